This is an optimization exercise on Yosys and OpenROAD, whose aim is small area, not a production implementation. RTL that was checked went through simulation tests only; none was proved equivalent to the original. The runs stand in the order in which they began. Some may have run side by side, so a run need not build on the results above it, and the first need not be the original design. Some runs may be left out. An edit can pass the tests and still lose a function that they never use. The RTL of run 2 was laid out without a check of its function. Power is estimated from default activity; no workload was simulated.

**flow/run.sh**
```bash
#!/bin/bash
# synth_recipe.tcl (not shown) runs the flow's synth.tcl, then flattens the netlist and writes it again
# the make line also repeats each setting of config.mk as NAME=value (left out here)
make -C /OpenROAD-flow-scripts/flow DESIGN_CONFIG=/design/flow/config.mk WORK_HOME=/design/flow/orfs CLKGATE_MAP_FILE= SYNTH_SCRIPT=/design/flow/synth_recipe.tcl finish
```
**flow/config.mk**
```make
export PLATFORM = sky130hd
export DESIGN_NAME = apb3_slave_regbank
export DESIGN_NICKNAME = apb3_slave_regbank
export VERILOG_FILES = /design/flow/design.v
export SDC_FILE = /design/flow/constraint.sdc
export NUM_CORES = 4
export LEC_CHECK = 0
export CAP_MARGIN = 20
export CORE_MARGIN = 2
export CORE_UTILIZATION = 40
export SLEW_MARGIN = 20
```
**flow/constraint.sdc**
```tcl
create_clock -name core_clock -period 5.0 [get_ports {clk}]
set_input_delay 1.0000 -clock core_clock [delete_from_list [all_inputs] [get_ports {clk}]]
set_output_delay 1.0000 -clock core_clock [all_outputs]
set_load 0.01 [all_outputs]
```
**flow/design.v**
```verilog
module apb3_slave_regbank (
    input  logic        clk,
    input  logic        rst,
    input  logic [7:0]  paddr,
    input  logic        pwrite,
    input  logic        psel,
    input  logic        penable,
    input  logic [31:0] pwdata,
    output logic [31:0] prdata,
    output logic        pready,
    output logic        pslverr
);
    localparam int N = 48;
    logic        act_q;               
    logic        err_q, rd_q, wv_q;   
    logic [31:0] wd_q;
    logic [3:0]  p16_q, t16_q;        
    logic [1:0]  p3_q, t3_q;
    logic        pend_q;              
    logic        clr1_q;              
    logic [31:0] ring [N];
    logic        err_in, complete, commit, clr;
    logic [N-1:0] sel;
    logic [N/2-1:0] wsel;
    logic [3:0]  p16_in;
    logic [1:0]  p3_in, t3_inc, p3_inc;
    assign err_in   = (paddr[1:0] != 2'b00) || (paddr[7:6] == 2'b11);
    assign complete = act_q & psel & penable;
    assign commit   = ~rst & (pend_q | (complete & wv_q)) & p16_q[0];
    assign clr      = rst | clr1_q;
    function automatic logic [1:0] inc3(input logic [1:0] x);
        inc3 = (x == 2'd2) ? 2'd0 : x + 2'd1;
    endfunction
    always_comb begin
        logic [2:0] s3;
        p16_in = paddr[5:2] + t16_q + 4'd1;
        s3     = {1'b0, paddr[7:6]} + {1'b0, t3_q} + 3'd1;
        p3_in  = (s3 >= 3'd6) ? 2'(s3 - 3'd6) : (s3 >= 3'd3) ? 2'(s3 - 3'd3) : s3[1:0];
        t3_inc = inc3(t3_q);
        p3_inc = inc3(p3_q);
    end
    always_comb begin
        for (int p = 0; p < N; p++)
            sel[p] = (p16_q == 4'(p % 16)) && (p3_q == 2'(p % 3));
        for (int k = 0; k < N / 2; k++)
            wsel[k] = commit && sel[(2 * k + N - 1) % N];
    end
    always_ff @(posedge clk) begin
        act_q  <= ~rst & psel & ~penable;
        pend_q <= ~rst & complete & wv_q & ~p16_q[0];
        clr1_q <= rst;
        if (rst) begin
            t16_q <= '0;
            t3_q  <= '0;
        end else begin
            t16_q <= t16_q + 4'd1;
            t3_q  <= t3_inc;
        end
        if (!act_q) begin
            err_q <= err_in;
            rd_q  <= ~pwrite & ~err_in;
            wv_q  <= pwrite & ~err_in;
            wd_q  <= pwdata;
            p16_q <= p16_in;
            p3_q  <= p3_in;
        end else begin
            p16_q <= p16_q + 4'd1;
            p3_q  <= p3_inc;
        end
    end
    always_ff @(posedge clk) begin
        for (int k = 0; k < N / 2; k++) begin
            if (k % 2 == 0)
                ring[2 * k] <= ~(({32{wsel[k] | clr}} | ring[2 * k - 1 + (k == 0 ? N : 0)]) &
                                 ({32{~wsel[k]}} | ~wd_q));
            else
                ring[2 * k] <= ~(({32{~wsel[k] & ~clr}} & ring[2 * k - 1]) |
                                 ({32{wsel[k]}} & wd_q));
            ring[2 * k + 1] <= ring[2 * k];
        end
    end
    always_comb begin
        logic rden;
        rden   = act_q & rd_q;
        prdata = '0;
        for (int p = 0; p < N; p++)
            prdata = prdata | ({32{rden & sel[p]}} & (((p / 2) % 2 == 1) ? ~ring[p] : ring[p]));
    end
    assign pready  = act_q;
    assign pslverr = act_q & err_q;
endmodule
```
==> results of run 1 <==
-- synth_stat cells (39+ instances only) --
cell type / number
o31ai_1: 397
mux2_2: 45
nand3_1: 39
buf_2: 195
mux2i_1: 68
and3_1: 392
nor3_1: 39
o221ai_1: 41
nor2_1: 168
o21ai_0: 196
nand2_1: 643
o22ai_1: 145
a21oi_1: 524
a221oi_1: 55
o211ai_1: 43
clkbuf_1: 302
dfxtp_1: 1551
a2bb2oi_1: 68
a22oi_1: 88
-- final cells by class --
type / count / area, sq um
Multi-Input combinational cell: 3360 / 20800
Timing Repair Buffer: 382 / 3670
Inverter: 37 / 180
Tap cell: 1794 / 2240
Antenna cell: 15 / 37.5
Fill cell: 12600 / 72500
Sequential cell: 1586 / 32100
Clock buffer: 245 / 4870
Clock inverter: 47 / 514
-- what timing repair did --
| action | CTS | global route |
|---|---|---|
| gates resized for setup | 22 | 18 |
| pin swaps | 1 | 5 |
| endpoints found under the setup margin | 32 | 26 |
| setup buffers | 21 | 10 |
-- logic make-up after synthesis --
logic type	count (synthesis)	synth area share [%]
buffers and inverters	589	4.68
xor gates and xnor gates	6	0.0954
DFF	1586	58.3
and+or+nand+nor	1402	12.2
AOI/OAI and AO/OA	1824	22.2
muxes	114	2.20
adders and majority gates	14	0.345
-- worst paths after layout --
kind	to	slack (ns)	cells after the start
setup / recovery	prdata[13]	-0.05	10
hold / removal	ring[11][26]	0.33	0
setup reg to reg	ring[8][10]	1.32	8
hold reg to reg	ring[11][26]	0.33	0
-- through the flow --
| stage | area [sq um] | TNS (ns) | setup slack, ns |
|---|---|---|---|
| 2_1_floorplan | 55100 | 0 | 1.51 |
| 3_3_place_gp | 58600 | 0 | 0.348 |
| 3_5_place_dp | 58600 | 0 | 0.319 |
| 4_1_cts | 64300 | -0.00361 | -0.00265 |
| 5_1_grt | 64400 | -0.381 | -0.0879 |
| 6_report | 64500 | -0.184 | -0.0518 |
-- flip-flops by register name, summed over array words and instances, names as in the netlist --
name    count
wv_q        1
ring     1536
pend_q      1
p16_q       4
t16_q       4
wd_q       32
clr1_q      1
err_q       1
rd_q        1
act_q       1
p3_q        2
t3_q        2
-- metal layers --
layer / vias to the layer above / share of wire (%) / global-route usage (%)
li1: 20300 / - / -
met1: 23900 / 37 / 45.8
met2: 4561 / 40 / 50.2
met3: 1139 / 15 / 13.5
met4: 6 / 7.7 / 23.2
met5: - / 0.013 / 0
-- report_power, final --
| part | switching, W | leakage, nW | internal (W) |
|---|---|---|---|
| registers | 0.000222 | 12.9 | 0.0127 |
| logic | 0.00306 | 8.58 | 0.00100 |
| clock network | 0.00537 | 2.65 | 0.00693 |
==> impl_metrics.json, run 1 <==
{
  "drive_gt1_share_pct": 12.9,
  "clk_pin_slew_ns": 0.06,
  "timing.critical_path.from": "p16_q[1]",
  "worst_slew_pin_slew_ns": 1.18,
  "period_share_pct": 101,
  "ys_types": 81,
  "portBuffers": 78,
  "crit_slowest_cell": "clkdlybuf4s50_1",
  "fmax_mhz": 198,
  "grt.total_usage_pct": 35.8,
  "drc": 0,
  "cap_violations": 0,
  "core_sq_um": 137000,
  "die_area_sq_um": 141000,
  "wl_per_cell_um": 35.1,
  "synth-edff-count": 35,
  "synth_top_area_share_pct": 56.4,
  "cts_tree": "built",
  "end_kind": "output pin",
  "crit_buf_inv": 3,
  "area_growth_pct": 17.0,
  "dr.pass1.iters": 8,
  "syn_nets": 5594,
  "fin_skew_ns": 0.0433,
  "layout_common_cells": "dfxtp_1 (1545), nand2_1 (625), a21oi_1 (524)",
  "layout_commonest_cell": "dfxtp_1",
  "cp-start-kind": "flop",
  "slowest_delay_ns": 0.59,
  "setup-violations-final": 8,
  "avgSynthCellArea_sq_um": 9.95,
  "syn_inst": 5535,
  "grt_pass1_wl_mm": 360,
  "rsz0062_at_grt": "true",
  "hold_class": "reg2reg",
  "drt-initial-drc-count": 8622,
  "ioPinCount": 79,
  "die_h_um": 375,
  "worst-setup-path-type": "reg2out",
  "fin_nets": 5587,
  "initial_core_util_pct": 40.2,
  "r2r_start": "act_q",
  "fin_util_pct": 47.1,
  "ys.flop_type": "dfxtp_1",
  "crit_family": "buffers and inverters",
  "gp_congestion": 0.968,
  "ant_nets": 0,
  "yosys_warnings": 2,
  "fin_total_pwr_w": 0.0293,
  "vias": 49900,
  "cts_sinks": 1586,
  "grt_pass1_vias": 46500,
  "violatedChecks": "negative setup slack",
  "grt-ovfl-total": 0,
  "hold_start": "ring[10][26]",
  "report.final.slew_viol_count": 0,
  "final_cells": 7466,
  "ys_seq_area_share_pct": 58.3,
  "routed_wl_mm": 262,
  "antenna_found_initial": 17,
  "die_x_um": 375,
  "arrival_ns": 4.05,
  "clkLatencyLatePin_ns": 0.85,
  "worstPathCellList": "inv_1, ha_4, and2b_4, buf_4, nand4_1, o32ai_1, a311oi_1, o211ai_1, a211o_1, clkdlybuf4s50_1",
  "fin_crit_ns": 5.05,
  "numCtsBuffers": 161,
  "h-tree-depth": 4,
  "row_count": 136,
  "ys_ff_latch": 1586,
  "yosys.area.top_type": "dfxtp_1",
  "worst_ep_required_time_ns": 4.00,
  "syn_area_sq_um": 55100,
  "relSlewSlack_pct": 21.0,
  "p_per_area_nw_per_um2": 455,
  "status": "complete, but fails checks",
  "place_hpwl_mm": 155,
  "ctsHoldBuffers": 0,
  "placed_cells": 7128,
  "whs_ns": 0.332,
  "crit_fanout": 17,
  "setup_slack_ns": -0.0518,
  "cts_max_path_buffers": 3,
  "ys_async_sr_fraction_pct": 0,
  "peakVddDrop_mv": 0.459,
  "via_per_inst": 6.68,
  "cts_root_buf": "clkbuf_16",
  "ys_top_cells_by_area": "dfxtp_1 (56%), o31ai_1 (5.4%), a21oi_1 (4.8%)",
  "finalHoldViolCount": 0,
  "leakage_nw": 24.1,
  "grt_max_degree": 167
}
==> run 2, diff against run 1 <==
--- a/flow/design.v
+++ b/flow/design.v
@@ -70,10 +70,26 @@
     end
+    logic [31:0] tap_d [N/2];
+    logic [N/2-1:0] ka, kb;
+    logic [31:0] nb_t, nb_i;
+    logic [31:0] nbk [N/2];
+    assign nb_t = ~wd_q;
+    assign nb_i = wd_q & {32{~clr}};
+    for (genvar k = 0; k < N / 2; k++) begin : g_tap
+        if (k % 2 == 0) begin : g_t
+            assign ka[k] = wsel[k] | clr;
+            assign kb[k] = ~wsel[k];
+            assign nbk[k] = nb_t;
+        end else begin : g_i
+            assign ka[k] = wsel[k] | clr;
+            assign kb[k] = ~(wsel[k] | clr);
+            assign nbk[k] = nb_i;
+        end
+        for (genvar b = 0; b < 32; b++) begin : g_b
+            rb_tap u (.ka(ka[k]), .s(ring[(2 * k + N - 1) % N][b]), .kb(kb[k]),
+                      .nb(nbk[k][b]), .y(tap_d[k][b]));
+        end
+    end
     always_ff @(posedge clk) begin
         for (int k = 0; k < N / 2; k++) begin
-            if (k % 2 == 0)
-                ring[2 * k] <= ~(({32{wsel[k] | clr}} | ring[2 * k - 1 + (k == 0 ? N : 0)]) &
-                                 ({32{~wsel[k]}} | ~wd_q));
-            else
-                ring[2 * k] <= ~(({32{~wsel[k] & ~clr}} & ring[2 * k - 1]) |
-                                 ({32{wsel[k]}} & wd_q));
+            ring[2 * k]     <= tap_d[k];
             ring[2 * k + 1] <= ring[2 * k];
@@ -81,8 +97,29 @@
     end
-    always_comb begin
-        logic rden;
-        rden   = act_q & rd_q;
-        prdata = '0;
-        for (int p = 0; p < N; p++)
-            prdata = prdata | ({32{rden & sel[p]}} & (((p / 2) % 2 == 1) ? ~ring[p] : ring[p]));
+    logic        rden;
+    logic [N-1:0] rsel;
+    assign rden = act_q & rd_q;
+    assign rsel = sel & {N{rden}};
+    for (genvar b = 0; b < 32; b++) begin : g_rd
+        logic [7:0]  lo;
+        logic [11:0] hi;
+        for (genvar g = 0; g < 8; g++) begin : g_t
+            localparam int P0 = 4 * ((3 * g) / 2) + (3 * g) % 2;
+            localparam int P1 = 4 * ((3 * g + 1) / 2) + (3 * g + 1) % 2;
+            localparam int P2 = 4 * ((3 * g + 2) / 2) + (3 * g + 2) % 2;
+            rb_rdt u (.s0(rsel[P0]), .d0(ring[P0][b]), .s1(rsel[P1]), .d1(ring[P1][b]),
+                      .s2(rsel[P2]), .d2(ring[P2][b]), .y(lo[g]));
+        end
+        for (genvar j = 0; j < 12; j++) begin : g_i
+            rb_rdi u (.ns0(~rsel[4 * j + 2]), .d0(ring[4 * j + 2][b]),
+                      .ns1(~rsel[4 * j + 3]), .d1(ring[4 * j + 3][b]), .y(hi[j]));
+        end
+        logic [2:0] lo2, hi2;
+        for (genvar j = 0; j < 3; j++) begin : g_n
+            rb_nor4 u (.a(hi[4 * j]), .b(hi[4 * j + 1]), .c(hi[4 * j + 2]), .d(hi[4 * j + 3]),
+                       .y(lo2[j]));
+        end
+        rb_nand4 u_n0 (.a(lo[0]), .b(lo[1]), .c(lo[2]), .d(lo[3]), .y(hi2[0]));
+        rb_nand4 u_n1 (.a(lo[4]), .b(lo[5]), .c(lo[6]), .d(lo[7]), .y(hi2[1]));
+        rb_nand3 u_n2 (.a(lo2[0]), .b(lo2[1]), .c(lo2[2]), .y(hi2[2]));
+        rb_or3   u_o  (.a(hi2[0]), .b(hi2[1]), .c(hi2[2]), .y(prdata[b]));
     end
@@ -91 +128,22 @@
 endmodule
+module rb_tap (input logic ka, s, kb, nb, output logic y);
+    assign y = ~((ka | s) & (kb | nb));
+endmodule
+module rb_rdt (input logic s0, d0, s1, d1, s2, d2, output logic y);
+    assign y = ~((s0 & d0) | (s1 & d1) | (s2 & d2));
+endmodule
+module rb_rdi (input logic ns0, d0, ns1, d1, output logic y);
+    assign y = ~((ns0 | d0) & (ns1 | d1));
+endmodule
+module rb_nor4 (input logic a, b, c, d, output logic y);
+    assign y = ~(a | b | c | d);
+endmodule
+module rb_nand4 (input logic a, b, c, d, output logic y);
+    assign y = ~(a & b & c & d);
+endmodule
+module rb_nand3 (input logic a, b, c, output logic y);
+    assign y = ~(a & b & c);
+endmodule
+module rb_or3 (input logic a, b, c, output logic y);
+    assign y = a | b | c;
+endmodule
--- a/flow/config.mk
+++ b/flow/config.mk
@@ -9,3 +9,6 @@
 export CORE_MARGIN = 2
-export CORE_UTILIZATION = 40
+export CORE_UTILIZATION = 50
+export CTS_BUF_LIST = sky130_fd_sc_hd__clkbuf_4 sky130_fd_sc_hd__clkbuf_8
 export SLEW_MARGIN = 20
+export SYNTH_HIERARCHICAL = 1
+export SYNTH_MINIMUM_KEEP_SIZE = 0
==> run 2 against run 1 <==
Compared with the run above:
- the layout still fails its checks (negative setup slack)
- first-iteration DRC count decreased by 12%
- non-clock buffer count down 44
- utilization grew 16 points
- clock skew is 0.0048 ns higher
- largest cell class unchanged
- largest power group unchanged
- highest routed layer unchanged
==> impl_metrics.json, run 2 <==
{
  "status": "complete, but fails checks",
  "violatedChecks": "negative setup slack",
  "worst_ep_required_time_ns": 4.00,
  "finalHoldViolCount": 0,
  "yosys.area.top_type": "dfxtp_1",
  "cts_root_buf": "clkbuf_8",
  "grt.total_usage_pct": 42.9,
  "synth.area.mux_share_pct": 0.0717,
  "ys_types": 41,
  "crit_fanout": 20,
  "grt_pass1_vias": 39900,
  "portBuffers": 78,
  "clk_pin_slew_ns": 0.07,
  "syn_inst": 3514,
  "num-fill-cells": 6944,
  "fin_crit_ns": 5.05,
  "cts_sinks": 1586,
  "arrival_ns": 4.05,
  "die_h_um": 305,
  "grt_pass1_wl_mm": 286,
  "timing.critical_path.from": "p16_q[1]",
  "post-synth-top-count-cell": "dfxtp_1",
  "grt-ovfl-total": 0,
  "fin_nets": 4129,
  "synth_comb_area_leader": "compound AO/OA/AOI/OAI gates",
  "synth_xor_area_share_pct": 0.116,
  "setup-violations-final": 1,
  "ys_top_cells_by_area": "dfxtp_1 (68%), o22ai_1 (16%), a222oi_1 (5.6%)",
  "synth_top_area_share_pct": 68.5,
  "relSlewSlack_pct": 25.2,
  "drc": 0,
  "die_area_sq_um": 93100,
  "wl_per_cell_um": 37.9,
  "ys_ff_latch": 1586,
  "grt_max_degree": 38,
  "cts_max_path_buffers": 3,
  "antenna_found_initial": 11,
  "r2r_start": "act_q",
  "cts_tree": "built",
  "die_x_um": 305,
  "area_growth_pct": 25.9,
  "placed_cells": 4938,
  "p_per_area_nw_per_um2": 472,
  "fmax_mhz": 198,
  "worst-setup-path-type": "reg2out",
  "layout_commonest_cell": "dfxtp_1",
  "cap_violations": 0,
  "hold_class": "reg2reg",
  "cp-start-kind": "flop",
  "top_regs": "ring (1536), wd_q (32)",
  "drt-initial-drc-count": 7581,
  "yosys_warnings": 12,
  "initial_core_util_pct": 50.4,
  "layout_common_cells": "dfxtp_1 (1545), o22ai_1 (1152), clkbuf_8 (306)",
  "end_kind": "output pin",
  "r2r-end": "ring[34][2]",
  "syn_area_sq_um": 45400,
  "top_register": "ring",
  "worst_slew_pin_slew_ns": 1.12,
  "syn_nets": 3573,
  "ant_nets": 0,
  "via_per_inst": 7.40,
  "synth-edff-count": 35,
  "largest_reg_flops": 1536,
  "period_share_pct": 101,
  "ys.flop_type": "dfxtp_1",
  "avgSynthCellArea_sq_um": 12.9,
  "ys_seq_area_share_pct": 70.8,
  "synthAdderAreaFrac_pct": 0.419,
  "leakage_nw": 21.5,
  "rsz0062_at_grt": "true",
  "fin_skew_ns": 0.0481,
  "final_cells": 5447,
  "r2r_slack_ns": 1.70,
  "peakVddDrop_mv": 0.274,
  "dr.pass1.iters": 12,
  "synth-simple-area-share_pct": 5.86,
  "vias": 40300,
  "ioPinCount": 79,
  "drive_gt1_share_pct": 22.1,
  "endpoint": "prdata[21]",
  "synth_common_cells": "dfxtp_1 (1551), o22ai_1 (1152), a222oi_1 (256)",
  "routed_wl_mm": 207,
  "hold_start": "ring[20][10]",
  "h-tree-depth": 4,
  "dpl_worst_slack_ns": 0.439,
  "row_count": 110,
  "report.final.slew_viol_count": 0,
  "setup_slack_ns": -0.0527,
  "place_hpwl_mm": 119,
  "reg2reg_depth": 6,
  "clkLatencyLatePin_ns": 0.93,
  "numCtsBuffers": 236,
  "gp_congestion": 0.925,
  "core_sq_um": 90000,
  "ys_async_sr_fraction_pct": 0,
  "synth-compound-area-share_pct": 22.2
}
[run 2: cell types whose count changed after synthesis, moves of 88 or more]
cell / before / now
and3_1: 392 / 3
o22ai_1: 145 / 1152
o31ai_1: 397 / 0
a21oi_1: 524 / 4
o21ai_0: 196 / 18
clkbuf_1: 302 / 22
a222oi_1: 17 / 256
a22oi_1: 88 / 0
nor4_2: 0 / 97
nand2_1: 643 / 41
nor2_1: 168 / 68
buf_2: 195 / 4
[run 2: kinds of logic (layout without fill, tap and decap cells)]
| kind of cell | count (synthesis) | in the layout |
|---|---|---|
| flip-flops | 1586 | 1586 |
| adder cells (fa/ha/maj) | 14 | 14 |
| multiplexers | 3 | 3 |
| other | 0 | 4 |
| XOR/XNOR | 6 | 6 |
| AO/OA/AOI/OAI | 1456 | 1456 |
| buffers and inverters | 69 | 816 |
| AND/OR/NAND/NOR | 380 | 386 |
[run 2: critical path, stage by stage, from the launching register on]
cell and delay [ns]:
dfxtp_4 0.37, inv_1 0.08, ha_2 0.22, buf_12 0.18
nand2_4 0.13, nor2_4 0.12, buf_12 0.20, a222oi_1 0.49
nand4_1 0.39, or3_4 0.45, clkdlybuf4s50_1 0.50
[run 2: cell type report]
| cell class | count | area, sq um | area share (%) |
|---|---|---|---|
| tap | 1176 | 1470 | 2.58 |
| multi-input combinational | 1865 | 14400 | 25.2 |
| sequential | 1586 | 32100 | 56.3 |
| clock buffer | 383 | 4790 | 8.39 |
| inverter | 43 | 161 | 0.283 |
| antenna | 4 | 10.0 | 0.0175 |
| clock inverter | 52 | 589 | 1.03 |
| timing repair buffer | 338 | 3550 | 6.22 |
[run 2: where the power goes]
group,switching (W),total (W),internal (W)
clock,0.00508,0.0117,0.00662
sequential,0.000462,0.0139,0.0135
combinational,0.000888,0.00131,0.000421
[run 2: layer usage]
layer  up-vias  track usage (%)  share of wire [%]
met5         -            0.672              0.081
met4        20             19.5                5.0
met3       792             19.8                 17
met2      3941             58.3                 40
met1     19700             57.7                 38
li1      15900                -                  -
[run 2: Yosys stat by module (local to each module, per instance)]
module,flip-flops and latches,cells inside
rb_nand4,0,1
rb_nor4,0,1
apb3_slave_regbank,1586,1882
rb_rdt,0,1
rb_rdi,0,1
rb_nand3,0,1
rb_tap,0,1
rb_or3,0,1
[run 2: stage by stage]
stage	power (W)	setup TNS [ns]	util, %	area [sq um]	hold slack, ns
2_1_floorplan	0.0146	0	-	45400	0.330
3_3_place_gp	0.0152	0	55.9	50300	0.333
3_5_place_dp	0.0153	0	55.9	50300	0.335
4_1_cts	0.0268	-0.210	63.0	56700	0.311
5_1_grt	0.0276	-0.127	63.4	57100	0.328
6_report	0.0269	-0.0527	63.4	57100	0.309
[run 2: repair_timing]
action / 4_1_cts / 5_1_grt
resized for setup: 114 / 47
setup buffers: 51 / 11
setup endpoints to repair: 32 / 28
endpoints found under the hold margin: 0 / 0
cloned: 6 / 2
pin swaps: 76 / 59
hold buffers: 0 / 0
[run 2: worst min path at each step]
stage                              end  slack [ns]  depth (start not counted)
after detailed placement   ring[3][30]        0.33                          0
after global placement     ring[9][12]        0.33                          0
after floorplan            ring[13][0]        0.33                          0
after CTS                 ring[21][10]        0.31                          0
after global routing      ring[35][18]        0.33                          0
final                     ring[21][10]        0.31                          0
==> run 3, diff against run 2 <==
--- a/flow/design.v
+++ b/flow/design.v
@@ -14,6 +14,8 @@
     logic        act_q;               
-    logic        err_q, rd_q, wv_q;   
+    logic        err_q, wv_q;         
     logic [31:0] wd_q;
-    logic [3:0]  p16_q, t16_q;        
-    logic [1:0]  p3_q, t3_q;
+    logic [3:0]  t16_q;
+    logic [1:0]  t3_q;
+    logic [15:0] o16_q;
+    logic [2:0]  o3w_q, o3r_q;
     logic        pend_q;              
@@ -21,14 +23,16 @@
     logic [31:0] ring [N];
-    logic        err_in, complete, commit, clr;
-    logic [N-1:0] sel;
+    logic        err_in, act_d, complete, odd, commit, clr;
+    logic [3:0]  p16_in;
+    logic [1:0]  p3_in;
+    logic [15:0] dec16;
+    logic [2:0]  dec3;
+    logic [N-1:0]   rsel;
     logic [N/2-1:0] wsel;
-    logic [3:0]  p16_in;
-    logic [1:0]  p3_in, t3_inc, p3_inc;
     assign err_in   = (paddr[1:0] != 2'b00) || (paddr[7:6] == 2'b11);
+    assign act_d    = ~rst & psel & ~penable;
     assign complete = act_q & psel & penable;
-    assign commit   = ~rst & (pend_q | (complete & wv_q)) & p16_q[0];
+    assign odd      = |{o16_q[15], o16_q[13], o16_q[11], o16_q[9],
+                        o16_q[7], o16_q[5], o16_q[3], o16_q[1]};
+    assign commit   = ~rst & (pend_q | (complete & wv_q)) & odd;
     assign clr      = rst | clr1_q;
-    function automatic logic [1:0] inc3(input logic [1:0] x);
-        inc3 = (x == 2'd2) ? 2'd0 : x + 2'd1;
-    endfunction
     always_comb begin
@@ -38,14 +42,8 @@
         p3_in  = (s3 >= 3'd6) ? 2'(s3 - 3'd6) : (s3 >= 3'd3) ? 2'(s3 - 3'd3) : s3[1:0];
-        t3_inc = inc3(t3_q);
-        p3_inc = inc3(p3_q);
-    end
-    always_comb begin
-        for (int p = 0; p < N; p++)
-            sel[p] = (p16_q == 4'(p % 16)) && (p3_q == 2'(p % 3));
-        for (int k = 0; k < N / 2; k++)
-            wsel[k] = commit && sel[(2 * k + N - 1) % N];
+        dec16  = 16'b1 << p16_in;
+        dec3   = 3'b1 << p3_in;
     end
     always_ff @(posedge clk) begin
-        act_q  <= ~rst & psel & ~penable;
-        pend_q <= ~rst & complete & wv_q & ~p16_q[0];
+        act_q  <= act_d;
+        pend_q <= ~rst & complete & wv_q & ~odd;
         clr1_q <= rst;
@@ -56,3 +54,3 @@
             t16_q <= t16_q + 4'd1;
-            t3_q  <= t3_inc;
+            t3_q  <= (t3_q == 2'd2) ? 2'd0 : t3_q + 2'd1;
         end
@@ -60,11 +58,22 @@
             err_q <= err_in;
-            rd_q  <= ~pwrite & ~err_in;
             wv_q  <= pwrite & ~err_in;
             wd_q  <= pwdata;
-            p16_q <= p16_in;
-            p3_q  <= p3_in;
+            o16_q <= dec16;
+            o3w_q <= dec3;
         end else begin
-            p16_q <= p16_q + 4'd1;
-            p3_q  <= p3_inc;
+            o16_q <= {o16_q[14:0], o16_q[15]};
+            o3w_q <= {o3w_q[1:0], o3w_q[2]};
         end
+        if (!act_d)
+            o3r_q <= '0;
+        else if (!act_q)
+            o3r_q <= dec3 & {3{~pwrite & ~err_in}};
+        else
+            o3r_q <= {o3r_q[1:0], o3r_q[2]};
+    end
+    always_comb begin
+        for (int p = 0; p < N; p++)
+            rsel[p] = o16_q[p % 16] & o3r_q[p % 3];
+        for (int k = 0; k < N / 2; k++)
+            wsel[k] = commit & o16_q[(2 * k + N - 1) % 16] & o3w_q[(2 * k + N - 1) % 3];
     end
@@ -78,8 +87,8 @@
         if (k % 2 == 0) begin : g_t
-            assign ka[k] = wsel[k] | clr;
-            assign kb[k] = ~wsel[k];
+            assign ka[k]  = wsel[k] | clr;
+            assign kb[k]  = ~wsel[k];
             assign nbk[k] = nb_t;
         end else begin : g_i
-            assign ka[k] = wsel[k] | clr;
-            assign kb[k] = ~(wsel[k] | clr);
+            assign ka[k]  = wsel[k] | clr;
+            assign kb[k]  = ~(wsel[k] | clr);
             assign nbk[k] = nb_i;
@@ -97,6 +106,2 @@
     end
-    logic        rden;
-    logic [N-1:0] rsel;
-    assign rden = act_q & rd_q;
-    assign rsel = sel & {N{rden}};
     for (genvar b = 0; b < 32; b++) begin : g_rd
@@ -115,6 +120,6 @@
         end
-        logic [2:0] lo2, hi2;
-        for (genvar j = 0; j < 3; j++) begin : g_n
-            rb_nor4 u (.a(hi[4 * j]), .b(hi[4 * j + 1]), .c(hi[4 * j + 2]), .d(hi[4 * j + 3]),
-                       .y(lo2[j]));
+        logic [5:0] lo2;
+        logic [3:0] hi2;
+        for (genvar j = 0; j < 6; j++) begin : g_n
+            rb_nor2 u (.a(hi[2 * j]), .b(hi[2 * j + 1]), .y(lo2[j]));
         end
@@ -122,4 +127,5 @@
         rb_nand4 u_n1 (.a(lo[4]), .b(lo[5]), .c(lo[6]), .d(lo[7]), .y(hi2[1]));
-        rb_nand3 u_n2 (.a(lo2[0]), .b(lo2[1]), .c(lo2[2]), .y(hi2[2]));
-        rb_or3   u_o  (.a(hi2[0]), .b(hi2[1]), .c(hi2[2]), .y(prdata[b]));
+        rb_nand4 u_n2 (.a(lo2[0]), .b(lo2[1]), .c(lo2[2]), .d(lo2[3]), .y(hi2[2]));
+        rb_nand2 u_n3 (.a(lo2[4]), .b(lo2[5]), .y(hi2[3]));
+        rb_or4   u_o  (.a(hi2[0]), .b(hi2[1]), .c(hi2[2]), .d(hi2[3]), .y(prdata[b]));
     end
@@ -137,4 +143,4 @@
 endmodule
-module rb_nor4 (input logic a, b, c, d, output logic y);
-    assign y = ~(a | b | c | d);
+module rb_nor2 (input logic a, b, output logic y);
+    assign y = ~(a | b);
 endmodule
@@ -143,7 +149,7 @@
 endmodule
-module rb_nand3 (input logic a, b, c, output logic y);
-    assign y = ~(a & b & c);
+module rb_nand2 (input logic a, b, output logic y);
+    assign y = ~(a & b);
 endmodule
-module rb_or3 (input logic a, b, c, output logic y);
-    assign y = a | b | c;
+module rb_or4 (input logic a, b, c, d, output logic y);
+    assign y = a | b | c | d;
 endmodule
--- a/flow/config.mk
+++ b/flow/config.mk
@@ -9,4 +9,8 @@
 export CORE_MARGIN = 2
-export CORE_UTILIZATION = 50
-export CTS_BUF_LIST = sky130_fd_sc_hd__clkbuf_4 sky130_fd_sc_hd__clkbuf_8
+export CORE_UTILIZATION = 60
+export CTS_BUF_LIST = sky130_fd_sc_hd__clkbuf_8 sky130_fd_sc_hd__clkbuf_16
+export CTS_CLUSTER_DIAMETER = 80
+export CTS_CLUSTER_SIZE = 25
+export PLACE_DENSITY = 0.7
+export SETUP_SLACK_MARGIN = 0.2
 export SLEW_MARGIN = 20
==> run 3 against run 2 <==
Compared with the run above:
- now clean on timing, DRC and antenna
- clock skew fell by 0.022 ns
- critical path type unchanged
- worst setup slack better by 0.30 ns
- die area decreased by 16%
- utilization rose by 5.1 points
- count of clock-buffer cells in the layout down 304
- highest routed layer unchanged
- total power shrank 18%
- hold slack improved by 0.031 ns
- synthesized cell count is 4.5% higher
- register-to-register slack better by 0.26 ns
- cell area is 10% lower
- first-iteration DRC count is 3.2% higher
- non-clock buffer count fell by 117
==> impl_metrics.json, run 3 <==
{
  "clkLatencyLatePin_ns": 0.67,
  "num-fill-cells": 5513,
  "syn_area_sq_um": 45500,
  "relSlewSlack_pct": 24.3,
  "worst_ep_required_time_ns": 4.00,
  "final_area_sq_um": 51300,
  "die_x_um": 279,
  "top_register": "ring",
  "grt-ovfl-total": 0,
  "fin_skew_ns": 0.0261,
  "routed_wl_mm": 184,
  "grt_max_degree": 50,
  "crit_buf_inv": 2,
  "pwr-share-seq_pct": 63.9,
  "syn_inst": 3672,
  "rsz0062_at_grt": "false",
  "fin_util_pct": 68.5,
  "h-tree-depth": 3,
  "reg2reg_depth": 6,
  "ys.flop_type": "dfxtp_1",
  "grt.total_usage_pct": 45.5,
  "cts_max_path_buffers": 3,
  "drive_gt1_share_pct": 8.32,
  "regArea_sq_um": 32400,
  "ys_top_cells_by_area": "dfxtp_1 (69%), o22ai_1 (16%), a222oi_1 (5.6%)",
  "die_area_sq_um": 78100,
  "arrival_ns": 3.75,
  "yosys.area.top_type": "dfxtp_1",
  "p_clk_share_pct": 31.1,
  "syn_nets": 3727,
  "p_comb_share_pct": 5.0,
  "finalHoldViolCount": 0,
  "largest_reg_flops": 1536,
  "period_share_pct": 95.0,
  "cts_root_buf": "clkbuf_16",
  "ant_nets": 0,
  "drt-initial-drc-count": 7826,
  "layout_common_cells": "dfxtp_1 (1564), o22ai_1 (1152), a222oi_1 (256)",
  "dr.pass1.iters": 9,
  "ctsHoldBuffers": 0,
  "end_kind": "output pin",
  "synth_top_area_share_pct": 68.9,
  "area_growth_pct": 12.7,
  "fin_crit_ns": 4.75,
  "top_regs": "ring (1536), wd_q (32), o16_q (16)",
  "vias": 39200,
  "post-synth-top-count-cell": "dfxtp_1",
  "portBuffers": 78,
  "min_path_cells": 0,
  "crit_family": "simple AND/OR/NAND/NOR gates",
  "cap_violations": 0,
  "worst-setup-path-type": "reg2out",
  "fin_nets": 3996,
  "place_hpwl_mm": 111,
  "drc": 0,
  "cts_sinks": 1601,
  "slowest_delay_ns": 0.65,
  "peakVddDrop_mv": 0.312,
  "row_count": 100,
  "wl_per_cell_um": 37.2,
  "grt_pass1_wl_mm": 258,
  "ys_async_sr_fraction_pct": 0,
  "setup-violations-final": 0,
  "layout_commonest_cell": "dfxtp_1",
  "crit_fanout": 19,
  "via_per_inst": 7.93,
  "gp_congestion": 0.972,
  "placed_area_sq_um": 49100,
  "p_per_area_nw_per_um2": 429,
  "r2r_start": "wv_q",
  "initial_core_util_pct": 60.8,
  "cp-start-kind": "flop",
  "status": "timing/DRC/antenna clean",
  "report.final.slew_viol_count": 0,
  "p_switching_w": 0.00518,
  "ys_seq_area_share_pct": 71.2,
  "yosys_warnings": 12,
  "ys_types": 40,
  "core_sq_um": 74800,
  "hold_end": "ring[15][6]",
  "grt_pass1_vias": 38000,
  "fin_setup_tns_ns": 0,
  "crit_slowest_cell": "or4_1",
  "hold_class": "reg2reg",
  "synth-edff-count": 34,
  "antenna_found_initial": 6,
  "die_h_um": 279,
  "fmax_mhz": 211,
  "worstPathCellList": "and2_4, buf_4, a222oi_1, nand4_1, or4_1, clkdlybuf4s50_1",
  "leakage_nw": 18.9,
  "p_int_w": 0.0168,
  "numCtsBuffers": 74,
  "clk_pin_slew_ns": 0.10,
  "hold_start": "ring[14][6]",
  "ys_ff_latch": 1601,
  "multi_input_area_sq_um": 13200,
  "avgSynthCellArea_sq_um": 12.4,
  "synth_common_cells": "dfxtp_1 (1567), o22ai_1 (1152), a222oi_1 (256)",
  "p_sw_share_pct": 23.6,
  "worst_slew_pin_slew_ns": 1.13,
  "r2r-end": "ring[44][3]",
  "cts_tree": "built",
  "ioPinCount": 79,
  "r2r_slack_ns": 1.96
}
[run 3: cell types whose count changed after synthesis, sizes merged, moves of 14 or more]
cell	delta
nand3	-42
dfxtp	+16
or4	+33
nand4	+32
nand2	+54
a21o	+25
or3	-34
nor2	+163
o21ai	-14
nor4	-96
and2	+25
[run 3: kinds of logic (layout without fill, tap and decap cells)]
kind of cell             Yosys count  after routing  share of synthesized area [%]
AO/OA/AOI/OAI                   1476           1476                           22.5
XOR/XNOR                           8              8                          0.154
adder cells (fa/ha/maj)           10             10                          0.308
buffers and inverters             71            366                          0.616
flip-flops                      1601           1601                           71.2
other                              0              6                              0
AND/OR/NAND/NOR                  506            507                           5.25
[run 3: stage by stage]
| step | total power (W) | worst slack (ns) | instances | hold WS (ns) |
|---|---|---|---|---|
| global placement | 0.0152 | 0.719 | 4831 | 0.334 |
| detailed placement | 0.0153 | 0.659 | 4831 | 0.335 |
| global route | 0.0224 | 0.257 | 4937 | 0.352 |
| floorplan | 0.0147 | 1.77 | 3672 | 0.330 |
| finish | 0.0220 | 0.251 | 4943 | 0.340 |
| CTS | 0.0218 | 0.153 | 4934 | 0.339 |
[run 3: modules after synthesis, one instance, submodules excluded]
module              flip-flops and latches  cells inside  area (sq um)  copies in the design
apb3_slave_regbank                    1601          1912         34100                     1
rb_nand2                                 0             1          3.75                    32
rb_nand4                                 0             1          6.26                    96
rb_nor2                                  0             1          3.75                   192
rb_or4                                   0             1          7.51                    32
rb_rdi                                   0             1          6.26                   384
rb_rdt                                   0             1          10.0                   256
rb_tap                                   0             1          6.26                   768
[run 3: timing repair]
action,in CTS,in global routing
endpoints found under the setup margin,8,31
cloned,0,1
pin swaps,0,3
resized for setup,8,24
setup buffers,0,1
[run 3: final cells by class]
| cell class | instances | area share [%] |
|---|---|---|
| sequential | 1601 | 63.2 |
| multi-input combinational | 2001 | 25.7 |
| timing repair buffer | 221 | 4.31 |
| clock buffer | 79 | 3.86 |
| tap | 969 | 2.36 |
| inverter | 42 | 0.307 |
| clock inverter | 24 | 0.227 |
| antenna | 6 | 0.0293 |
[run 3: worst reg2reg max path, delay by kind of cell (launching register included)]
| family | cells | cell delay, ns |
|---|---|---|
| buf+inv | 1 | 0.31 |
| compound gates | 3 | 1.27 |
| flops | 1 | 0.33 |
| simple gates | 2 | 1.00 |
[run 3: metal layers]
layer  global-route usage (%)  part of all wire (%)  routed length [um]  vias up
li1                         -                     -                   -    15500
met1                     56.7                    35               63600    18700
met2                     65.2                    41               75200     3965
met3                     19.3                    17               30900     1098
met4                     28.5                   7.8               14300        4
met5                    0.563                 0.031                  57        -
[run 3: worst max path at each step]
| stage | startpoint | endpoint | slack [ns] | cells after the start |
|---|---|---|---|---|
| after CTS | o3r_q[0] | prdata[26] | 0.15 | 6 |
| after floorplan | rst | ring[34][0] | 1.77 | 6 |
| after global placement | o3r_q[0] | prdata[18] | 0.72 | 6 |
| after global routing | o16_q[13] | prdata[16] | 0.26 | 6 |
| final | o3r_q[0] | prdata[16] | 0.25 | 6 |
| after detailed placement | o3r_q[0] | prdata[18] | 0.66 | 6 |
[run 3: power groups by stage]
stage	Combinational [W]	Clock [W]	Sequential (W)
final	0.00110	0.00684	0.0140
after global routing	0.00111	0.00724	0.0141
after CTS	0.00103	0.00678	0.0140
after detailed placement	0.00102	0	0.0143
after global placement	0.000992	0	0.0142
after floorplan	0.000571	0	0.0141
==> run 4, diff against run 3 <==
--- a/flow/config.mk
+++ b/flow/config.mk
@@ -9,3 +9,3 @@
 export CORE_MARGIN = 2
-export CORE_UTILIZATION = 60
+export CORE_UTILIZATION = 45
 export CTS_BUF_LIST = sky130_fd_sc_hd__clkbuf_8 sky130_fd_sc_hd__clkbuf_16
@@ -13,3 +13,2 @@
 export CTS_CLUSTER_SIZE = 25
-export PLACE_DENSITY = 0.7
 export SETUP_SLACK_MARGIN = 0.2
==> run 4 against run 3 <==
Compared with the run above:
- synthesized cell count stayed put
- sequential cell count stayed put
- worst setup slack worse by 0.074 ns
- critical endpoint is now prdata[0]
- routed wire length is 2.3% lower
- global-route usage is 12 points lower
- register-to-register slack better by 0.15 ns
- critical path type unchanged
==> impl_metrics.json, run 4 <==
{
  "finalHoldViolCount": 0,
  "fmax_mhz": 207,
  "synth_xor_area_share_pct": 0.154,
  "clk_pin_slew_ns": 0.10,
  "area_growth_pct": 13.7,
  "cts_tree": "built",
  "use_met1_pct": 44.9,
  "ys_types": 40,
  "fin_setup_tns_ns": 0,
  "dr.pass1.iters": 8,
  "report.final.slew_viol_count": 0,
  "layout_common_cells": "dfxtp_1 (1565), o22ai_1 (1152), a222oi_1 (256)",
  "largest_reg_flops": 1536,
  "timing.critical_path.from": "o3r_q[0]",
  "fin_crit_ns": 4.82,
  "die_h_um": 322,
  "p_int_w": 0.0168,
  "r2r_start": "wv_q",
  "cp-start-kind": "flop",
  "yosys_warnings": 12,
  "cts_root_buf": "clkbuf_16",
  "placed_cells": 5163,
  "grt_pass1_wl_mm": 252,
  "p_clk_share_pct": 31.7,
  "ys_ff_latch": 1601,
  "postCtsSetupBuffers": 0,
  "vias": 37000,
  "die_area_sq_um": 104000,
  "setup-violations-final": 0,
  "r2r_slack_ns": 2.11,
  "drive_gt1_share_pct": 8.49,
  "ioPinCount": 79,
  "use_met2_pct": 49.2,
  "status": "timing/DRC/antenna clean",
  "peakVddDrop_mv": 0.257,
  "row_count": 116,
  "syn_area_sq_um": 45500,
  "worst-setup-path-type": "reg2out",
  "final_cells": 5270,
  "leakage_nw": 18.9,
  "p_switching_w": 0.00528,
  "gp_congestion": 0.914,
  "routed_wl_mm": 180,
  "core_sq_um": 100000,
  "top_register": "ring",
  "synth-simple-area-share_pct": 5.25,
  "clkLatencyLatePin_ns": 0.70,
  "synth_comb_area_leader": "compound AO/OA/AOI/OAI gates",
  "cts_sinks": 1601,
  "ys_seq_area_share_pct": 71.2,
  "reg2reg_depth": 6,
  "r2r-end": "ring[38][31]",
  "syn_nets": 3727,
  "synthAdderAreaFrac_pct": 0.308,
  "syn_inst": 3672,
  "drc": 0,
  "h-tree-depth": 3,
  "fin_nets": 3999,
  "synth_top_area_share_pct": 68.9,
  "end_kind": "output pin",
  "via_per_inst": 7.02,
  "synth_common_cells": "dfxtp_1 (1567), o22ai_1 (1152), a222oi_1 (256)",
  "grt_pass1_vias": 35800,
  "cap_violations": 0,
  "wl_per_cell_um": 34.1,
  "drt-initial-drc-count": 5647,
  "hold_class": "reg2reg",
  "period_share_pct": 96.5,
  "crit_fanout": 17,
  "ys.flop_type": "dfxtp_1",
  "synth-compound-area-share_pct": 22.5,
  "portBuffers": 78,
  "antenna_found_initial": 2,
  "avgSynthCellArea_sq_um": 12.4,
  "yosys.area.top_type": "dfxtp_1",
  "ys_async_sr_fraction_pct": 0,
  "die_x_um": 322,
  "synth-edff-count": 34,
  "rsz0062_at_grt": "true",
  "endpoint": "prdata[0]",
  "numCtsBuffers": 76,
  "p_sw_share_pct": 23.9,
  "top_regs": "ring (1536), wd_q (32), o16_q (16)",
  "relSlewSlack_pct": 25.5,
  "worst_ep_required_time_ns": 4.00,
  "fin_skew_ns": 0.0335,
  "place_hpwl_mm": 110,
  "initial_core_util_pct": 45.4,
  "p_comb_share_pct": 4.9,
  "pwr-share-seq_pct": 63.4,
  "p_per_area_nw_per_um2": 427,
  "worst_slew_pin_slew_ns": 1.11,
  "grt-ovfl-total": 0,
  "ys_top_cells_by_area": "dfxtp_1 (69%), o22ai_1 (16%), a222oi_1 (5.6%)",
  "grt_max_degree": 55,
  "min_path_cells": 0,
  "ant_nets": 0,
  "cts_max_path_buffers": 3,
  "grt.total_usage_pct": 33.7,
  "layout_commonest_cell": "dfxtp_1",
  "arrival_ns": 3.82,
  "synth.area.mux_share_pct": 0,
  "use_met3_pct": 10.4,
  "post-synth-top-count-cell": "dfxtp_1",
  "grt.busiest_layer": "met2"
}
run 4: stage by stage:
stage	worst slack [ns]	total power (W)	cell area, sq um	hold slack (ns)	utilization, %
global route	0.191	0.0227	51700	0.348	51.7
CTS	0.171	0.0221	51700	0.335	51.6
detailed placement	0.815	0.0153	49500	0.335	49.4
finish	0.177	0.0221	51700	0.330	51.7
floorplan	1.77	0.0147	45500	0.330	-
global placement	0.858	0.0153	49500	0.332	49.4
run 4: per-module statistics from Yosys (local to each module, per instance):
module | area, sq um | cells inside
rb_rdt | 10.0 | 1
rb_rdi | 6.26 | 1
rb_nor2 | 3.75 | 1
rb_tap | 6.26 | 1
rb_nand4 | 6.26 | 1
rb_or4 | 7.51 | 1
rb_nand2 | 3.75 | 1
apb3_slave_regbank | 34100 | 1912
run 4: critical path, stage by stage, from the launching register on:
cell,delay [ns]
dfxtp_1,0.57
nand2_2,0.75
buf_4,0.35
o22ai_1,0.11
nor2_1,0.20
nand2_1,0.13
or4_1,0.50
clkdlybuf4s50_1,0.50
run 4: worst min-delay path by stage:
| stage | endpoint | slack (ns) | start |
|---|---|---|---|
| 3_5_place_dp | ring[13][18] | 0.34 | ring[12][18] |
| 6_report | ring[41][7] | 0.33 | ring[40][7] |
| 2_1_floorplan | ring[13][0] | 0.33 | ring[12][0] |
| 5_1_grt | ring[33][13] | 0.35 | ring[32][13] |
| 3_3_place_gp | ring[43][17] | 0.33 | ring[42][17] |
| 4_1_cts | ring[27][2] | 0.34 | ring[26][2] |
run 4: what timing repair did:
action	in CTS	in global routing
hold buffers	0	0
setup endpoints to repair	24	31
gates cloned	0	0
resized for setup	13	10
run 4: kinds of logic after synthesis:
group	count (synthesis)
flops	1601
compound gates	1476
simple gates	506
buf+inv	71
fa+ha+maj	10
xor+xnor	8
run 4: cell type report:
cell class / instances / area, sq um
multi-input cells: 2000 / 13200
well taps: 1298 / 1620
clock inverters: 27 / 200
clock buffers: 78 / 1950
fillers: 8784 / 48400
diodes: 1 / 2.50
inverters: 42 / 158
flip-flops and latches: 1601 / 32400
repair buffers: 223 / 2240
run 4: per-layer routing:
| layer | part of all wire (%) | wire, um | up-vias |
|---|---|---|---|
| met5 | 0.073 | 132 | - |
| met4 | 5.9 | 10600 | 6 |
| met3 | 13 | 23500 | 676 |
| met2 | 42 | 74700 | 2760 |
| met1 | 39 | 70900 | 18100 |
| li1 | - | - | 15500 |
run 4: power groups by stage:
stage	Clock, W	Combinational, W	Sequential [W]
after global placement	0	0.00103	0.0143
after CTS	0.00707	0.00104	0.0140
final	0.00701	0.00108	0.0140
after global routing	0.00753	0.00112	0.0141
after floorplan	0	0.000571	0.0141
after detailed placement	0	0.00104	0.0143
==> run 5, diff against run 4 <==
==> flow/flow/run.sh (new file) <==
#!/bin/bash
# The standard layout, with plain buffers (instead of the default delay-cell
# choice) on the input and output ports.
set -euo pipefail
export BUFFER_PORTS_ARGS="-buffer_cell sky130_fd_sc_hd__buf_2"
bash standard.sh > standard.log 2>&1
==> flow/standard.sh (new file) <==
#!/bin/bash
# synth_recipe.tcl (not shown) runs the flow's synth.tcl, then flattens the netlist and writes it again
# the make line also repeats each setting of config.mk as NAME=value (left out here)
make -C /OpenROAD-flow-scripts/flow DESIGN_CONFIG=/design/flow/config.mk WORK_HOME=/design/flow/orfs CLKGATE_MAP_FILE= SYNTH_SCRIPT=/design/flow/synth_recipe.tcl "${@:-finish}"
--- a/flow/config.mk
+++ b/flow/config.mk
@@ -7,3 +7,3 @@
 export LEC_CHECK = 0
-export CAP_MARGIN = 20
+export CAP_MARGIN = 10
 export CORE_MARGIN = 2
@@ -11,6 +11,6 @@
 export CTS_BUF_LIST = sky130_fd_sc_hd__clkbuf_8 sky130_fd_sc_hd__clkbuf_16
-export CTS_CLUSTER_DIAMETER = 80
-export CTS_CLUSTER_SIZE = 25
-export SETUP_SLACK_MARGIN = 0.2
-export SLEW_MARGIN = 20
+export CTS_CLUSTER_DIAMETER = 50
+export CTS_CLUSTER_SIZE = 30
+export SETUP_SLACK_MARGIN = 0.1
+export SLEW_MARGIN = 10
 export SYNTH_HIERARCHICAL = 1
removed: flow/run.sh
==> run 5 against run 4 <==
Compared with the run above:
- cell count is 2.3% higher
- fmax is 0.70% lower
- combinational power hardly changed
- sequential share of layout area is 2.1 points lower
- clock power is 58% higher
- clock skew is 0.013 ns higher
- first-iteration DRC count is 25% higher
- largest power group unchanged
==> impl_metrics.json, run 5 <==
{
  "grt_pass1_vias": 36000,
  "die_x_um": 322,
  "fin_crit_ns": 4.86,
  "dpl_worst_slack_ns": 1.10,
  "post-synth-top-count-cell": "dfxtp_1",
  "fin_setup_tns_ns": 0,
  "grt_max_degree": 52,
  "ctsHoldBuffers": 0,
  "fin_total_pwr_w": 0.0262,
  "drt-initial-drc-count": 7043,
  "crit_slowest_cell": "or4_1",
  "setup_slack_ns": 0.143,
  "die_h_um": 322,
  "crit_fanout": 18,
  "drc": 0,
  "finalHoldViolCount": 0,
  "num-fill-cells": 8623,
  "postCtsSetupBuffers": 0,
  "wl_per_cell_um": 35.7,
  "synth_common_cells": "dfxtp_1 (1567), o22ai_1 (1152), a222oi_1 (256)",
  "worst_slew_pin_slew_ns": 1.31,
  "arrival_ns": 3.86,
  "ys_types": 40,
  "grt-ovfl-total": 0,
  "core_sq_um": 100000,
  "peakVddDrop_mv": 0.320,
  "cp-start-kind": "flop",
  "final_area_sq_um": 53500,
  "setup-violations-final": 0,
  "yosys_warnings": 12,
  "via_per_inst": 7.12,
  "avgSynthCellArea_sq_um": 12.4,
  "area_growth_pct": 17.6,
  "status": "timing/DRC/antenna clean",
  "dr.pass1.iters": 10,
  "h-tree-depth": 4,
  "ys_ff_latch": 1601,
  "syn_nets": 3727,
  "ys_seq_area_share_pct": 71.2,
  "die_area_sq_um": 104000,
  "largest_reg_flops": 1536,
  "p_per_area_nw_per_um2": 490,
  "ys_top_cells_by_area": "dfxtp_1 (69%), o22ai_1 (16%), a222oi_1 (5.6%)",
  "fmax_mhz": 206,
  "leakage_nw": 19.9,
  "layout_common_cells": "dfxtp_1 (1567), o22ai_1 (1152), a222oi_1 (256)",
  "worstPathCellList": "and2_2, buf_4, a222oi_1, nand4_1, or4_1, buf_2",
  "rsz0062_at_grt": "false",
  "syn_inst": 3672,
  "clkLatencyLatePin_ns": 0.78,
  "ioPinCount": 79,
  "hold_class": "reg2reg",
  "whs_ns": 0.314,
  "cts_root_buf": "clkbuf_16",
  "worst_ep_required_time_ns": 4.00,
  "layout_commonest_cell": "dfxtp_1",
  "clk_pin_slew_ns": 0.08,
  "synth_top_area_share_pct": 68.9,
  "portBuffers": 78,
  "initial_core_util_pct": 45.4,
  "top_register": "ring",
  "cts_max_path_buffers": 3,
  "yosys.area.top_type": "dfxtp_1",
  "slowest_delay_ns": 0.65,
  "grt.busiest_layer": "met2",
  "worst-setup-path-type": "reg2out",
  "ant_nets": 0,
  "ys.flop_type": "dfxtp_1",
  "fin_nets": 4036,
  "row_count": 116,
  "cts_sinks": 1601,
  "report.final.slew_viol_count": 0,
  "period_share_pct": 97.1,
  "grt_pass1_wl_mm": 265,
  "cts_tree": "built",
  "use_met2_pct": 49.9,
  "syn_area_sq_um": 45500,
  "numCtsBuffers": 130,
  "placed_area_sq_um": 48800,
  "fin_skew_ns": 0.0463,
  "routed_wl_mm": 192,
  "use_met3_pct": 11.6,
  "cap_violations": 0,
  "place_hpwl_mm": 112,
  "synth-edff-count": 34,
  "relSlewSlack_pct": 12.5,
  "cts_resized": 0,
  "vias": 38400,
  "use_met1_pct": 49.5,
  "antenna_found_initial": 2,
  "end_kind": "output pin",
  "drive_gt1_share_pct": 13.3,
  "top_regs": "ring (1536), wd_q (32), o16_q (16)",
  "gp_congestion": 0.931,
  "ys_async_sr_fraction_pct": 0,
  "grt.total_usage_pct": 36.1
}
-- run 5: cell counts after synthesis --
Identical to the previous run, type by type.
-- run 5: Yosys stat by module (local to each module, per instance) --
module	cells	area [sq um]
apb3_slave_regbank	1912	34100
rb_rdt	1	10.0
rb_or4	1	7.51
rb_nand4	1	6.26
rb_rdi	1	6.26
rb_tap	1	6.26
rb_nand2	1	3.75
rb_nor2	1	3.75
-- run 5: final cells by class --
cell class | count | area (sq um) | area share (%)
diodes | 3 | 7.51 | 0.0140
clock buffers | 149 | 3600 | 6.74
clock inverters | 93 | 1090 | 2.04
inverters | 42 | 158 | 0.295
multi-input cells | 2000 | 13100 | 24.5
flip-flops and latches | 1601 | 32400 | 60.5
well taps | 1298 | 1620 | 3.04
repair buffers | 206 | 1500 | 2.81
-- run 5: layer usage --
layer | wire [um] | vias to the layer above
met2 | 77100 | 3232
li1 | - | 15700
met4 | 11700 | 0
met3 | 28800 | 702
met1 | 74900 | 18800
met5 | 0 | -
-- run 5: per-stage QoR --
stage          utilization [%]  instances
6_report                  53.4       5392
5_1_grt                   53.4       5389
4_1_cts                   53.4       5389
3_5_place_dp              48.7       5147
3_3_place_gp              48.7       5147
2_1_floorplan                -       3672
-- run 5: worst max-delay path: cells and delay by family (launching register included) --
family / cells / cell delay, ns
simple gates: 3 / 1.37
buf+inv: 2 / 0.59
compound gates: 1 / 0.57
flops: 1 / 0.53
-- run 5: cell families after synthesis --
family                     Yosys count  share of synthesized area (%)
DFF                               1601                           71.2
buffers and inverters               71                          0.616
and+or+nand+nor                    506                           5.25
xor gates and xnor gates             8                          0.154
AOI/OAI and AO/OA                 1476                           22.5
adders and majority gates           10                          0.308
-- run 5: path summary, 6_finish.rpt --
| kind | from | end | slack [ns] | cells after the start |
|---|---|---|---|---|
| max | o3r_q[2] | prdata[28] | 0.14 | 6 |
| min | ring[14][23] | ring[15][23] | 0.31 | 0 |
| max reg2reg | wv_q | ring[4][8] | 1.81 | 6 |
| min reg2reg | ring[14][23] | ring[15][23] | 0.31 | 0 |
-- run 5: power breakdown --
part	switching (W)	internal, W	total (W)
combinational	0.000735	0.000324	0.00106
sequential	0.000444	0.0136	0.0140
clock	0.00536	0.00579	0.0111
==> run 6, diff against run 5 <==
--- a/flow/config.mk
+++ b/flow/config.mk
@@ -7,3 +7,3 @@
 export LEC_CHECK = 0
-export CAP_MARGIN = 10
+export CAP_MARGIN = 20
 export CORE_MARGIN = 2
@@ -11,6 +11,6 @@
 export CTS_BUF_LIST = sky130_fd_sc_hd__clkbuf_8 sky130_fd_sc_hd__clkbuf_16
-export CTS_CLUSTER_DIAMETER = 50
-export CTS_CLUSTER_SIZE = 30
-export SETUP_SLACK_MARGIN = 0.1
-export SLEW_MARGIN = 10
+export CTS_CLUSTER_DIAMETER = 80
+export CTS_CLUSTER_SIZE = 25
+export SETUP_SLACK_MARGIN = 0.2
+export SLEW_MARGIN = 20
 export SYNTH_HIERARCHICAL = 1
==> run 6 against run 5 <==
Compared with the run above:
- sequential share of layout area increased by 3.0 points
- synthesized cell count did not move
- critical endpoint is now prdata[10]
- worst setup slack improved by 0.040 ns
- area after synthesis did not move
- count of clock-buffer cells in the layout decreased by 72
- routed wire length is 1.4% lower
- clock skew is 0.0035 ns lower
- non-clock buffer count up 1
- critical path depth unchanged
- fmax is 0.82% higher
- first-iteration DRC count decreased by 1.3%
==> impl_metrics.json, run 6 <==
{
  "die_x_um": 322,
  "fin_nets": 3983,
  "hold_end": "ring[7][23]",
  "rsz0062_at_grt": "false",
  "worst_slew_pin_slew_ns": 1.22,
  "syn_inst": 3672,
  "via_per_inst": 7.14,
  "layout_commonest_cell": "dfxtp_1",
  "leakage_nw": 18.7,
  "yosys_warnings": 12,
  "place_hpwl_mm": 112,
  "antenna_found_initial": 4,
  "dr.pass1.iters": 10,
  "finalHoldViolCount": 0,
  "slowest_delay_ns": 0.73,
  "final_cells": 5254,
  "routed_wl_mm": 190,
  "postCtsSetupBuffers": 0,
  "top_register": "ring",
  "ys.flop_type": "dfxtp_1",
  "cts_tree": "built",
  "r2r-end": "ring[4][9]",
  "r2r_start": "wv_q",
  "grt_pass1_vias": 35300,
  "cts_sinks": 1601,
  "area_growth_pct": 12.0,
  "p_per_area_nw_per_um2": 434,
  "cap_violations": 0,
  "drc": 0,
  "wl_per_cell_um": 36.1,
  "cts_root_buf": "clkbuf_16",
  "die_area_sq_um": 104000,
  "clk_pin_slew_ns": 0.10,
  "crit_family": "simple AND/OR/NAND/NOR gates",
  "numCtsBuffers": 76,
  "ys_ff_latch": 1601,
  "placed_cells": 5147,
  "post-synth-top-count-cell": "dfxtp_1",
  "reg2reg_depth": 6,
  "grt.total_usage_pct": 35.4,
  "crit_slowest_cell": "or4_1",
  "synth_common_cells": "dfxtp_1 (1567), o22ai_1 (1152), a222oi_1 (256)",
  "relSlewSlack_pct": 18.7,
  "setup_slack_ns": 0.183,
  "ctsHoldBuffers": 0,
  "drt-initial-drc-count": 6948,
  "clkLatencyLatePin_ns": 0.72,
  "min_path_cells": 0,
  "portBuffers": 78,
  "report.final.slew_viol_count": 0,
  "end_kind": "output pin",
  "vias": 37500,
  "worst_ep_required_time_ns": 4.00,
  "placed_area_sq_um": 48800,
  "ant_nets": 0,
  "grt-ovfl-total": 0,
  "yosys.area.top_type": "dfxtp_1",
  "whs_ns": 0.322,
  "syn_nets": 3727,
  "synth_top_area_share_pct": 68.9,
  "gp_congestion": 0.931,
  "die_h_um": 322,
  "arrival_ns": 3.82,
  "peakVddDrop_mv": 0.351,
  "largest_reg_flops": 1536,
  "top_regs": "ring (1536), wd_q (32), o16_q (16)",
  "crit_fanout": 24,
  "core_sq_um": 100000,
  "period_share_pct": 96.3,
  "worstPathCellList": "and2_2, buf_4, a222oi_1, nand4_1, or4_1, buf_2",
  "worst-path-stages": 6,
  "fin_skew_ns": 0.0428,
  "status": "timing/DRC/antenna clean",
  "cp-start-kind": "flop",
  "ys_top_cells_by_area": "dfxtp_1 (69%), o22ai_1 (16%), a222oi_1 (5.6%)",
  "crit_buf_inv": 2,
  "hold_class": "reg2reg",
  "initial_core_util_pct": 45.4,
  "grt_pass1_wl_mm": 261,
  "avgSynthCellArea_sq_um": 12.4,
  "h-tree-depth": 3,
  "setup-violations-final": 0,
  "row_count": 116,
  "dpl_worst_slack_ns": 1.08,
  "worst-setup-path-type": "reg2out",
  "fin_crit_ns": 4.82,
  "fin_setup_tns_ns": 0,
  "syn_area_sq_um": 45500,
  "final_area_sq_um": 51000,
  "cts_max_path_buffers": 3,
  "hold_start": "ring[6][23]",
  "synth-edff-count": 34,
  "r2r_slack_ns": 1.75,
  "cts_resized": 0,
  "ioPinCount": 79,
  "ys_types": 40,
  "ys_seq_area_share_pct": 71.2,
  "drive_gt1_share_pct": 10.1,
  "ys_async_sr_fraction_pct": 0,
  "grt_max_degree": 52,
  "layout_common_cells": "dfxtp_1 (1567), o22ai_1 (1152), a222oi_1 (256)",
  "fmax_mhz": 208
}
## run 6: cell count changes in the layout (fill, tap and decap cells not counted), moves of 2 or more
cell        change
clkbuf_16      -62
inv_6          -17
clkinv_2       -13
inv_1          +12
clkbuf_8       -10
clkinvlp_4      -9
inv_12          -8
inv_8           -8
clkinv_4        -7
clkinv_8        -7
bufinv_16       -6
diode_2         -2
nor2_1          -2
nor2_2          +2
## run 6: how the worst max path moves through the flow
stage,end,slack [ns],startpoint
after floorplan,ring[34][0],1.77,rst
after global placement,prdata[10],1.10,o3r_q[1]
after detailed placement,prdata[10],1.08,o3r_q[1]
after CTS,prdata[10],0.31,o3r_q[1]
after global routing,prdata[10],0.21,o3r_q[1]
final,prdata[10],0.18,o3r_q[1]
## run 6: report_power, final
group | total, W | switching, W | internal [W]
combinational | 0.00105 | 0.000729 | 0.000324
sequential | 0.0140 | 0.000443 | 0.0136
clock | 0.00704 | 0.00419 | 0.00285
total | 0.0221 | 0.00536 | 0.0167
## run 6: layout make-up
class                      count  area, sq um
timing repair buffer         207         1510
multi-input combinational   2000        13100
clock inverter                28          253
antenna                        1         2.50
clock buffer                  77         1920
tap                         1298         1620
inverter                      42          158
fill                        8854        49200
sequential                  1601        32400
## run 6: worst register-to-register path, cell delays in order (launching register included)
cell and delay (ns):
edfxtp_1 0.34, nand4_1 0.17, a21oi_1 0.23, and2_1 0.89
a21o_2 0.97, buf_4 0.38, o22ai_1 0.13
## run 6: metal layers
| metal | up-vias | GRT usage, % | routed length (um) |
|---|---|---|---|
| met1 | 18400 | 49.1 | 74600 |
| met2 | 2987 | 49.3 | 76100 |
| met5 | - | 0 | 70 |
| li1 | 15400 | - | - |
| met4 | 10 | 18.2 | 11200 |
| met3 | 657 | 11.1 | 27700 |
## run 6: modules after synthesis (local to each module, per instance)
| module | flip-flops and latches | area [sq um] |
|---|---|---|
| rb_rdt | 0 | 10.0 |
| rb_nand2 | 0 | 3.75 |
| rb_or4 | 0 | 7.51 |
| apb3_slave_regbank | 1601 | 34100 |
| rb_tap | 0 | 6.26 |
| rb_nor2 | 0 | 3.75 |
| rb_nand4 | 0 | 6.26 |
| rb_rdi | 0 | 6.26 |
## run 6: cell families after synthesis
family | after synthesis | share of synthesized area (%)
flip-flops | 1601 | 71.2
AO/OA/AOI/OAI | 1476 | 22.5
AND/OR/NAND/NOR | 506 | 5.25
buffers and inverters | 71 | 0.616
adder cells (fa/ha/maj) | 10 | 0.308
XOR/XNOR | 8 | 0.154
## run 6: per-stage QoR
step	total power, W	utilization [%]
final	0.0221	50.9
after global routing	0.0227	50.9
after CTS	0.0221	50.9
after detailed placement	0.0153	48.7
after global placement	0.0153	48.7
after floorplan	0.0147	-
==> run 7, diff against run 6 <==
--- a/flow/flow/run.sh
+++ b/flow/flow/run.sh
@@ -4,3 +4,3 @@
 set -euo pipefail
-export BUFFER_PORTS_ARGS="-buffer_cell sky130_fd_sc_hd__buf_2"
+export BUFFER_PORTS_ARGS="-buffer_cell sky130_fd_sc_hd__buf_1"
 bash standard.sh > standard.log 2>&1
--- a/flow/config.mk
+++ b/flow/config.mk
@@ -11,5 +11,5 @@
 export CTS_BUF_LIST = sky130_fd_sc_hd__clkbuf_8 sky130_fd_sc_hd__clkbuf_16
-export CTS_CLUSTER_DIAMETER = 80
-export CTS_CLUSTER_SIZE = 25
-export SETUP_SLACK_MARGIN = 0.2
+export CTS_CLUSTER_DIAMETER = 100
+export CTS_CLUSTER_SIZE = 28
+export SETUP_SLACK_MARGIN = 0.1
 export SLEW_MARGIN = 20
==> run 7 against run 6 <==
Compared with the run above:
- still clean on timing, DRC and antenna
- sequential power about the same
- non-clock buffer count decreased by 5
- critical path depth unchanged
- fmax decreased by 1.2%
- die area unchanged
- register-to-register slack got worse by 0.19 ns
- area after synthesis unchanged
==> impl_metrics.json, run 7 <==
{
  "die_x_um": 322,
  "finalHoldViolCount": 0,
  "row_count": 116,
  "syn_inst": 3672,
  "worstPathCellList": "and2_2, buf_4, a222oi_1, nand4_1, or4_1, buf_1",
  "antenna_found_initial": 8,
  "post-synth-top-count-cell": "dfxtp_1",
  "synth-edff-count": 34,
  "clkLatencyLatePin_ns": 0.68,
  "area_growth_pct": 11.1,
  "die_area_sq_um": 104000,
  "ioPinCount": 79,
  "wl_per_cell_um": 34.7,
  "grt_pass1_vias": 35300,
  "largest_reg_flops": 1536,
  "cts_max_path_buffers": 3,
  "num-fill-cells": 8896,
  "ys.flop_type": "dfxtp_1",
  "ys_async_sr_fraction_pct": 0,
  "layout_common_cells": "dfxtp_1 (1567), o22ai_1 (1152), a222oi_1 (256)",
  "fin_skew_ns": 0.0358,
  "layout_commonest_cell": "dfxtp_1",
  "numCtsBuffers": 68,
  "dr.pass1.iters": 10,
  "routed_wl_mm": 182,
  "syn_nets": 3727,
  "via_per_inst": 7.05,
  "grt-ovfl-total": 0,
  "core_sq_um": 100000,
  "ys_seq_area_share_pct": 71.2,
  "grt_max_degree": 54,
  "top_register": "ring",
  "postCtsSetupBuffers": 0,
  "ant_nets": 0,
  "slowest_delay_ns": 0.68,
  "fin_nets": 3970,
  "crit_fanout": 20,
  "clk_pin_slew_ns": 0.12,
  "report.final.slew_viol_count": 0,
  "cts_resized": 0,
  "gp_congestion": 0.908,
  "ys_types": 40,
  "cts_sinks": 1601,
  "die_h_um": 322,
  "cts_root_buf": "clkbuf_16",
  "status": "timing/DRC/antenna clean",
  "worst-setup-path-type": "reg2out",
  "cp-start-kind": "flop",
  "vias": 36900,
  "synth_common_cells": "dfxtp_1 (1567), o22ai_1 (1152), a222oi_1 (256)",
  "fin_setup_tns_ns": 0,
  "placed_cells": 5142,
  "drt-initial-drc-count": 6578,
  "yosys_warnings": 12,
  "fin_crit_ns": 4.87,
  "ctsHoldBuffers": 0,
  "leakage_nw": 18.3,
  "yosys.area.top_type": "dfxtp_1",
  "drive_gt1_share_pct": 7.67,
  "portBuffers": 78,
  "p_per_area_nw_per_um2": 429,
  "avgSynthCellArea_sq_um": 12.4,
  "ys_ff_latch": 1601,
  "hold_class": "reg2reg",
  "ys_top_cells_by_area": "dfxtp_1 (69%), o22ai_1 (16%), a222oi_1 (5.6%)",
  "arrival_ns": 3.87,
  "grt_pass1_wl_mm": 253,
  "final_cells": 5240,
  "peakVddDrop_mv": 0.247,
  "crit_buf_inv": 2,
  "syn_area_sq_um": 45500,
  "worst_ep_required_time_ns": 4.00,
  "synth_top_area_share_pct": 68.9,
  "fmax_mhz": 205,
  "relSlewSlack_pct": 17.6,
  "cts_tree": "built",
  "place_hpwl_mm": 111,
  "period_share_pct": 97.5,
  "h-tree-depth": 3,
  "cap_violations": 0,
  "grt.total_usage_pct": 33.9,
  "crit_slowest_cell": "a222oi_1",
  "drc": 0,
  "crit_family": "simple AND/OR/NAND/NOR gates",
  "top_regs": "ring (1536), wd_q (32), o16_q (16)",
  "initial_core_util_pct": 45.4,
  "rsz0062_at_grt": "false",
  "setup-violations-final": 0,
  "worst_slew_pin_slew_ns": 1.24,
  "end_kind": "output pin"
}
==> run 7: cell counts after synthesis <==
No cell type changed its count.
==> run 7: stage by stage <==
| step | total power, W | hold slack, ns | setup slack (ns) | util [%] | instance area (sq um) |
|---|---|---|---|---|---|
| detailed placement | 0.0152 | 0.335 | 0.993 | 48.5 | 48600 |
| floorplan | 0.0147 | 0.330 | 1.77 | - | 45500 |
| CTS | 0.0216 | 0.332 | 0.257 | 50.4 | 50500 |
| finish | 0.0217 | 0.338 | 0.126 | 50.5 | 50500 |
| global placement | 0.0152 | 0.332 | 0.954 | 48.5 | 48600 |
| global route | 0.0223 | 0.346 | 0.160 | 50.5 | 50500 |
==> run 7: cell type report <==
class | instances | area, sq um | area share [%]
well taps | 1298 | 1620 | 3.21
repair buffers | 202 | 1330 | 2.63
diodes | 4 | 10.0 | 0.0198
flip-flops and latches | 1601 | 32400 | 64.1
multi-input cells | 2000 | 13100 | 26.0
clock buffers | 71 | 1780 | 3.52
inverters | 42 | 158 | 0.312
clock inverters | 22 | 130 | 0.257
==> run 7: per-module statistics from Yosys (local to each module, per instance) <==
module	cell area, sq um	copies in the design	cells inside	flip-flops and latches
apb3_slave_regbank	34100	1	1912	1601
rb_rdt	10.0	256	1	0
rb_or4	7.51	32	1	0
rb_nand4	6.26	96	1	0
rb_rdi	6.26	384	1	0
rb_tap	6.26	768	1	0
rb_nand2	3.75	32	1	0
rb_nor2	3.75	192	1	0
==> run 7: path summary, 6_finish.rpt <==
| kind | from | endpoint | slack [ns] | depth (start not counted) |
|---|---|---|---|---|
| max reg2reg | act_q | ring[40][9] | 1.56 | 7 |
| max | o3r_q[2] | prdata[28] | 0.13 | 6 |
| min reg2reg | ring[42][9] | ring[43][9] | 0.34 | 0 |
| min | ring[42][9] | ring[43][9] | 0.34 | 0 |
==> run 7: routing by layer <==
layer | part of all wire (%) | wire, um | track usage (%)
met1 | 40 | 72200 | 46.9
met2 | 41 | 74900 | 48.5
met3 | 14 | 24900 | 10.1
met4 | 5.1 | 9280 | 15.4
met5 | 0.20 | 356 | 1.42
==> run 7: worst register-to-register path, delay by kind of cell (launching register included) <==
kind | cells | cell delay, ns
and+or+nand+nor | 2 | 1.02
buffers and inverters | 2 | 0.86
AOI/OAI and AO/OA | 3 | 1.10
DFF | 1 | 0.32
==> run 7: cells by family (layout without fill, tap and decap cells) <==
| kind of cell | count (synthesis) | count (layout) | synth area share, % |
|---|---|---|---|
| buf+inv | 71 | 337 | 0.616 |
| xor+xnor | 8 | 8 | 0.154 |
| flops | 1601 | 1601 | 71.2 |
| simple gates | 506 | 506 | 5.25 |
| fa+ha+maj | 10 | 10 | 0.308 |
| compound gates | 1476 | 1476 | 22.5 |
| other cells | 0 | 4 | 0 |
==> run 7: power breakdown <==
part | switching, W | internal (W) | total, W
Sequential | 0.000445 | 0.0136 | 0.0140
Combinational | 0.000707 | 0.000316 | 0.00102
Clock | 0.00402 | 0.00262 | 0.00663
==> run 8, diff against run 7 <==
--- a/flow/config.mk
+++ b/flow/config.mk
@@ -12,4 +12,4 @@
 export CTS_CLUSTER_DIAMETER = 100
-export CTS_CLUSTER_SIZE = 28
-export SETUP_SLACK_MARGIN = 0.1
+export CTS_CLUSTER_SIZE = 30
+export SETUP_SLACK_MARGIN = 0.05
 export SLEW_MARGIN = 20
==> run 8 against run 7 <==
Compared with the run above:
- critical path depth unchanged
- sequential share of layout area is 0.26 points higher
- critical endpoint unchanged
- still clean
- sequential power is essentially flat
- clock skew grew 0.013 ns
- largest cell class unchanged
- cell count is 0.15% lower
- worst setup slack worse by 0.061 ns
- routed wire length is essentially flat
- cell area is 0.41% lower
- register-to-register slack worse by 0.02 ns
==> impl_metrics.json, run 8 <==
{
  "antenna_found_initial": 7,
  "hold_start": "ring[0][10]",
  "ys_async_sr_fraction_pct": 0,
  "setup-violations-final": 0,
  "die_area_sq_um": 104000,
  "status": "timing/DRC/antenna clean",
  "wl_per_cell_um": 34.7,
  "regArea_sq_um": 32400,
  "crit_slowest_cell": "a222oi_1",
  "fmax_mhz": 203,
  "place_hpwl_mm": 111,
  "hold_end": "ring[1][10]",
  "vias": 37100,
  "leakage_nw": 18.2,
  "avgSynthCellArea_sq_um": 12.4,
  "report.final.slew_viol_count": 0,
  "dr.pass1.iters": 10,
  "routed_wl_mm": 182,
  "ioPinCount": 79,
  "top_register": "ring",
  "ys_seq_area_share_pct": 71.2,
  "layout_commonest_cell": "dfxtp_1",
  "fin_total_pwr_w": 0.0213,
  "ys_top_cells_by_area": "dfxtp_1 (69%), o22ai_1 (16%), a222oi_1 (5.6%)",
  "cap_violations": 0,
  "area_growth_pct": 10.6,
  "syn_nets": 3727,
  "fin_skew_ns": 0.0486,
  "cts_sinks": 1601,
  "gp_congestion": 0.908,
  "yosys_warnings": 12,
  "relSlewSlack_pct": 21.9,
  "hold_class": "reg2reg",
  "syn_inst": 3672,
  "dpl_worst_slack_ns": 0.993,
  "row_count": 116,
  "cts_tree": "built",
  "cts_root_buf": "clkbuf_16",
  "setup_slack_ns": 0.0645,
  "drc": 0,
  "crit_fanout": 20,
  "fin_setup_tns_ns": 0,
  "r2r_start": "act_q",
  "grt.total_usage_pct": 33.8,
  "r2r_slack_ns": 1.54,
  "min_path_cells": 0,
  "fin_crit_ns": 4.94,
  "worst-setup-path-type": "reg2out",
  "layout_common_cells": "dfxtp_1 (1567), o22ai_1 (1152), a222oi_1 (256)",
  "cts_max_path_buffers": 3,
  "grt_pass1_vias": 35100,
  "cts_resized": 0,
  "initial_core_util_pct": 45.4,
  "yosys.area.top_type": "dfxtp_1",
  "grt-ovfl-total": 0,
  "arrival_ns": 3.94,
  "h-tree-depth": 2,
  "grt_max_degree": 54,
  "clk_pin_slew_ns": 0.12,
  "peakVddDrop_mv": 0.343,
  "num-fill-cells": 8928,
  "worstPathCellList": "and2_2, buf_4, a222oi_1, nand4_1, or4_1, buf_1",
  "synth_top_area_share_pct": 68.9,
  "worst_slew_pin_slew_ns": 1.17,
  "ctsHoldBuffers": 0,
  "drt-initial-drc-count": 6573,
  "synth-edff-count": 34,
  "ys_types": 40,
  "end_kind": "output pin",
  "portBuffers": 78,
  "clkLatencyLatePin_ns": 0.74,
  "die_x_um": 322,
  "period_share_pct": 98.7,
  "drive_gt1_share_pct": 7.51,
  "reg2reg_depth": 7,
  "syn_area_sq_um": 45500,
  "worst_ep_required_time_ns": 4.00,
  "finalHoldViolCount": 0,
  "p_per_area_nw_per_um2": 423,
  "fin_nets": 3963,
  "ys.flop_type": "dfxtp_1",
  "synth_common_cells": "dfxtp_1 (1567), o22ai_1 (1152), a222oi_1 (256)",
  "die_h_um": 322,
  "ant_nets": 0,
  "rsz0062_at_grt": "false",
  "multi_input_area_sq_um": 13100,
  "cp-start-kind": "flop",
  "slowest_delay_ns": 0.67,
  "via_per_inst": 7.09,
  "largest_reg_flops": 1536,
  "r2r-end": "ring[40][14]",
  "grt_pass1_wl_mm": 252,
  "postCtsSetupBuffers": 0,
  "core_sq_um": 100000,
  "post-synth-top-count-cell": "dfxtp_1",
  "top_regs": "ring (1536), wd_q (32), o16_q (16)",
  "ys_ff_latch": 1601,
  "numCtsBuffers": 60
}
run 8: cell counts after synthesis:
No cell type changed its count.
run 8: worst max-delay path: cells and delay by family (launching register included):
family	cells	cell delay [ns]
AO/OA/AOI/OAI	1	0.67
AND/OR/NAND/NOR	3	1.42
buffers and inverters	2	0.54
flip-flops	1	0.54
run 8: through the flow:
step | utilization, % | std cells | instance area, sq um | hold slack [ns]
2_1_floorplan | - | 3672 | 45500 | 0.330
5_1_grt | 50.3 | 5228 | 50300 | 0.345
4_1_cts | 50.2 | 5226 | 50300 | 0.340
6_report | 50.3 | 5232 | 50300 | 0.340
3_5_place_dp | 48.5 | 5142 | 48600 | 0.335
3_3_place_gp | 48.5 | 5142 | 48600 | 0.332
run 8: worst max-delay path by stage:
stage | from | endpoint | slack, ns | cells after the start
after floorplan | rst | ring[34][0] | 1.77 | 6
after global placement | o3r_q[0] | prdata[28] | 0.95 | 6
after detailed placement | o3r_q[0] | prdata[28] | 0.99 | 6
after CTS | o3r_q[0] | prdata[28] | 0.20 | 6
after global routing | o3r_q[2] | prdata[10] | 0.09 | 6
final | o3r_q[2] | prdata[28] | 0.06 | 6
run 8: modules after synthesis, one instance, submodules excluded:
module	copies in the design	flops+latches
rb_tap	768	0
rb_rdt	256	0
rb_nor2	192	0
rb_rdi	384	0
rb_or4	32	0
rb_nand4	96	0
apb3_slave_regbank	1	1601
rb_nand2	32	0
run 8: layout make-up:
cell class              count  area share, %
well taps                1298           3.23
multi-input cells        2000           26.1
inverters                  42          0.313
clock buffers              62           3.06
repair buffers            203           2.66
flip-flops and latches   1601           64.3
diodes                      4         0.0199
clock inverters            22          0.303
run 8: kinds of logic (layout without fill, tap and decap cells):
logic type / count (synthesis) / in the layout / share of synthesized area [%]
compound gates: 1476 / 1476 / 22.5
xor+xnor: 8 / 8 / 0.154
simple gates: 506 / 506 / 5.25
other cells: 0 / 4 / 0
fa+ha+maj: 10 / 10 / 0.308
flops: 1601 / 1601 / 71.2
buf+inv: 71 / 329 / 0.616
run 8: per-layer routing:
layer	track usage (%)	vias up	wire [um]
li1	-	15400	-
met1	46.8	18300	72300
met2	48.2	2822	74800
met3	9.87	567	25000
met4	16.1	12	9510
met5	0.0473	-	92
run 8: power by group:
group | switching, W | internal, W | total [W] | leakage [nW]
clock | 0.00395 | 0.00231 | 0.00626 | 0.889
sequential | 0.000444 | 0.0136 | 0.0140 | 13.3
combinational | 0.000711 | 0.000316 | 0.00103 | 4.03
total | 0.00510 | 0.0162 | 0.0213 | 18.2

## static timing again, ports no longer ideal
How much do the figures lean on ideal ports? The routed layouts below were timed once more, with nothing changed but the port constraints. Step 1: set_driving_cell puts a clkbuf_16 on clk and a buf_2 on each other input, an assumption about the parent block. Step 2 also shifts input and output timing later by t, the mid clock arrival at the registers, as if the neighbouring blocks saw the same clock. Three values: ideal ports, drivers, drivers and shift; two values: the first two.
| run | t (ns) | setup WS [ns] | hold slack, ns | cell pins on the clock port's net |
|---|---|---|---|---|
| run 1 | 0.900 | -0.052 / -0.128 / 0.519 | 0.332 / 0.332 / 0.332 | 1 |
| run 2 | 0.974 | -0.053 / -0.125 / 0.703 | 0.309 / 0.309 / 0.309 | 1 |
| run 3 | 0.729 | 0.251 / 0.179 / 0.713 | 0.340 / 0.340 / 0.340 | 1 |
| run 4 | 0.760 | 0.177 / 0.103 / 0.847 | 0.330 / 0.330 / 0.330 | 1 |
| run 5 | 0.827 | 0.143 / 0.076 / 0.903 | 0.314 / 0.314 / 0.314 | 1 |
| run 6 | 0.774 | 0.183 / 0.107 / 0.881 | 0.322 / 0.322 / 0.322 | 1 |
| run 7 | 0.736 | 0.126 / 0.051 / 0.788 | 0.338 / 0.338 / 0.338 | 1 |
| run 8 | 0.799 | 0.065 / -0.013 / 0.786 | 0.340 / 0.340 / 0.340 | 1 |
